Source: an optimization exercise on an open RTL-to-GDS flow (aim: a short achievable clock period and few clock cycles per item). Production flows keep margins and buffers that such runs may drop.
The RTL was checked by simulation tests, not by an equivalence proof against the original design.
The runs stand in the order in which they began. Some may have run side by side, so a run need not build on the results above it, and the first need not be the original design.
Some runs may be left out. An edit can pass the tests and still lose a function that they never use.
The clock cells of runs 2, 4 and 6 to 11 come from the design's own scripts or RTL, not from TritonCTS.
The clock port is modelled as an ideal driver, which makes a skipped or thinned clock tree look cheaper than it is; a real chip needs a root buffer or a tree.

### flow/config.mk
export PLATFORM = sky130hd
export DESIGN_NAME = priority_command_queue_with_cancel
export DESIGN_NICKNAME = priority_command_queue_with_cancel
export VERILOG_FILES = /design/flow/design.v
export SDC_FILE = /design/flow/constraint.sdc
export NUM_CORES = 4
export LEC_CHECK = 0
export CAP_MARGIN = 20
export CORE_MARGIN = 2
export CORE_UTILIZATION = 40
export SLEW_MARGIN = 20
### flow/constraint.sdc
create_clock -name core_clock -period 7.0 [get_ports {clk}]
set_input_delay 1.4000 -clock core_clock [delete_from_list [all_inputs] [get_ports {clk}]]
set_output_delay 1.4000 -clock core_clock [all_outputs]
set_load 0.01 [all_outputs]
### flow/design.v
package pcq_pkg;
  localparam logic [2:0] CMD_INIT     = 3'd0;
  localparam logic [2:0] CMD_ENQUEUE  = 3'd1;
  localparam logic [2:0] CMD_CANCEL   = 3'd2;
  localparam logic [2:0] CMD_DISPATCH = 3'd3;
  localparam logic [2:0] CMD_MARK_ALL = 3'd4;
  localparam logic [2:0] ST_OK          = 3'd0;
  localparam logic [2:0] ST_NOT_RUNNING = 3'd1;
  localparam logic [2:0] ST_QUEUED      = 3'd2;
  localparam logic [2:0] ST_NONE        = 3'd3;
  localparam logic [2:0] ST_BAD_PRIO    = 3'd4;
  localparam logic [1:0] KIND_NONE     = 2'd0;
  localparam logic [1:0] KIND_DISPATCH = 2'd1;
  localparam logic [1:0] KIND_CANCEL   = 2'd2;
  localparam logic [0:0] CFG_RUNNING  = 1'b0;
  localparam logic [0:0] CFG_NUM_PRIO = 1'b1;
  typedef enum logic [1:0] {
    S_IDLE,
    S_EXEC,
    S_OUT
  } state_t;
  typedef struct packed {
    logic load;
    logic exec;
  } ctl_t;
  typedef struct packed {
    logic busy;
  } sts_t;
  typedef struct packed {
    logic [2:0] status;
    logic [1:0] result_kind;
    logic [4:0] out_command;
    logic [2:0] out_priority;
    logic       cancel_mark;
  } result_t;
endpackage
module pcq_ctrl (
  input  logic          clk,
  input  logic          rst_n,
  input  logic          in_fire,
  input  logic          out_fire,
  input  pcq_pkg::sts_t sts,
  output pcq_pkg::ctl_t ctl,
  output logic          in_ready,
  output logic          out_valid
);
  pcq_pkg::state_t state_r, state_nxt;
  always_ff @(posedge clk) begin
    if (!rst_n) begin
      state_r <= pcq_pkg::S_IDLE;
    end else begin
      state_r <= state_nxt;
    end
  end
  always_comb begin
    state_nxt = state_r;
    case (state_r)
      pcq_pkg::S_IDLE: if (in_fire) state_nxt = pcq_pkg::S_EXEC;
      pcq_pkg::S_EXEC: if (!sts.busy) state_nxt = pcq_pkg::S_OUT;
      pcq_pkg::S_OUT:  if (out_fire) state_nxt = pcq_pkg::S_IDLE;
      default:         state_nxt = pcq_pkg::S_IDLE;
    endcase
  end
  always_comb begin
    ctl.load  = 1'b0;
    ctl.exec  = 1'b0;
    in_ready  = 1'b0;
    out_valid = 1'b0;
    case (state_r)
      pcq_pkg::S_IDLE: begin
        in_ready = 1'b1;
        ctl.load = in_fire;
      end
      pcq_pkg::S_EXEC: ctl.exec = 1'b1;
      pcq_pkg::S_OUT:  out_valid = 1'b1;
      default: ;
    endcase
  end
endmodule
module pcq_dp #(
  parameter int MAX_COMMANDS   = 32,
  parameter int MAX_PRIORITIES = 8
) (
  input  logic              clk,
  input  logic              rst_n,
  input  pcq_pkg::ctl_t     ctl,
  output pcq_pkg::sts_t     sts,
  input  logic [2:0]        cmd,
  input  logic [4:0]        command_id,
  input  logic [2:0]        priority_req,
  input  logic              running,
  input  logic [3:0]        level_count,
  output pcq_pkg::result_t  res
);
  localparam int IW = (MAX_COMMANDS > 1) ? $clog2(MAX_COMMANDS) : 1;
  localparam int LW = (MAX_PRIORITIES > 1) ? $clog2(MAX_PRIORITIES) : 1;
  localparam int NW = $clog2(MAX_PRIORITIES + 1);
  logic [MAX_COMMANDS-1:0]   queued_r, cancel_r;
  logic [2:0]                sprio_r [MAX_COMMANDS];
  logic [IW-1:0]             next_r  [MAX_COMMANDS];
  logic [IW-1:0]             prev_r  [MAX_COMMANDS];
  logic [IW-1:0]             head_r  [MAX_PRIORITIES];
  logic [IW-1:0]             tail_r  [MAX_PRIORITIES];
  logic [MAX_PRIORITIES-1:0] nonempty_r;
  logic [2:0] cmd_r, prio_r;
  logic [4:0] id_r;
  logic [NW-1:0] np_r;
  logic run_r;
  pcq_pkg::result_t res_r, res_nxt;
  logic [NW-1:0] np_sat;
  always_comb begin
    if (level_count == 4'd0) np_sat = NW'(1);
    else if ({1'b0, level_count} > 5'(MAX_PRIORITIES)) np_sat = NW'(MAX_PRIORITIES);
    else np_sat = NW'(level_count);
  end
  logic          found;
  logic [LW-1:0] top_lvl;
  always_comb begin
    found   = 1'b0;
    top_lvl = '0;
    for (int l = 0; l < MAX_PRIORITIES; l++) begin
      if (nonempty_r[l] && (NW'(l) < np_r)) begin
        found   = 1'b1;
        top_lvl = LW'(l);
      end
    end
  end
  logic          id_ok;
  logic [IW-1:0] idx;
  assign id_ok = {27'd0, id_r} < MAX_COMMANDS;
  assign idx   = IW'(id_r);
  assign sts.busy = 1'b0;
  logic [IW-1:0] u_id, u_p, u_n;
  logic [LW-1:0] u_lvl;
  logic          u_head, u_tail;
  always_comb begin
    if (cmd_r == pcq_pkg::CMD_DISPATCH) begin
      u_id  = head_r[top_lvl];
      u_lvl = top_lvl;
    end else begin
      u_id  = idx;
      u_lvl = LW'(sprio_r[idx]);
    end
    u_p    = prev_r[u_id];
    u_n    = next_r[u_id];
    u_head = head_r[u_lvl] == u_id;
    u_tail = tail_r[u_lvl] == u_id;
  end
  logic enq_ok, unl_ok;
  assign enq_ok = id_ok && run_r && !queued_r[idx] && (prio_r < np_r);
  assign unl_ok = (cmd_r == pcq_pkg::CMD_CANCEL) ? (id_ok && queued_r[idx]) : found;
  always_comb begin
    res_nxt = '0;   
    case (cmd_r)
      pcq_pkg::CMD_INIT: begin
        if (!id_ok) res_nxt.status = pcq_pkg::ST_NONE;
        else if (queued_r[idx]) res_nxt.status = pcq_pkg::ST_QUEUED;
      end
      pcq_pkg::CMD_ENQUEUE: begin
        if (!id_ok) res_nxt.status = pcq_pkg::ST_NONE;
        else if (!run_r) res_nxt.status = pcq_pkg::ST_NOT_RUNNING;
        else if (queued_r[idx]) res_nxt.status = pcq_pkg::ST_QUEUED;
        else if (!enq_ok) res_nxt.status = pcq_pkg::ST_BAD_PRIO;
      end
      pcq_pkg::CMD_CANCEL: begin
        if (!unl_ok) res_nxt.status = pcq_pkg::ST_NONE;
        else begin
          res_nxt.result_kind  = pcq_pkg::KIND_CANCEL;
          res_nxt.out_command  = 5'(u_id);
          res_nxt.out_priority = sprio_r[u_id];
        end
      end
      pcq_pkg::CMD_DISPATCH: begin
        if (!unl_ok) res_nxt.status = pcq_pkg::ST_NONE;
        else begin
          res_nxt.result_kind  = pcq_pkg::KIND_DISPATCH;
          res_nxt.out_command  = 5'(u_id);
          res_nxt.out_priority = 3'(top_lvl);
          res_nxt.cancel_mark  = cancel_r[u_id];
        end
      end
      default: ;
    endcase
  end
  always_ff @(posedge clk) begin
    if (ctl.load) begin
      cmd_r  <= cmd;
      id_r   <= command_id;
      prio_r <= priority_req;
      np_r   <= np_sat;
      run_r  <= running;
    end
  end
  always_ff @(posedge clk) begin
    if (!rst_n) begin
      queued_r   <= '0;
      cancel_r   <= '0;
      nonempty_r <= '0;
    end else if (ctl.exec) begin
      res_r <= res_nxt;
      case (cmd_r)
        pcq_pkg::CMD_INIT: begin
          if (id_ok && !queued_r[idx]) cancel_r[idx] <= 1'b0;
        end
        pcq_pkg::CMD_ENQUEUE: begin
          if (enq_ok) begin
            if (nonempty_r[LW'(prio_r)]) begin
              next_r[tail_r[LW'(prio_r)]] <= idx;
              prev_r[idx] <= tail_r[LW'(prio_r)];
            end else begin
              head_r[LW'(prio_r)] <= idx;
              nonempty_r[LW'(prio_r)] <= 1'b1;
            end
            tail_r[LW'(prio_r)] <= idx;
            queued_r[idx] <= 1'b1;
            sprio_r[idx] <= prio_r;
          end
        end
        pcq_pkg::CMD_CANCEL, pcq_pkg::CMD_DISPATCH: begin
          if (unl_ok) begin
            if (u_head && u_tail) nonempty_r[u_lvl] <= 1'b0;
            else if (u_head) head_r[u_lvl] <= u_n;
            else if (u_tail) tail_r[u_lvl] <= u_p;
            else begin
              next_r[u_p] <= u_n;
              prev_r[u_n] <= u_p;
            end
            queued_r[u_id] <= 1'b0;
          end
        end
        pcq_pkg::CMD_MARK_ALL: begin
          for (int i = 0; i < MAX_COMMANDS; i++) begin
            if (queued_r[i] && (sprio_r[i] < np_r)) cancel_r[i] <= 1'b1;
          end
        end
        default: ;
      endcase
    end
  end
  assign res = res_r;
endmodule
module priority_command_queue_with_cancel #(
  parameter int MAX_COMMANDS   = 32,
  parameter int MAX_PRIORITIES = 8
) (
  input  logic        clk,
  input  logic        rst_n,
  input  logic        in_tvalid,
  output logic        in_tready,
  input  logic [15:0] in_tdata,    
  output logic        out_tvalid,
  input  logic        out_tready,
  output logic [15:0] out_tdata,   
  input  logic        cfg_valid,
  output logic        cfg_ready,
  input  logic [0:0]  cfg_index,
  input  logic [3:0]  cfg_data
);
  logic running_r;
  logic [3:0] num_prio_r;
  pcq_pkg::ctl_t ctl;
  pcq_pkg::sts_t sts;
  pcq_pkg::result_t res;
  assign cfg_ready = 1'b1;
  always_ff @(posedge clk) begin
    if (!rst_n) begin
      running_r  <= 1'b0;
      num_prio_r <= 4'd1;
    end else if (cfg_valid) begin
      case (cfg_index)
        pcq_pkg::CFG_RUNNING:  running_r  <= cfg_data[0];
        pcq_pkg::CFG_NUM_PRIO: num_prio_r <= cfg_data;
        default: ;
      endcase
    end
  end
  pcq_ctrl u_ctrl (
    .clk       (clk),
    .rst_n     (rst_n),
    .in_fire   (in_tvalid && in_tready),
    .out_fire  (out_tvalid && out_tready),
    .sts       (sts),
    .ctl       (ctl),
    .in_ready  (in_tready),
    .out_valid (out_tvalid)
  );
  pcq_dp #(
    .MAX_COMMANDS   (MAX_COMMANDS),
    .MAX_PRIORITIES (MAX_PRIORITIES)
  ) u_dp (
    .clk            (clk),
    .rst_n          (rst_n),
    .ctl            (ctl),
    .sts            (sts),
    .cmd            (in_tdata[2:0]),
    .command_id     (in_tdata[7:3]),
    .priority_req   (in_tdata[10:8]),
    .running        (running_r),
    .level_count    (num_prio_r),
    .res            (res)
  );
  assign out_tdata = {2'b00, res.cancel_mark, res.out_priority, res.out_command,
                      res.result_kind, res.status};
endmodule
### flow/run.sh
#!/bin/bash
# synth_recipe.tcl (not shown) runs the flow's synth.tcl, then flattens the netlist and writes it again
# the make line also repeats each setting of config.mk as NAME=value (left out here)
make -C /OpenROAD-flow-scripts/flow DESIGN_CONFIG=/design/flow/config.mk WORK_HOME=/design/flow/orfs CLKGATE_MAP_FILE= SYNTH_SCRIPT=/design/flow/synth_recipe.tcl finish
==> reports/qor.csv, run 1 <==
stage,metric,value,unit
timing,clk_skew,0.0296,ns
timing,setup TNS,0,ns
die,Rows,101,
logic_synthesis,sequential fraction of the synthesis area,57.1,%
min_path,Hold Path Class,reg2reg,
cells_and_area,ant diodes,0,
die,die area,78800,sq um
clocking,cts repair resizes,0,
clocking,CTS tree,done,
worst_setup_path,crit-path most repeated cell,buf_4,
logic_synthesis,post-synth top area cell,edfxtp_1,
grt,pin count of the biggest net entering global routing,68,
route,Remaining DRCs,0,
min_path,Hold Startpoint,running_r,
route,final WL,100000,um
outcome,outcome,timing/DRC/antenna clean,
run,max-cap viol count,0,
grt,initial antenna violation count,0,
worst_setup_path,Critical Path AT,6.82,ns
place,gpl congestion,0.974,
timing,Tmin final,6.55,ns
die,area of the core,75800,sq um
timing,fmax,153,MHz
logic_synthesis,Synth area leaders,"edfxtp_1, dfxtp_1, nand2_1",
timing,Pins Over Slew Limit,0,
timing,final hold vios,0,
route,vias per std cell,6.18,
worst_setup_path,Crit. End Element,flop,
logic_synthesis,commonest cells in the netlist,"edfxtp_1, nand2_1, nor2_1, nand3_1, a21oi_1",
grt,gr usage total,25.1,%
worst_setup_path,CP max stage delay,0.74,ns
min_path,Hold Path End,u_dp.run_r,
worst_setup_path,Worst Setup Start Kind,flop,
die,Initial Utilization,40.4,%
clocking,Post-CTS Setup Inserts,0,
worst_setup_path,internal reg-to-reg setup slack,0.45,ns
logic_synthesis,Post-synth EDFFs,526,
cells_and_area,Area Overhead vs Synth,13.2,%
place,IO Port Bufs,36,
logic_synthesis,synthesized area per cell,11.3,sq um
logic_synthesis,library cell with the highest instance count after synthesis,edfxtp_1,
worst_setup_path,CP required,7.27,ns
clocking,CTS Buf Count,70,
worst_setup_path,Crit Path Category,reg2reg,
clocking,root buffer cell,clkbuf_16,
logic_synthesis,Yosys cell types,101,
clocking,clk sink count,610,
worst_setup_path,Reg-to-Reg Start,u_dp.np_r[3],
route,mean routed wirelength per cell,26.4,um
route,DRT Pass-1 Iters,7,
timing,actual slew at the worst max-slew pin,1.18,ns
grt,grt ovf,0,
die,Die W,281,um
timing,RSZ-0062 raised after global routing,no,
cells_and_area,Fillers,6951,
logic_synthesis,Post-Syn Area,30600,sq um
clocking,H-tree depth,3,
logic_synthesis,Yosys reg bits,610,
timing,final cycle utilization of the critical path,93.6,%
worst_setup_path,worst r2r dst,u_dp.prev_r[0][0],
logic_synthesis,YS warnings,4,
min_path,worst hold stages,0,
logic_synthesis,Async SR Flop Fraction,0,%
timing,# setup viols final,0,
worst_setup_path,Critical Path Fanout Max,41,
clocking,clk slew on worst S/H paths,0.06,ns
worst_setup_path,worst-path cell chain,o21a_1 > o22ai_2 > a211oi_2 > buf_4 > mux2_2 > and3_1 > buf_4 > nand2_4 > nor2_1 > buf_4 > nand2_1 > a21oi_1 > nor4_1 > o221ai_1 > a32oi_2 > nor2b_1,
logic_synthesis,Cells after Synth,2712,
clocking,Clock Latency Late Sink,0.65,ns
cells_and_area,final net count,2864,
route,via count,23400,
timing,Slew HR,21.1,%
place,placed cells,3658,
route,post-route ant nets,0,
logic_synthesis,share of the synthesized area in the top cell type,51.6,%
clocking,Max clock buf depth,3,
worst_setup_path,worst reg2reg path depth,16,
route,initial drt markers,3289,
die,Die H,281,um
die,IO Pins,45,
cells_and_area,share of cells above drive strength 1,11.6,%
cells_and_area,Post-Layout Cell Count,3783,
grt,vias in the first global route,22300,
worst_setup_path,Worst path slowest cell,edfxtp_1,
place,Detailed Place HPWL,68100,um
logic_synthesis,"Top FF cell, synth",edfxtp_1,
grt,first-pass GRT wire length,148000,um
clocking,hold_buf cts,0,
[per-stage QoR]
| step | utilization (%) | hold slack, ns | cell area [sq um] | setup WS [ns] |
|---|---|---|---|---|
| after global placement | 42.5 | 0.450 | 32200 | 0.731 |
| after CTS | 45.7 | 0.463 | 34600 | 0.623 |
| after floorplan | - | 0.408 | 30600 | 1.06 |
| after detailed placement | 42.5 | 0.437 | 32300 | 0.679 |
| after global routing | 45.7 | 0.478 | 34700 | 0.161 |
| final | 45.7 | 0.465 | 34700 | 0.450 |
[cell type report]
cell class | count | area [sq um] | share of cell area (%)
Tap cell | 978 | 1220 | 3.53
Timing Repair Buffer | 138 | 1160 | 3.34
Clock inverter | 35 | 497 | 1.43
Multi-Input combinational cell | 1896 | 12300 | 35.4
Sequential cell | 610 | 17500 | 50.4
Inverter | 37 | 144 | 0.415
Clock buffer | 89 | 1880 | 5.44
[worst max-delay path: cells and delay by family, from the launching register on]
kind,cells,cell delay (ns)
compound gates,6,2.20
mux,1,0.18
buf+inv,3,0.93
flops,1,0.74
simple gates,6,2.11
[logic make-up after synthesis]
logic type / after synthesis / synth area share (%)
AOI/OAI and AO/OA: 610 / 14.4
muxes: 158 / 6.19
other: 2 / 0.0245
DFF: 610 / 57.1
xor gates and xnor gates: 14 / 0.400
buffers and inverters: 207 / 3.20
adders and majority gates: 85 / 3.47
and+or+nand+nor: 1026 / 15.3
[metal layers]
metal	up-vias	share of wire, %	track usage [%]
met5	-	0	0
met2	1243	45	39.4
met1	11500	43	35.5
li1	10400	-	-
met4	0	3.2	7.88
met3	209	8.7	4.30
[layout by cell type, fill, tap and decap left out, types with 24 or more instances in the layout]
cell type / instances
edfxtp_1: 526
dfxtp_1: 84
o21ai_0: 71
o221a_2: 28
nor2_1: 219
mux2i_1: 111
a22oi_1: 57
inv_1: 31
a31oi_1: 24
ha_1: 85
nand2_1: 416
a21oi_1: 143
and3_1: 42
clkbuf_16: 71
a311oi_1: 29
a21o_1: 38
nand3_1: 174
buf_4: 99
nand2b_1: 37
nor3_1: 24
clkdlybuf4s50_1: 36
a211oi_1: 24
[state kept, by name (all words and copies together), names as in the netlist, named ones only]
signal,count
u_dp.cancel_r,32
u_dp.res_r,14
u_dp.next_r,160
num_prio_r,4
u_dp.head_r,40
u_dp.prio_r,3
running_r,1
u_dp.queued_r,32
u_dp.run_r,1
u_dp.np_r,4
u_dp.prev_r,160
u_dp.sprio_r,96
u_dp.id_r,5
u_ctrl.state_r,2
u_dp.tail_r,40
u_dp.cmd_r,3
u_dp.nonempty_r,8
[worst max path at each step]
stage,start,endpoint,slack [ns],cells after the start
3_3_place_gp,u_dp.np_r[3],u_dp.next_r[7][1],0.73,18
5_1_grt,u_dp.np_r[3],u_dp.next_r[10][3],0.16,18
6_report,u_dp.np_r[3],u_dp.prev_r[0][0],0.45,16
4_1_cts,u_dp.np_r[3],u_dp.prev_r[0][0],0.62,16
2_1_floorplan,u_dp.np_r[2],u_dp.next_r[0][2],1.06,20
3_5_place_dp,u_dp.np_r[3],u_dp.next_r[19][1],0.68,18
Testbench counts, summed over its fixed seeds: cycles 36,000, items 12,000.
Power of run 1 is not shown: the default activity estimate is doubtful for this run.
==> inputs of run 2 (changes only) <==
==> flow/design.v (replaced) <==
package pcq_pkg;
  localparam logic [2:0] CMD_INIT     = 3'd0;
  localparam logic [2:0] CMD_ENQUEUE  = 3'd1;
  localparam logic [2:0] CMD_CANCEL   = 3'd2;
  localparam logic [2:0] CMD_DISPATCH = 3'd3;
  localparam logic [2:0] CMD_MARK_ALL = 3'd4;
  localparam logic [2:0] ST_OK          = 3'd0;
  localparam logic [2:0] ST_NOT_RUNNING = 3'd1;
  localparam logic [2:0] ST_QUEUED      = 3'd2;
  localparam logic [2:0] ST_NONE        = 3'd3;
  localparam logic [2:0] ST_BAD_PRIO    = 3'd4;
  localparam logic [1:0] KIND_NONE     = 2'd0;
  localparam logic [1:0] KIND_DISPATCH = 2'd1;
  localparam logic [1:0] KIND_CANCEL   = 2'd2;
  localparam logic [0:0] CFG_RUNNING  = 1'b0;
  localparam logic [0:0] CFG_NUM_PRIO = 1'b1;
endpackage
module priority_command_queue_with_cancel (
  input  logic        clk,
  input  logic        rst_n,
  input  logic        in_tvalid,
  output logic        in_tready,
  input  logic [15:0] in_tdata,    
  output logic        out_tvalid,
  input  logic        out_tready,
  output logic [15:0] out_tdata,   
  input  logic        cfg_valid,
  output logic        cfg_ready,
  input  logic [0:0]  cfg_index,
  input  logic [3:0]  cfg_data
);
  localparam int NS = 32;
  localparam int NL = 8;
  localparam int OUT_LIMIT = 8;
  assign cfg_ready = 1'b1;
  logic       running_r;
  logic [7:0] npm_r;
  logic [7:0] npm_wr;
  always_comb begin
    for (int l = 0; l < NL; l++)
      npm_wr[l] = (l == 0) || (cfg_data > 4'(l));
  end
  always_ff @(posedge clk) begin
    if (!rst_n) begin
      running_r <= 1'b0;
      npm_r     <= 8'h01;
    end else if (cfg_valid) begin
      if (cfg_index == pcq_pkg::CFG_RUNNING) running_r <= cfg_data[0];
      else npm_r <= npm_wr;
    end
  end
  logic rst_q;
  always_ff @(posedge clk) rst_q <= !rst_n;
  logic                 in_rdy_r;
  logic [OUT_LIMIT-1:0] oth_r;
  logic                 out_v_r;
  logic                 fire_in, fire_out, o_up, o_dn;
  assign in_tready = in_rdy_r;
  assign fire_in   = in_tvalid && in_rdy_r;
  assign fire_out  = out_v_r && out_tready;
  assign o_up      = fire_in && !fire_out;
  assign o_dn      = fire_out && !fire_in;
  always_ff @(posedge clk) begin
    if (!rst_n) begin
      oth_r    <= '0;
      in_rdy_r <= 1'b1;
    end else begin
      if (o_up) oth_r <= {oth_r[OUT_LIMIT-2:0], 1'b1};
      else if (o_dn) oth_r <= {1'b0, oth_r[OUT_LIMIT-1:1]};
      in_rdy_r <= o_up ? !oth_r[OUT_LIMIT-2] : (o_dn || !oth_r[OUT_LIMIT-1]);
    end
  end
  logic        acc;
  logic [10:0] in_d;
  assign acc  = fire_in && rst_n;
  assign in_d = in_tdata[10:0];
  logic        s2_v;
  logic        s2_ini, s2_enq, s2_can, s2_dis, s2_mrk;
  logic        s2_enq_pre;              
  logic        s2_run, s2_pok;
  logic [4:0]  s2_id;
  logic [31:0] s2_idoh;
  logic [2:0]  s2_pr;
  logic [7:0]  s2_proh;
  always_ff @(posedge clk) begin
    s2_v   <= acc;
    s2_ini <= acc && in_d[2:0] == pcq_pkg::CMD_INIT;
    s2_enq <= acc && in_d[2:0] == pcq_pkg::CMD_ENQUEUE;
    s2_can <= acc && in_d[2:0] == pcq_pkg::CMD_CANCEL;
    s2_dis <= acc && in_d[2:0] == pcq_pkg::CMD_DISPATCH;
    s2_mrk <= acc && in_d[2:0] == pcq_pkg::CMD_MARK_ALL;
    s2_run <= running_r;
    s2_pok <= npm_r[in_d[10:8]];
    s2_enq_pre <= acc && in_d[2:0] == pcq_pkg::CMD_ENQUEUE && running_r && npm_r[in_d[10:8]];
    s2_id  <= in_d[7:3];
    s2_pr  <= in_d[10:8];
    for (int i = 0; i < NS; i++) s2_idoh[i] <= in_d[7:3] == 5'(i);
    for (int l = 0; l < NL; l++) s2_proh[l] <= in_d[10:8] == 3'(l);
  end
  logic [31:0] q_r, c_r;
  logic [2:0]  lv_r  [NS];
  logic [31:0] bf_r  [NS];    
  logic [4:0]  rk_r  [NS];    
  logic [31:0] hd_r, r1_r;    
  logic [5:0]  cnt_r [NL];    
  logic [7:0]  inc_r, dec_r;  
  logic [5:0]  cnt [NL];      
  logic [7:0]  ne_r;          
  logic [7:0]  av_r;          
  logic       qid;
  logic [2:0] lvid;
  always_comb begin
    qid  = |(q_r & s2_idoh);
    lvid = '0;
    for (int i = 0; i < NS; i++) lvid = lvid | (lv_r[i] & {3{s2_idoh[i]}});
  end
  logic [31:0] behind;
  always_comb begin
    behind = '0;
    for (int r = 0; r < NS; r++)
      behind = behind | (bf_r[r] & {NS{s2_idoh[r] && q_r[r]}});
  end
  logic [7:0]  avail, topoh;
  logic        found;
  logic [2:0]  toplv;
  logic [31:0] dsp_oh, toplv_hit;
  always_comb begin
    avail = av_r;
    found = |avail;
    toplv = '0;
    for (int l = 0; l < NL; l++)
      if (avail[l]) toplv = 3'(l);
    for (int l = 0; l < NL; l++) begin
      topoh[l] = avail[l];
      for (int k = l + 1; k < NL; k++)
        if (avail[k]) topoh[l] = 1'b0;
    end
    for (int i = 0; i < NS; i++)
      toplv_hit[i] = s2_dis && found && lv_r[i] == toplv;
    for (int i = 0; i < NS; i++)
      dsp_oh[i] = toplv_hit[i] && q_r[i] && hd_r[i];
  end
  logic        do_enq, do_can, do_dis;
  logic [31:0] enq_oh, rm_oh, memb;
  logic [7:0]  inc, dec, can_lv;
  logic [31:0] rk_dec;
  logic [5:0]  cnt_p, cnt_rp;
  logic [7:0]  cnt1;
  logic        cnt1_p, inc_p, dec_p;
  logic        ne_p;
  always_comb begin
    do_enq = s2_enq_pre && !qid;
    do_can = s2_can && qid;
    do_dis = s2_dis && found;
    enq_oh = s2_idoh & ~q_r & {NS{s2_enq_pre}};
    rm_oh  = (s2_idoh & {NS{s2_can}}) | dsp_oh;
    for (int i = 0; i < NS; i++) memb[i] = q_r[i] && lv_r[i] == s2_pr;
    rk_dec = toplv_hit | (behind & {NS{s2_can}});
    for (int l = 0; l < NL; l++) begin
      cnt[l] = inc_r[l] ? cnt_r[l] + 6'd1 : dec_r[l] ? cnt_r[l] - 6'd1 : cnt_r[l];
      cnt1[l] = inc_r[l] ? cnt_r[l] == 6'd0 : dec_r[l] ? cnt_r[l] == 6'd2 : cnt_r[l] == 6'd1;
    end
    cnt_rp = '0;
    for (int l = 0; l < NL; l++) cnt_rp = cnt_rp | (cnt_r[l] & {6{s2_proh[l]}});
    inc_p = |(inc_r & s2_proh);
    dec_p = |(dec_r & s2_proh);
    cnt_p = inc_p ? cnt_rp + 6'd1 : dec_p ? cnt_rp - 6'd1 : cnt_rp;
    cnt1_p = |(cnt1 & s2_proh);
    ne_p = |(ne_r & s2_proh);
    can_lv = '0;
    for (int i = 0; i < NS; i++)
      for (int l = 0; l < NL; l++)
        can_lv[l] = can_lv[l] | (s2_idoh[i] && q_r[i] && lv_r[i] == 3'(l));
    for (int l = 0; l < NL; l++) begin
      inc[l] = do_enq && s2_proh[l];
      dec[l] = (do_dis && topoh[l]) || (s2_can && can_lv[l]);
    end
  end
  always_ff @(posedge clk) begin
    for (int i = 0; i < NS; i++) begin
      if (enq_oh[i]) lv_r[i] <= s2_pr;
      if (enq_oh[i]) begin
        rk_r[i] <= cnt_p[4:0];
        hd_r[i] <= !ne_p;
        r1_r[i] <= cnt1_p;
      end else if (rk_dec[i]) begin
        rk_r[i] <= rk_r[i] - 5'd1;
        hd_r[i] <= r1_r[i];
        r1_r[i] <= rk_r[i] == 5'd2;
      end
      for (int r = 0; r < NS; r++) begin
        if (r != i) begin
          if (enq_oh[i]) bf_r[r][i] <= memb[r];
          else if (enq_oh[r]) bf_r[r][i] <= 1'b0;
        end
      end
    end
  end
  always_ff @(posedge clk) begin
    if (rst_q) begin
      q_r  <= '0;
      c_r  <= '0;
      ne_r <= '0;
      av_r <= '0;
      for (int l = 0; l < NL; l++) cnt_r[l] <= '0;
      inc_r <= '0;
      dec_r <= '0;
    end else begin
      for (int i = 0; i < NS; i++) begin
        if (enq_oh[i]) q_r[i] <= 1'b1;
        else if (rm_oh[i]) q_r[i] <= 1'b0;
        if (s2_ini && !qid && s2_idoh[i]) c_r[i] <= 1'b0;
        else if (s2_mrk && q_r[i] && npm_r[lv_r[i]]) c_r[i] <= 1'b1;
      end
      for (int l = 0; l < NL; l++) begin
        if (inc[l]) ne_r[l] <= 1'b1;
        else if (dec[l] && cnt1[l]) ne_r[l] <= 1'b0;
        if (inc[l]) av_r[l] <= npm_r[l];
        else if (dec[l] && cnt1[l]) av_r[l] <= 1'b0;
        cnt_r[l] <= cnt[l];
      end
      inc_r <= inc;
      dec_r <= dec;
      if (rst_n && cfg_valid && cfg_index == pcq_pkg::CFG_NUM_PRIO) av_r <= ne_r & npm_wr;
    end
  end
  logic [2:0]  st;
  logic [1:0]  kind;
  logic [4:0]  cid;
  logic [2:0]  opr;
  always_comb begin
    st   = pcq_pkg::ST_OK;
    kind = pcq_pkg::KIND_NONE;
    cid  = '0;
    opr  = '0;
    if (s2_ini && qid) st = pcq_pkg::ST_QUEUED;
    if (s2_enq) begin
      if (!s2_run) st = pcq_pkg::ST_NOT_RUNNING;
      else if (qid) st = pcq_pkg::ST_QUEUED;
      else if (!s2_pok) st = pcq_pkg::ST_BAD_PRIO;
    end
    if (s2_can) begin
      if (!qid) st = pcq_pkg::ST_NONE;
      else begin
        kind = pcq_pkg::KIND_CANCEL;
        cid  = s2_id;
        opr  = lvid;
      end
    end
    if (s2_dis) begin
      if (!found) st = pcq_pkg::ST_NONE;
      else begin
        kind = pcq_pkg::KIND_DISPATCH;
        opr  = toplv;
      end
    end
  end
  logic        s3_v;
  logic [2:0]  s3_st;
  logic [1:0]  s3_kind;
  logic [4:0]  s3_cid;
  logic [2:0]  s3_opr;
  logic [31:0] s3_doh, s3_dmk;
  always_ff @(posedge clk) begin
    s3_v    <= s2_v && rst_n;
    s3_st   <= st;
    s3_kind <= kind;
    s3_cid  <= cid;
    s3_opr  <= opr;
    s3_doh  <= dsp_oh;
    s3_dmk  <= dsp_oh & c_r;
  end
  logic [4:0]  s3_denc;
  logic [13:0] s3_d;
  always_comb begin
    s3_denc = '0;
    for (int i = 0; i < NS; i++) s3_denc = s3_denc | (5'(i) & {5{s3_doh[i]}});
    s3_d = {|s3_dmk, s3_opr, s3_cid | s3_denc, s3_kind, s3_st};
  end
  logic [13:0] fifo_r [OUT_LIMIT];
  logic [3:0]  wp_r, rp_r, wp_inc, rp_inc;
  logic [13:0] out_d_r;
  logic        load, fne;
  assign load   = !out_v_r || out_tready;
  assign fne    = wp_r != rp_r;
  assign wp_inc = wp_r + 4'd1;
  assign rp_inc = rp_r + 4'd1;
  always_ff @(posedge clk) begin
    if (s3_v) fifo_r[wp_r[2:0]] <= s3_d;
    if (load) out_d_r <= fne ? fifo_r[rp_r[2:0]] : s3_d;
  end
  always_ff @(posedge clk) begin
    if (!rst_n) begin
      out_v_r <= 1'b0;
      wp_r    <= '0;
      rp_r    <= '0;
    end else begin
      if (load) out_v_r <= fne || s3_v;
      if (s3_v && (fne || !load)) wp_r <= wp_inc;
      if (load && fne) rp_r <= rp_inc;
    end
  end
  assign out_tvalid = out_v_r;
  assign out_tdata  = {2'b00, out_d_r};
endmodule
==> flow/flow/run.sh (new file) <==
#!/bin/bash
# Own layout flow: the standard ORFS flow (standard.sh), except that the clock tree is
# built by flow/pre_cts.tcl (two levels of clkbuf_16: four roots on the clock port, one leaf
# buffer per cluster of flip-flops) in place of TritonCTS, for a lower clock insertion delay.
# The make output goes to standard_flow.log; ORFS's per-step logs stay under orfs/logs.
set -euo pipefail
cd "$(dirname "$0")/.."
export PRE_CTS_TCL="$PWD/flow/pre_cts.tcl"
bash standard.sh > "$PWD/standard_flow.log" 2>&1
==> flow/flow/pre_cts.tcl (new file) <==
# Sourced by ORFS cts.tcl through PRE_CTS_TCL (see run.sh).
# Manual two-level clock tree: clk -> NR root clkbuf_16 (one per region) -> leaf clkbuf_16
# (one per cluster of at most LEAFN sinks, placed at the cluster's centre) -> flop clock pins.
proc build_clock_tree {clkname leafn nroot} {
  set db [ord::get_db]
  set block [ord::get_db_block]
  set master [$db findMaster sky130_fd_sc_hd__clkbuf_16]
  set clknet [$block findNet $clkname]
  set sinks {}
  foreach it [$clknet getITerms] {
    set inst [$it getInst]
    set loc [$inst getLocation]
    set m [$inst getMaster]
    set x [expr {[lindex $loc 0] + [$m getWidth]/2}]
    set y [expr {[lindex $loc 1] + [$m getHeight]/2}]
    lappend sinks [list $x $y $it]
  }
  set n [llength $sinks]
  # number of leaf clusters; columns ~ sqrt
  set nclus [expr {int(ceil(double($n)/$leafn))}]
  set ncol [expr {max(1,int(round(sqrt($nclus))))}]
  set sinks [lsort -integer -index 0 $sinks]
  set percol [expr {int(ceil(double($n)/$ncol))}]
  set leaves {}
  set li 0
  for {set c 0} {$c < $ncol} {incr c} {
    set col [lrange $sinks [expr {$c*$percol}] [expr {($c+1)*$percol-1}]]
    if {[llength $col] == 0} continue
    set col [lsort -integer -index 1 $col]
    set nrow [expr {int(ceil(double([llength $col])/$leafn))}]
    set perrow [expr {int(ceil(double([llength $col])/$nrow))}]
    for {set r 0} {$r < $nrow} {incr r} {
      set cl [lrange $col [expr {$r*$perrow}] [expr {($r+1)*$perrow-1}]]
      if {[llength $cl] == 0} continue
      set sx 0; set sy 0
      foreach s $cl { incr sx [lindex $s 0]; incr sy [lindex $s 1] }
      set cx [expr {$sx / [llength $cl]}]
      set cy [expr {$sy / [llength $cl]}]
      set inst [odb::dbInst_create $block $master "mclk_leaf_$li"]
      $inst setLocation [expr {$cx - [$master getWidth]/2}] [expr {$cy - [$master getHeight]/2}]
      $inst setPlacementStatus PLACED
      set net [odb::dbNet_create $block "mclk_leaf_net_$li"]
      $net setSigType CLOCK
      foreach s $cl {
        set it [lindex $s 2]
        $it disconnect
        $it connect $net
      }
      [$inst findITerm X] connect $net
      lappend leaves [list $cx $cy $inst]
      incr li
    }
  }
  # roots: split leaves into nroot groups by position
  set leaves [lsort -integer -index 0 $leaves]
  set nl [llength $leaves]
  set per [expr {int(ceil(double($nl)/$nroot))}]
  for {set g 0} {$g < $nroot} {incr g} {
    set grp [lrange $leaves [expr {$g*$per}] [expr {($g+1)*$per-1}]]
    if {[llength $grp] == 0} continue
    set sx 0; set sy 0
    foreach s $grp { incr sx [lindex $s 0]; incr sy [lindex $s 1] }
    set cx [expr {$sx / [llength $grp]}]
    set cy [expr {$sy / [llength $grp]}]
    set inst [odb::dbInst_create $block $master "mclk_root_$g"]
    $inst setLocation [expr {$cx - [$master getWidth]/2}] [expr {$cy - [$master getHeight]/2}]
    $inst setPlacementStatus PLACED
    set net [odb::dbNet_create $block "mclk_root_net_$g"]
    $net setSigType CLOCK
    foreach s $grp { [[lindex $s 2] findITerm A] connect $net }
    [$inst findITerm X] connect $net
    [$inst findITerm A] connect $clknet
  }
  $clknet setSigType CLOCK
  puts "manual clock tree: $n sinks, $li leaves, $nroot roots"
}

# Build the tree before the CTS step's own tree synthesis, then make that a no-op: the rest of
# the CTS step (legalisation, timing repair) runs as usual on this tree.
build_clock_tree clk 22 4
set_propagated_clock [all_clocks]
proc clock_tree_synthesis {args} {
  puts "clock tree built by flow/pre_cts.tcl; clock_tree_synthesis $args skipped"
}
==> flow/standard.sh (new file) <==
#!/bin/bash
# synth_recipe.tcl (not shown) runs the flow's synth.tcl, then flattens the netlist and writes it again
# the make line also repeats each setting of config.mk as NAME=value (left out here)
make -C /OpenROAD-flow-scripts/flow DESIGN_CONFIG=/design/flow/config.mk WORK_HOME=/design/flow/orfs CLKGATE_MAP_FILE= SYNTH_SCRIPT=/design/flow/synth_recipe.tcl "${@:-finish}"
--- a/flow/config.mk
+++ b/flow/config.mk
@@ -7,5 +7,9 @@
 export LEC_CHECK = 0
+export ABC_CLOCK_PERIOD_IN_PS = 2000
 export CAP_MARGIN = 20
 export CORE_MARGIN = 2
-export CORE_UTILIZATION = 40
+export CORE_UTILIZATION = 35
+export PLACE_DENSITY = 0.5
+export SETUP_SLACK_MARGIN = 4.5
 export SLEW_MARGIN = 20
+export TNS_END_PERCENT = 100
removed: flow/run.sh
==> run 2 against run 1 <==
  * Synthesized area grew to 2.7 times the previous value
  * Synthesized cell count rose to 2.7 times the previous value
  * Clock skew rose by 0.061 ns
  * First-iteration DRC count rose to 2.9 times the previous value
  * Global-route usage rose by 5.5 points
  * Critical path type unchanged
  * Still clean
  * Maximum frequency is 100% higher
==> reports/qor.csv, run 2 <==
stage,metric,value,unit
outcome,outcome,timing/DRC/antenna clean,
worst_setup_path,CP top delay family,compound AO/OA/AOI/OAI gates,
timing,# setup viols final,0,
worst_setup_path,Buffers & Inverters on Critical Path,3,
route,Remaining DRCs,0,
worst_setup_path,Reg-to-Reg Start,s2_idoh[16],
die,Rows,177,
route,initial drt markers,9691,
route,post-route ant nets,0,
worst_setup_path,CP max stage delay,0.87,ns
clocking,clk slew on worst S/H paths,0.12,ns
cells_and_area,most frequent cells in the layout,"edfxtp_1, nor2_1, nand2_1",
place,Detailed Place HPWL,243000,um
timing,Slew HR,22.1,%
logic_synthesis,Cells after Synth,7418,
worst_setup_path,CP Launch Point,s2_idoh[16],
worst_setup_path,worst r2r dst,rk_r[8][2],
logic_synthesis,Post-synth EDFFs,1438,
route,mean routed wirelength per cell,36.3,um
route,via count,64800,
cells_and_area,max reg flops,992,
logic_synthesis,sequential fraction of the synthesis area,60.3,%
timing,clk_skew,0.0909,ns
worst_setup_path,Critical Path AT,3.65,ns
timing,RSZ-0062 raised after global routing,yes,
min_path,worst hold stages,0,
die,die area,238000,sq um
grt,first-pass GRT wire length,506000,um
cells_and_area,Area Overhead vs Synth,15.5,%
worst_setup_path,Crit. End Element,flop,
worst_setup_path,worst reg2reg path depth,8,
place,IO Port Bufs,36,
logic_synthesis,Yosys reg bits,1746,
grt,gr usage total,30.6,%
timing,fmax,305,MHz
worst_setup_path,Worst path slowest cell,a222oi_1,
timing,final hold vios,0,
route,DRT Pass-1 Iters,8,
clocking,Clock Latency Late Sink,0.62,ns
timing,Pins Over Slew Limit,0,
worst_setup_path,Crit Path Category,reg2reg,
die,Die H,487,um
min_path,Hold Startpoint,running_r,
die,Die W,487,um
timing,final cycle utilization of the critical path,46.8,%
logic_synthesis,share of the synthesized area in the top cell type,52.8,%
logic_synthesis,Synth area leaders,"edfxtp_1, dfxtp_1, nor2_1",
die,area of the core,233000,sq um
logic_synthesis,"Top FF cell, synth",edfxtp_1,
cells_and_area,share of cells above drive strength 1,18.2,%
place,gpl congestion,0.994,
logic_synthesis,library cell with the highest instance count after synthesis,edfxtp_1,
die,Initial Utilization,35.2,%
route,final WL,378000,um
grt,grt ovf,0,
timing,setup TNS,0,ns
timing,Tmin final,3.28,ns
logic_synthesis,YS warnings,38,
logic_synthesis,Yosys cell types,72,
min_path,Hold Path End,s2_run,
min_path,Hold Path Class,reg2reg,
worst_setup_path,CP required,7.38,ns
logic_synthesis,Async SR Flop Fraction,0,%
logic_synthesis,post-synth top area cell,edfxtp_1,
cells_and_area,"commonest non-fill, non-tap cell in the layout",edfxtp_1,
die,IO Pins,45,
logic_synthesis,commonest cells in the netlist,"edfxtp_1, nor2_1, nand2_1, clkbuf_1, dfxtp_1",
timing,actual slew at the worst max-slew pin,1.17,ns
worst_setup_path,Critical Path Fanout Max,7,
worst_setup_path,Worst Setup Start Kind,flop,
grt,vias in the first global route,59600,
grt,initial antenna violation count,20,
run,max-cap viol count,0,
cells_and_area,Reg with most FFs,bf_r,
worst_setup_path,internal reg-to-reg setup slack,3.72,ns
logic_synthesis,synthesized area per cell,11.0,sq um
cells_and_area,final net count,7526,
grt,pin count of the biggest net entering global routing,78,
logic_synthesis,Post-Syn Area,81800,sq um
worst_setup_path,worst-path cell chain,buf_6 > and2_4 > buf_12 > a222oi_1 > nand4_1 > o21ai_4 > o211ai_1 > buf_4,
route,vias per std cell,6.21,
## run 2: changes by cell type after synthesis, sizes merged, moves of 109 or more
cell	previous run	this run
clkbuf	73	644
nand2	418	806
dfxtp	84	308
a22o	1	237
nand4	24	133
nor2	222	1312
edfxtp	526	1438
o22ai	16	146
a221oi	10	239
xnor2	13	292
## run 2: metrics by stage
step | std cells | hold slack (ns) | area (sq um) | utilization (%) | setup slack, ns
floorplan | 7419 | 0.343 | 81800 | - | 4.55
global placement | 9916 | 0.406 | 84700 | 36.4 | 2.59
detailed placement | 9916 | 0.402 | 84700 | 36.4 | 2.53
CTS | 10300 | 0.425 | 92500 | 39.8 | 3.73
global route | 10400 | 0.426 | 94500 | 40.6 | 3.84
finish | 10400 | 0.421 | 94500 | 40.6 | 3.72
## run 2: worst max-delay path by stage
| stage | end | cells after the start |
|---|---|---|
| 2_1_floorplan | hd_r[28] | 6 |
| 3_3_place_gp | rk_r[13][2] | 7 |
| 3_5_place_dp | rk_r[13][3] | 7 |
| 4_1_cts | rk_r[8][2] | 8 |
| 5_1_grt | rk_r[8][3] | 8 |
| 6_report | rk_r[8][2] | 8 |
## run 2: metal layers
metal / vias to the layer above / wire length [um] / track usage, %
li1: 26700 / - / -
met1: 32800 / 144000 / 40.2
met2: 4367 / 163000 / 46.7
met3: 941 / 44200 / 7.64
met4: 18 / 27200 / 16.0
met5: - / 321 / 0
## run 2: layout make-up
type                    count  area [sq um]
fillers                 22100        138000
flip-flops and latches   1746         49600
multi-input cells        4749         31600
repair buffers            673          6800
well taps                3043          3810
plain buffers              85          2130
inverters                 135           508
diodes                      8          20.0
## run 2: what timing repair did
action / 4_1_cts / 5_1_grt
pin swaps: 164 / 143
hold buffers: 0 / 0
setup buffers: 303 / 108
gates resized for setup: 750 / 249
gates cloned: 13 / 5
setup endpoints to repair: 1740 / 765
## run 2: cells by family after synthesis
kind of cell             Yosys count  synth area share, %
flip-flops                      1746                 60.3
multiplexers                     159                 2.88
adder cells (fa/ha/maj)          110                 1.68
buffers and inverters            926                 4.39
AO/OA/AOI/OAI                   1238                 11.0
XOR/XNOR                         342                 3.66
other                              2              0.00918
AND/OR/NAND/NOR                 2895                 16.0
Testbench counts for the RTL of run 2, summed over its fixed seeds: cycles 12,024, items 12,000.
Power of run 2 is not shown: the default activity estimate is doubtful for this run.
==> inputs of run 3 (changes only) <==
==> flow/run.sh (new file) <==
#!/bin/bash
# synth_recipe.tcl (not shown) runs the flow's synth.tcl, then flattens the netlist and writes it again
# the make line also repeats each setting of config.mk as NAME=value (left out here)
make -C /OpenROAD-flow-scripts/flow DESIGN_CONFIG=/design/flow/config.mk WORK_HOME=/design/flow/orfs CLKGATE_MAP_FILE= SYNTH_SCRIPT=/design/flow/synth_recipe.tcl finish
--- a/flow/config.mk
+++ b/flow/config.mk
@@ -11,4 +11,6 @@
 export CORE_UTILIZATION = 35
+export CTS_CLUSTER_DIAMETER = 80
+export CTS_CLUSTER_SIZE = 20
 export PLACE_DENSITY = 0.5
-export SETUP_SLACK_MARGIN = 4.5
+export SETUP_SLACK_MARGIN = 4.3
 export SLEW_MARGIN = 20
removed: flow/flow/run.sh
removed: flow/flow/pre_cts.tcl
removed: flow/standard.sh
==> run 3 against run 2 <==
  * Via count up 0.81%
  * Cell count up 0.68%
  * Wire length up 0.55%
  * Synthesized area unchanged
  * Critical endpoint is now rk_r[6][1]
==> reports/qor.csv, run 3 <==
stage,metric,value,unit
outcome,outcome,timing/DRC/antenna clean,
grt,grt ovf,0,
min_path,worst hold stages,0,
run,max-cap viol count,0,
clocking,clk sink count,1746,
clocking,CTS tree,done,
logic_synthesis,Post-synth EDFFs,1438,
die,Die H,487,um
worst_setup_path,Crit. End Element,flop,
route,vias per std cell,6.22,
logic_synthesis,library cell with the highest instance count after synthesis,edfxtp_1,
timing,# setup viols final,0,
timing,final cycle utilization of the critical path,43.5,%
timing,final worst slack,3.96,ns
worst_setup_path,Critical Path Fanout Max,7,
logic_synthesis,share of the synthesized area in the top cell type,52.8,%
logic_synthesis,Yosys reg bits,1746,
cells_and_area,max reg flops,992,
logic_synthesis,synthesized area per cell,11.0,sq um
grt,pin count of the biggest net entering global routing,78,
logic_synthesis,Post-Syn Area,81800,sq um
place,IO Port Bufs,36,
grt,gr usage total,31.1,%
route,initial drt markers,10300,
cells_and_area,Reg with most FFs,bf_r,
logic_synthesis,Async SR Flop Fraction,0,%
clocking,Max clock buf depth,3,
cells_and_area,share of cells above drive strength 1,17.8,%
cells_and_area,most frequent cells in the layout,"edfxtp_1, nor2_1, nand2_1",
die,area of the core,233000,sq um
timing,setup TNS,0,ns
route,DRT Pass-1 Iters,7,
timing,RSZ-0062 raised after global routing,yes,
logic_synthesis,Cells after Synth,7418,
place,"worst slack, placed",2.47,ns
die,Initial Utilization,35.2,%
clocking,Clock Latency Late Sink,0.86,ns
timing,clk_skew,0.0751,ns
timing,actual slew at the worst max-slew pin,1.16,ns
grt,first-pass GRT wire length,511000,um
min_path,Hold Path Class,reg2reg,
timing,Tmin final,3.04,ns
grt,initial antenna violation count,23,
cells_and_area,final net count,7527,
route,final WL,381000,um
worst_setup_path,CP required,7.56,ns
cells_and_area,"commonest non-fill, non-tap cell in the layout",edfxtp_1,
grt,vias in the first global route,59400,
logic_synthesis,"Top FF cell, synth",edfxtp_1,
timing,fmax,328,MHz
timing,WHS,0.398,ns
route,via count,65300,
worst_setup_path,Critical Path AT,3.60,ns
logic_synthesis,YS warnings,38,
clocking,root buffer cell,clkbuf_16,
logic_synthesis,Synth area leaders,"edfxtp_1, dfxtp_1, nor2_1",
die,die area,238000,sq um
worst_setup_path,Crit Path Category,reg2reg,
logic_synthesis,commonest cells in the netlist,"edfxtp_1, nor2_1, nand2_1, clkbuf_1, dfxtp_1",
cells_and_area,Area Overhead vs Synth,16.5,%
logic_synthesis,sequential fraction of the synthesis area,60.3,%
route,Remaining DRCs,0,
die,IO Pins,45,
worst_setup_path,Worst Setup Start Kind,flop,
die,Rows,177,
timing,final hold vios,0,
clocking,clk slew on worst S/H paths,0.09,ns
logic_synthesis,post-synth top area cell,edfxtp_1,
place,Detailed Place HPWL,243000,um
route,mean routed wirelength per cell,36.2,um
place,gpl congestion,0.975,
clocking,H-tree depth,3,
die,Die W,487,um
timing,Pins Over Slew Limit,0,
worst_setup_path,worst reg2reg path depth,7,
route,post-route ant nets,0,
timing,Slew HR,22.8,%
logic_synthesis,Yosys cell types,72,
clocking,CTS Buf Count,109,
run 3: cell counts after synthesis:
No cell type changed its count.
run 3: cells by family (layout without fill, tap and decap cells):
family / count (synthesis) / in the layout / share of synthesized area, %
flops: 1746 / 1746 / 60.3
fa+ha+maj: 110 / 110 / 1.68
xor+xnor: 342 / 342 / 3.66
simple gates: 2895 / 2898 / 16.0
mux: 159 / 159 / 2.88
buf+inv: 926 / 960 / 4.39
other cells: 2 / 14 / 0.00918
compound gates: 1238 / 1238 / 11.0
run 3: metrics by stage:
step	util (%)	instance area, sq um	std cells
2_1_floorplan	-	81800	7419
3_5_place_dp	36.4	84700	9913
4_1_cts	40.1	93200	10400
5_1_grt	41.0	95300	10500
6_report	41.0	95300	10500
3_3_place_gp	36.4	84700	9912
run 3: worst max-delay path, cell delays in order, from the launching register on:
cell	delay, ns
dfxtp_4	0.40
and2_4	0.28
a22o_1	0.30
a221oi_4	0.34
nand4_1	0.65
o21ai_2	0.45
o211ai_1	0.13
buf_4	0.19
run 3: worst paths after layout:
path / from / endpoint / slack, ns
max reg2reg: s2_idoh[29] / rk_r[6][1] / 3.96
min reg2reg: running_r / s2_run / 0.40
min: running_r / s2_run / 0.40
max: s2_idoh[29] / rk_r[6][1] / 3.96
run 3: area by class of cell:
class | instances | area (sq um)
Clock inverter | 44 | 548
Timing Repair Buffer | 649 | 6410
Tap cell | 3043 | 3810
Inverter | 135 | 507
Fill cell | 22100 | 137000
Antenna cell | 11 | 27.5
Sequential cell | 1746 | 49600
Multi-Input combinational cell | 4750 | 31500
Clock buffer | 132 | 2870
run 3: repair_timing:
action / in CTS / in global routing
setup endpoints to repair: 834 / 563
resized for setup: 616 / 206
pin swaps: 134 / 155
gates cloned: 10 / 4
setup buffers: 277 / 118
hold buffers: 0 / 0
run 3: layer usage:
layer  GRT usage [%]  vias up  part of all wire (%)
met5               0        -                 0.035
met4            17.1       20                   6.7
met3            7.16      917                    12
met2            46.1     4567                    43
met1            41.9    33100                    39
li1                -    26800                     -
Power of run 3 is not shown: the default activity estimate is doubtful for this run.
==> inputs of run 4 (changes only) <==
--- a/flow/design.v
+++ b/flow/design.v
@@ -72,6 +72,15 @@
   end
+  logic        s1_v;
+  logic [10:0] s1_d;
+  always_ff @(posedge clk) begin
+    s1_v <= fire_in && rst_n;
+    s1_d <= in_tdata[10:0];
+  end
   logic        acc;
   logic [10:0] in_d;
-  assign acc  = fire_in && rst_n;
-  assign in_d = in_tdata[10:0];
+  logic [31:0] d_idoh;
+  assign acc  = s1_v && rst_n;
+  assign in_d = s1_d;
+  always_comb
+    for (int i = 0; i < NS; i++) d_idoh[i] = in_d[7:3] == 5'(i);
   logic        s2_v;
@@ -96,3 +105,3 @@
     s2_pr  <= in_d[10:8];
-    for (int i = 0; i < NS; i++) s2_idoh[i] <= in_d[7:3] == 5'(i);
+    s2_idoh <= d_idoh;
     for (int l = 0; l < NL; l++) s2_proh[l] <= in_d[10:8] == 3'(l);
@@ -116,7 +125,17 @@
   end
+  logic [31:0] s2_row, x_enq_oh;
+  logic        x_fix, x_self;
   logic [31:0] behind;
+  logic [31:0] d_row;
+  always_comb begin
+    for (int c = 0; c < NS; c++) begin
+      d_row[c] = 1'b0;
+      for (int r = 0; r < NS; r++)
+        if (r != c) d_row[c] = d_row[c] | (d_idoh[r] && bf_r[r][c]);
+    end
+  end
+  always_ff @(posedge clk) s2_row <= d_row;
   always_comb begin
     behind = '0;
-    for (int r = 0; r < NS; r++)
-      behind = behind | (bf_r[r] & {NS{s2_idoh[r] && q_r[r]}});
+    if (qid && !x_self) behind = (x_enq_oh & {NS{x_fix}}) | (s2_row & ~x_enq_oh);
   end
@@ -179,2 +198,7 @@
   always_ff @(posedge clk) begin
+    x_enq_oh <= enq_oh;
+    x_fix    <= |(memb & d_idoh);
+    x_self   <= |(enq_oh & d_idoh);
+  end
+  always_ff @(posedge clk) begin
     for (int i = 0; i < NS; i++) begin
@@ -211,3 +235,3 @@
         else if (rm_oh[i]) q_r[i] <= 1'b0;
-        if (s2_ini && !qid && s2_idoh[i]) c_r[i] <= 1'b0;
+        if (s2_ini && s2_idoh[i] && !q_r[i]) c_r[i] <= 1'b0;
         else if (s2_mrk && q_r[i] && npm_r[lv_r[i]]) c_r[i] <= 1'b1;
@@ -226,2 +250,23 @@
   end
+  logic        s3_v;
+  logic        s3_ini, s3_enq, s3_can, s3_dis, s3_run, s3_pok, s3_qid, s3_found;
+  logic [4:0]  s3_id;
+  logic [2:0]  s3_lvid, s3_toplv;
+  logic [31:0] s3_doh, s3_dmk;
+  always_ff @(posedge clk) begin
+    s3_v     <= s2_v && rst_n;
+    s3_ini   <= s2_ini;
+    s3_enq   <= s2_enq;
+    s3_can   <= s2_can;
+    s3_dis   <= s2_dis;
+    s3_run   <= s2_run;
+    s3_pok   <= s2_pok;
+    s3_qid   <= qid;
+    s3_found <= found;
+    s3_id    <= s2_id;
+    s3_lvid  <= lvid;
+    s3_toplv <= toplv;
+    s3_doh   <= dsp_oh;
+    s3_dmk   <= dsp_oh & c_r;
+  end
   logic [2:0]  st;
@@ -230,2 +275,4 @@
   logic [2:0]  opr;
+  logic        mk;
+  logic [13:0] s3_d;
   always_comb begin
@@ -235,45 +282,27 @@
     opr  = '0;
-    if (s2_ini && qid) st = pcq_pkg::ST_QUEUED;
-    if (s2_enq) begin
-      if (!s2_run) st = pcq_pkg::ST_NOT_RUNNING;
-      else if (qid) st = pcq_pkg::ST_QUEUED;
-      else if (!s2_pok) st = pcq_pkg::ST_BAD_PRIO;
+    mk   = 1'b0;
+    if (s3_ini && s3_qid) st = pcq_pkg::ST_QUEUED;
+    if (s3_enq) begin
+      if (!s3_run) st = pcq_pkg::ST_NOT_RUNNING;
+      else if (s3_qid) st = pcq_pkg::ST_QUEUED;
+      else if (!s3_pok) st = pcq_pkg::ST_BAD_PRIO;
     end
-    if (s2_can) begin
-      if (!qid) st = pcq_pkg::ST_NONE;
+    if (s3_can) begin
+      if (!s3_qid) st = pcq_pkg::ST_NONE;
       else begin
         kind = pcq_pkg::KIND_CANCEL;
-        cid  = s2_id;
-        opr  = lvid;
+        cid  = s3_id;
+        opr  = s3_lvid;
       end
     end
-    if (s2_dis) begin
-      if (!found) st = pcq_pkg::ST_NONE;
+    if (s3_dis) begin
+      if (!s3_found) st = pcq_pkg::ST_NONE;
       else begin
         kind = pcq_pkg::KIND_DISPATCH;
-        opr  = toplv;
+        for (int i = 0; i < NS; i++) cid = cid | (5'(i) & {5{s3_doh[i]}});
+        opr  = s3_toplv;
+        mk   = |s3_dmk;
       end
     end
-  end
-  logic        s3_v;
-  logic [2:0]  s3_st;
-  logic [1:0]  s3_kind;
-  logic [4:0]  s3_cid;
-  logic [2:0]  s3_opr;
-  logic [31:0] s3_doh, s3_dmk;
-  always_ff @(posedge clk) begin
-    s3_v    <= s2_v && rst_n;
-    s3_st   <= st;
-    s3_kind <= kind;
-    s3_cid  <= cid;
-    s3_opr  <= opr;
-    s3_doh  <= dsp_oh;
-    s3_dmk  <= dsp_oh & c_r;
-  end
-  logic [4:0]  s3_denc;
-  logic [13:0] s3_d;
-  always_comb begin
-    s3_denc = '0;
-    for (int i = 0; i < NS; i++) s3_denc = s3_denc | (5'(i) & {5{s3_doh[i]}});
-    s3_d = {|s3_dmk, s3_opr, s3_cid | s3_denc, s3_kind, s3_st};
+    s3_d = {mk, opr, cid, kind, st};
   end
==> flow/flow/run.sh (new file) <==
#!/bin/bash
# Own layout flow: the standard ORFS flow (standard.sh), except that the clock tree is
# built by flow/pre_cts.tcl (two levels of clkbuf_16: four roots on the clock port, one leaf
# buffer per cluster of flip-flops) in place of TritonCTS, for a lower clock insertion delay.
# The make output goes to standard_flow.log; ORFS's per-step logs stay under orfs/logs.
set -euo pipefail
cd "$(dirname "$0")/.."
export PRE_CTS_TCL="$PWD/flow/pre_cts.tcl"
bash standard.sh > "$PWD/standard_flow.log" 2>&1
==> flow/flow/pre_cts.tcl: back to that of run 2 <==
==> flow/standard.sh (new file) <==
#!/bin/bash
# synth_recipe.tcl (not shown) runs the flow's synth.tcl, then flattens the netlist and writes it again
# the make line also repeats each setting of config.mk as NAME=value (left out here)
make -C /OpenROAD-flow-scripts/flow DESIGN_CONFIG=/design/flow/config.mk WORK_HOME=/design/flow/orfs CLKGATE_MAP_FILE= SYNTH_SCRIPT=/design/flow/synth_recipe.tcl "${@:-finish}"
--- a/flow/config.mk
+++ b/flow/config.mk
@@ -11,6 +11,4 @@
 export CORE_UTILIZATION = 35
-export CTS_CLUSTER_DIAMETER = 80
-export CTS_CLUSTER_SIZE = 20
 export PLACE_DENSITY = 0.5
-export SETUP_SLACK_MARGIN = 4.3
+export SETUP_SLACK_MARGIN = 4.5
 export SLEW_MARGIN = 20
removed: flow/run.sh
==> run 4 against run 3 <==
  * Still clean on timing, DRC and antenna
  * Register-to-register slack better by 0.19 ns
  * Synthesized cell count grew 4.4%
  * Hold slack got worse by 0.064 ns
  * Flip-flop and latch count grew 84
  * Design area is 2.3% higher
  * Via count grew 2.7%
==> reports/qor.csv, run 4 <==
stage,metric,value,unit
logic_synthesis,Cells after Synth,7743,
grt,grt ovf,0,
run,max-cap viol count,0,
min_path,Hold Startpoint,s2_run,
grt,first-pass GRT wire length,528000,um
die,Rows,180,
route,DRT Pass-1 Iters,8,
timing,clk_skew,0.0751,ns
worst_setup_path,Critical Path AT,3.30,ns
logic_synthesis,Post-Syn Area,84300,sq um
route,Remaining DRCs,0,
logic_synthesis,Yosys cell types,79,
cells_and_area,max reg flops,992,
logic_synthesis,Async SR Flop Fraction,0,%
min_path,Hold Path Class,reg2reg,
place,Detailed Place HPWL,245000,um
grt,pin count of the biggest net entering global routing,76,
cells_and_area,final net count,7841,
worst_setup_path,worst r2r dst,s2_row[8],
worst_setup_path,Crit Path Category,reg2reg,
route,final WL,398000,um
grt,initial antenna violation count,17,
route,mean routed wirelength per cell,36.5,um
place,gpl congestion,0.991,
min_path,worst hold stages,0,
timing,setup TNS,0,ns
die,IO Pins,45,
logic_synthesis,YS warnings,6,
logic_synthesis,sequential fraction of the synthesis area,60.5,%
cells_and_area,Post-Layout Cell Count,10900,
logic_synthesis,Synth area leaders,"edfxtp_1, dfxtp_1, nor2_1",
logic_synthesis,Post-synth EDFFs,1438,
cells_and_area,most frequent cells in the layout,"edfxtp_1, nor2_1, nand2_1",
worst_setup_path,CP required,7.45,ns
die,Initial Utilization,35.1,%
outcome,outcome,timing/DRC/antenna clean,
die,Die H,495,um
worst_setup_path,Reg-to-Reg Start,s1_d[4],
cells_and_area,Final Core Density,40.6,%
worst_setup_path,worst reg2reg path depth,7,
logic_synthesis,share of the synthesized area in the top cell type,51.2,%
cells_and_area,share of cells above drive strength 1,17.4,%
cells_and_area,"commonest non-fill, non-tap cell in the layout",edfxtp_1,
worst_setup_path,internal reg-to-reg setup slack,4.15,ns
clocking,hold_buf cts,0,
timing,actual slew at the worst max-slew pin,1.15,ns
timing,final hold vios,0,
die,Die W,495,um
timing,RSZ-0062 raised after global routing,yes,
timing,Tmin final,2.85,ns
die,die area,245000,sq um
route,via count,67100,
logic_synthesis,Yosys reg bits,1830,
logic_synthesis,"Top FF cell, synth",edfxtp_1,
timing,# setup viols final,0,
clocking,clk slew on worst S/H paths,0.10,ns
die,area of the core,240000,sq um
worst_setup_path,Crit. End Element,flop,
route,post-route ant nets,0,
logic_synthesis,library cell with the highest instance count after synthesis,edfxtp_1,
timing,Slew HR,23.1,%
logic_synthesis,post-synth top area cell,edfxtp_1,
cells_and_area,Reg with most FFs,bf_r,
logic_synthesis,synthesized area per cell,10.9,sq um
timing,Pins Over Slew Limit,0,
clocking,Clock Latency Late Sink,0.64,ns
grt,gr usage total,31.0,%
logic_synthesis,commonest cells in the netlist,"edfxtp_1, nor2_1, nand2_1, clkbuf_1, dfxtp_1",
timing,fmax,351,MHz
route,initial drt markers,9833,
worst_setup_path,Worst Setup Start Kind,flop,
worst_setup_path,Critical Path Fanout Max,10,
place,IO Port Bufs,36,
route,vias per std cell,6.16,
cells_and_area,Area Overhead vs Synth,15.6,%
place,placed cells,10400,
min_path,Hold Path End,s3_run,
grt,vias in the first global route,61800,
timing,final cycle utilization of the critical path,40.7,%
==> run 4: kinds of logic after synthesis <==
kind of cell             share of synthesized area [%]
adder cells (fa/ha/maj)                           1.63
XOR/XNOR                                          3.56
flip-flops                                        60.5
AND/OR/NAND/NOR                                   16.6
multiplexers                                      2.76
buffers and inverters                             4.21
other                                          0.00891
AO/OA/AOI/OAI                                     10.7
==> run 4: final cells by class <==
| cell class | instances | area [sq um] |
|---|---|---|
| fillers | 23000 | 143000 |
| diodes | 7 | 17.5 |
| multi-input cells | 5007 | 32600 |
| well taps | 3185 | 3990 |
| plain buffers | 93 | 2330 |
| repair buffers | 623 | 6610 |
| flip-flops and latches | 1830 | 51200 |
| inverters | 149 | 703 |
| repair inverters | 1 | 8.76 |
==> run 4: worst max path at each step <==
| stage | from | slack [ns] | end | cells after the start |
|---|---|---|---|---|
| after floorplan | cfg_index[0] | 4.51 | av_r[0] | 6 |
| after global placement | s2_idoh[26] | 3.05 | rk_r[25][1] | 8 |
| final | s1_d[4] | 4.15 | s2_row[8] | 7 |
| after detailed placement | s2_idoh[26] | 2.97 | rk_r[25][0] | 8 |
| after global routing | s1_d[3] | 4.22 | s2_row[10] | 7 |
| after CTS | s1_d[5] | 4.24 | s2_row[7] | 7 |
==> run 4: critical path, stage by stage (launching register included) <==
cell	delay, ns
dfxtp_4	0.39
nor2b_4	0.18
nand2_2	0.11
inv_4	0.07
buf_12	0.16
a22oi_2	0.55
nand4_1	0.54
or4_4	0.65
==> run 4: metrics by stage <==
| step | area, sq um | hold WS (ns) | worst slack [ns] |
|---|---|---|---|
| floorplan | 84300 | 0.310 | 4.51 |
| detailed placement | 87400 | 0.314 | 2.97 |
| finish | 97400 | 0.334 | 4.15 |
| global placement | 87300 | 0.315 | 3.05 |
| CTS | 95200 | 0.336 | 4.24 |
| global route | 97400 | 0.343 | 4.22 |
==> run 4: repair_timing <==
item,CTS,global route
hold endpoints to repair,0,0
cloned,18,7
setup buffers,272,131
resized for setup,676,250
endpoints found under the setup margin,1962,514
pin swaps,113,121
==> run 4: routing by layer <==
| metal | GRT usage (%) | share of wire, % | up-vias |
|---|---|---|---|
| met2 | 48.3 | 44 | 4414 |
| met4 | 18.2 | 7.6 | 8 |
| met5 | 0 | 0.016 | - |
| met3 | 5.42 | 11 | 994 |
| met1 | 40.6 | 38 | 34000 |
| li1 | - | - | 27700 |
Testbench counts for the RTL of run 4, summed over its fixed seeds: cycles 12,032, items 12,000.
Power of run 4 is not shown: the default activity estimate is doubtful for this run.
==> inputs of run 5 (changes only) <==
--- a/flow/design.v
+++ b/flow/design.v
@@ -74,2 +74,3 @@
   logic [10:0] s1_d;
+  logic [31:0] s1_idoh;                 
   always_ff @(posedge clk) begin
@@ -77,2 +78,3 @@
     s1_d <= in_tdata[10:0];
+    for (int i = 0; i < NS; i++) s1_idoh[i] <= in_tdata[7:3] == 5'(i);
   end
@@ -81,6 +83,5 @@
   logic [31:0] d_idoh;
-  assign acc  = s1_v && rst_n;
-  assign in_d = s1_d;
-  always_comb
-    for (int i = 0; i < NS; i++) d_idoh[i] = in_d[7:3] == 5'(i);
+  assign acc    = s1_v && rst_n;
+  assign in_d   = s1_d;
+  assign d_idoh = s1_idoh;
   logic        s2_v;
@@ -88,2 +89,3 @@
   logic        s2_enq_pre;              
+  logic [31:0] s2_enqoh;                
   logic        s2_run, s2_pok;
@@ -103,2 +105,3 @@
     s2_enq_pre <= acc && in_d[2:0] == pcq_pkg::CMD_ENQUEUE && running_r && npm_r[in_d[10:8]];
+    s2_enqoh <= d_idoh & {NS{acc && in_d[2:0] == pcq_pkg::CMD_ENQUEUE && running_r && npm_r[in_d[10:8]]}};
     s2_id  <= in_d[7:3];
@@ -118,2 +121,7 @@
   logic [7:0]  av_r;          
+  logic [7:0]  ne_eff, av_eff;
+  assign ne_eff = ne_r | inc_r;
+  assign av_eff = av_r | (inc_r & npm_r);
+  logic       s2_qpre, x_rm;
+  logic [7:0] s2_lvoh, x_proh;
   logic       qid;
@@ -121,3 +129,3 @@
   always_comb begin
-    qid  = |(q_r & s2_idoh);
+    qid  = (s2_qpre && !x_rm) || x_self;
     lvid = '0;
@@ -146,3 +154,3 @@
   always_comb begin
-    avail = av_r;
+    avail = av_eff;
     found = |avail;
@@ -173,3 +181,3 @@
     do_dis = s2_dis && found;
-    enq_oh = s2_idoh & ~q_r & {NS{s2_enq_pre}};
+    enq_oh = s2_enqoh & ~q_r;
     rm_oh  = (s2_idoh & {NS{s2_can}}) | dsp_oh;
@@ -187,7 +195,4 @@
     cnt1_p = |(cnt1 & s2_proh);
-    ne_p = |(ne_r & s2_proh);
-    can_lv = '0;
-    for (int i = 0; i < NS; i++)
-      for (int l = 0; l < NL; l++)
-        can_lv[l] = can_lv[l] | (s2_idoh[i] && q_r[i] && lv_r[i] == 3'(l));
+    ne_p = |(ne_eff & s2_proh);
+    can_lv = (x_self ? x_proh : s2_lvoh) & {NL{qid}};
     for (int l = 0; l < NL; l++) begin
@@ -197,2 +202,10 @@
   end
+  logic       d_q, d_hq;
+  logic [2:0] d_lv;
+  always_comb begin
+    d_q  = |(q_r & d_idoh);
+    d_hq = |(q_r & hd_r & d_idoh);
+    d_lv = '0;
+    for (int i = 0; i < NS; i++) d_lv = d_lv | (lv_r[i] & {3{d_idoh[i]}});
+  end
   always_ff @(posedge clk) begin
@@ -201,2 +214,6 @@
     x_self   <= |(enq_oh & d_idoh);
+    x_proh   <= s2_proh;
+    for (int l = 0; l < NL; l++) s2_lvoh[l] <= d_lv == 3'(l);
+    s2_qpre  <= d_q;
+    x_rm     <= (s2_can && |(s2_idoh & d_idoh)) || (do_dis && d_hq && d_lv == toplv);
   end
@@ -239,6 +256,4 @@
       for (int l = 0; l < NL; l++) begin
-        if (inc[l]) ne_r[l] <= 1'b1;
-        else if (dec[l] && cnt1[l]) ne_r[l] <= 1'b0;
-        if (inc[l]) av_r[l] <= npm_r[l];
-        else if (dec[l] && cnt1[l]) av_r[l] <= 1'b0;
+        ne_r[l] <= ne_eff[l] && !(dec[l] && cnt1[l]);
+        av_r[l] <= av_eff[l] && !(dec[l] && cnt1[l]);
         cnt_r[l] <= cnt[l];
@@ -247,3 +262,3 @@
       dec_r <= dec;
-      if (rst_n && cfg_valid && cfg_index == pcq_pkg::CFG_NUM_PRIO) av_r <= ne_r & npm_wr;
+      if (rst_n && cfg_valid && cfg_index == pcq_pkg::CFG_NUM_PRIO) av_r <= ne_eff & npm_wr;
     end
==> flow/run.sh (new file) <==
#!/bin/bash
# synth_recipe.tcl (not shown) runs the flow's synth.tcl, then flattens the netlist and writes it again
# the make line also repeats each setting of config.mk as NAME=value (left out here)
make -C /OpenROAD-flow-scripts/flow DESIGN_CONFIG=/design/flow/config.mk WORK_HOME=/design/flow/orfs CLKGATE_MAP_FILE= SYNTH_SCRIPT=/design/flow/synth_recipe.tcl finish
--- a/flow/config.mk
+++ b/flow/config.mk
@@ -11,4 +11,6 @@
 export CORE_UTILIZATION = 35
+export CTS_CLUSTER_DIAMETER = 80
+export CTS_CLUSTER_SIZE = 20
 export PLACE_DENSITY = 0.5
-export SETUP_SLACK_MARGIN = 4.5
+export SETUP_SLACK_MARGIN = 4.3
 export SLEW_MARGIN = 20
removed: flow/flow/run.sh
removed: flow/flow/pre_cts.tcl
removed: flow/standard.sh
==> run 5 against run 4 <==
  * Still clean
  * Register-to-register slack about the same
  * Clock skew down 0.0042 ns
  * Synthesized area up 1.4%
  * Global-route usage down 1.3 points
  * Sequential share of layout area up 2.9 points
  * Critical path depth down 2
  * Maximum frequency down 0.15%
  * Utilization down 1.4 points
  * Wire length down 3.5%
  * Via count down 0.62%
  * Critical path type unchanged
  * Largest cell class unchanged
  * Highest routed layer unchanged
==> reports/qor.csv, run 5 <==
stage,metric,value,unit
die,Initial Utilization,35.2,%
logic_synthesis,Async SR Flop Fraction,0,%
timing,setup TNS,0,ns
cells_and_area,Post-Layout Cell Count,10800,
timing,final cycle utilization of the critical path,40.8,%
clocking,H-tree depth,3,
logic_synthesis,Synth area leaders,"edfxtp_1, dfxtp_1, nor2_1",
timing,Slew HR,26.5,%
route,Remaining DRCs,0,
place,IO Port Bufs,36,
die,Rows,181,
cells_and_area,"commonest non-fill, non-tap cell in the layout",nor2_1,
logic_synthesis,Compound-Gate Fraction of Synth Area,10.2,%
worst_setup_path,crit-path most repeated cell,buf_4,
cells_and_area,most frequent cells in the layout,"nor2_1, edfxtp_1, nand2_1",
logic_synthesis,mux cell area share after synthesis,3.51,%
clocking,CTS Buf Count,117,
die,Die W,498,um
timing,# setup viols final,0,
timing,clk_skew,0.0709,ns
logic_synthesis,synthesized area per cell,10.9,sq um
cells_and_area,Reg with most FFs,bf_r,
place,gpl congestion,0.995,
grt,pin count of the biggest net entering global routing,72,
logic_synthesis,largest family of logic cells by synthesized area,simple AND/OR/NAND/NOR gates,
logic_synthesis,Yosys cell types,69,
die,Die H,498,um
clocking,root buffer cell,clkbuf_16,
route,mean routed wirelength per cell,35.5,um
clocking,Clock Latency Late Sink,0.86,ns
die,IO Pins,45,
logic_synthesis,Post-Syn Area,85400,sq um
cells_and_area,Area Overhead vs Synth,11.4,%
place,placed cells,10400,
logic_synthesis,post-synth top area cell,edfxtp_1,
cells_and_area,final net count,7657,
logic_synthesis,sequential fraction of the synthesis area,61.6,%
clocking,hold_buf cts,0,
min_path,Hold Path Class,reg2reg,
route,vias per std cell,6.17,
clocking,Max clock buf depth,3,
worst_setup_path,Critical Path Fanout Max,17,
logic_synthesis,Adder-Cell Fraction of Synth Area,1.61,%
timing,actual slew at the worst max-slew pin,1.10,ns
worst_setup_path,CP required,7.68,ns
grt,first-pass GRT wire length,513000,um
grt,grt ovf,0,
grt,initial antenna violation count,42,
logic_synthesis,Post-synth EDFFs,1438,
clocking,clk slew on worst S/H paths,0.08,ns
timing,Pins Over Slew Limit,0,
worst_setup_path,Worst Setup Start Kind,flop,
worst_setup_path,Worst path slowest cell,or4_4,
die,area of the core,243000,sq um
route,via count,66700,
cells_and_area,share of cells above drive strength 1,11.2,%
clocking,clk sink count,1912,
logic_synthesis,library cell with the highest instance count after synthesis,nor2_1,
worst_setup_path,worst-path cell chain,buf_4 > buf_4 > a22oi_2 > nand3_1 > or4_4,
logic_synthesis,xor/xnor share of the synthesized area,2.89,%
die,die area,248000,sq um
logic_synthesis,share of the synthesized area in the top cell type,50.5,%
route,final WL,384000,um
outcome,outcome,timing/DRC/antenna clean,
run,max-cap viol count,0,
logic_synthesis,Cells after Synth,7809,
logic_synthesis,YS warnings,6,
place,Detailed Place HPWL,240000,um
timing,RSZ-0062 raised after global routing,yes,
timing,Tmin final,2.86,ns
route,post-route ant nets,0,
logic_synthesis,Yosys reg bits,1912,
worst_setup_path,Critical Path AT,3.54,ns
route,DRT Pass-1 Iters,8,
logic_synthesis,commonest cells in the netlist,"nor2_1, edfxtp_1, nand2_1, clkbuf_1, dfxtp_1",
logic_synthesis,simple-gate share of the synthesized area,15.7,%
clocking,CTS tree,done,
cells_and_area,Final Core Density,39.2,%
timing,final hold vios,0,
route,initial drt markers,11100,
grt,gr usage total,29.7,%
worst_setup_path,Crit. End Element,flop,
timing,fmax,350,MHz
cells_and_area,max reg flops,992,
worst_setup_path,Crit Path Category,reg2reg,
worst_setup_path,CP max stage delay,0.68,ns
worst_setup_path,internal reg-to-reg setup slack,4.14,ns
grt,vias in the first global route,61000,
logic_synthesis,"Top FF cell, synth",edfxtp_1,
## run 5: cell types whose count changed after synthesis, sizes merged, moves of 71 or more
| cell | change |
|---|---|
| nand3 | +71 |
| buf | -73 |
| nor2 | +151 |
| o22ai | -111 |
| clkbuf | +88 |
| dfxtp | +82 |
## run 5: layout make-up
cell class	count	area [sq um]
Clock inverter	42	591
Tap cell	3202	4010
Timing Repair Buffer	356	3540
Inverter	213	811
Sequential cell	1912	52800
Multi-Input combinational cell	4921	30200
Fill cell	23400	148000
Clock buffer	159	3160
Antenna cell	10	25.0
## run 5: path summary, 6_finish.rpt
path               startpoint          to  cells after the start
hold / removal       s2_id[4]    s3_id[4]                      0
setup / recovery  s1_idoh[31]  s2_row[21]                      5
setup reg to reg  s1_idoh[31]  s2_row[21]                      5
hold reg to reg      s2_id[4]    s3_id[4]                      0
## run 5: cells by family after synthesis
logic type                 after synthesis
adders and majority gates              110
xor gates and xnor gates               281
DFF                                   1912
other                                    2
muxes                                  223
buffers and inverters                  989
AOI/OAI and AO/OA                     1187
and+or+nand+nor                       3105
## run 5: worst max-delay path, delay by kind of cell, from the launching register on
family          cells  cell delay [ns]
buf+inv             2             0.63
simple gates        2             1.01
flops               1             0.53
compound gates      1             0.51
## run 5: per-layer routing
layer	routed length [um]	GRT usage, %	share of wire, %
met5	125	0	0.033
met2	168000	45.5	44
met3	44100	6.34	11
met4	26600	16.6	6.9
met1	145000	39.0	38
## run 5: repair_timing
action / CTS / global route
pin swaps: 34 / 26
setup buffers: 100 / 42
setup endpoints to repair: 956 / 403
cloned: 17 / 5
resized for setup: 304 / 123
## run 5: stage by stage
step	cell area [sq um]	setup WS [ns]	hold WS, ns
2_1_floorplan	85400	4.38	0.310
3_3_place_gp	88600	2.63	0.311
3_5_place_dp	88600	2.55	0.312
4_1_cts	94300	4.13	0.327
5_1_grt	95200	4.14	0.332
6_report	95200	4.14	0.318
Testbench counts for the RTL of run 5, summed over its fixed seeds: cycles 12,032, items 12,000.
Power of run 5 is not shown: the default activity estimate is doubtful for this run.
==> inputs of run 6 (changes only) <==
--- a/flow/design.v
+++ b/flow/design.v
@@ -202,3 +202,3 @@
   end
-  logic       d_q, d_hq;
+  logic       d_q, d_hq, same_id;
   logic [2:0] d_lv;
@@ -206,2 +206,3 @@
     d_q  = |(q_r & d_idoh);
+    same_id = s2_id == in_d[7:3];
     d_hq = |(q_r & hd_r & d_idoh);
@@ -212,4 +213,4 @@
     x_enq_oh <= enq_oh;
-    x_fix    <= |(memb & d_idoh);
-    x_self   <= |(enq_oh & d_idoh);
+    x_fix    <= d_q && d_lv == s2_pr;
+    x_self   <= s2_enq_pre && same_id && !d_q;
     x_proh   <= s2_proh;
@@ -217,3 +218,3 @@
     s2_qpre  <= d_q;
-    x_rm     <= (s2_can && |(s2_idoh & d_idoh)) || (do_dis && d_hq && d_lv == toplv);
+    x_rm     <= (s2_can && same_id) || (do_dis && d_hq && d_lv == toplv);
   end
==> flow/flow/run.sh (new file) <==
#!/bin/bash
# Own layout flow: the standard ORFS flow (standard.sh), except that the clock tree is
# built by flow/pre_cts.tcl (two levels of clkbuf_16: four roots on the clock port, one leaf
# buffer per cluster of flip-flops) in place of TritonCTS, for a lower clock insertion delay.
# The make output goes to standard_flow.log; ORFS's per-step logs stay under orfs/logs.
set -euo pipefail
cd "$(dirname "$0")/.."
export PRE_CTS_TCL="$PWD/flow/pre_cts.tcl"
bash standard.sh > "$PWD/standard_flow.log" 2>&1
==> flow/flow/pre_cts.tcl: back to that of run 2 <==
==> flow/standard.sh (new file) <==
#!/bin/bash
# synth_recipe.tcl (not shown) runs the flow's synth.tcl, then flattens the netlist and writes it again
# the make line also repeats each setting of config.mk as NAME=value (left out here)
make -C /OpenROAD-flow-scripts/flow DESIGN_CONFIG=/design/flow/config.mk WORK_HOME=/design/flow/orfs CLKGATE_MAP_FILE= SYNTH_SCRIPT=/design/flow/synth_recipe.tcl "${@:-finish}"
--- a/flow/config.mk
+++ b/flow/config.mk
@@ -11,6 +11,4 @@
 export CORE_UTILIZATION = 35
-export CTS_CLUSTER_DIAMETER = 80
-export CTS_CLUSTER_SIZE = 20
 export PLACE_DENSITY = 0.5
-export SETUP_SLACK_MARGIN = 4.3
+export SETUP_SLACK_MARGIN = 4.5
 export SLEW_MARGIN = 20
removed: flow/run.sh
==> run 6 against run 5 <==
  * Still clean on timing, DRC and antenna
  * Setup slack better by 0.15 ns
  * Flip-flop and latch count stayed put
  * Critical endpoint is now hd_r[0]
  * Highest routed layer unchanged
  * Design area is 0.25% higher
  * Die area is 0.55% lower
  * Critical path type unchanged
==> reports/qor.csv, run 6 <==
stage,metric,value,unit
route,final WL,375000,um
die,Die W,497,um
route,mean routed wirelength per cell,35.4,um
route,Remaining DRCs,0,
logic_synthesis,Yosys cell types,71,
worst_setup_path,Crit Path Category,reg2reg,
timing,Pins Over Slew Limit,0,
worst_setup_path,Worst Setup Start Kind,flop,
grt,pin count of the biggest net entering global routing,96,
die,Initial Utilization,35.3,%
place,Detailed Place HPWL,227000,um
logic_synthesis,Post-Syn Area,85000,sq um
logic_synthesis,Yosys reg bits,1912,
clocking,Clock Latency Late Sink,0.65,ns
die,Die H,497,um
cells_and_area,final net count,7537,
cells_and_area,Reg with most FFs,bf_r,
die,die area,247000,sq um
route,via count,65100,
timing,Tmin final,2.70,ns
route,post-route ant nets,0,
worst_setup_path,Critical Path Fanout Max,8,
outcome,outcome,timing/DRC/antenna clean,
logic_synthesis,"Top FF cell, synth",edfxtp_1,
place,gpl congestion,0.987,
cells_and_area,max reg flops,992,
min_path,Hold Path Class,reg2reg,
timing,clk_skew,0.0722,ns
timing,# setup viols final,0,
timing,Slew HR,24.8,%
logic_synthesis,sequential fraction of the synthesis area,62.0,%
timing,fmax,370,MHz
timing,setup TNS,0,ns
logic_synthesis,synthesized area per cell,11.1,sq um
logic_synthesis,Async SR Flop Fraction,0,%
timing,final hold vios,0,
route,vias per std cell,6.15,
worst_setup_path,CP required,7.32,ns
timing,RSZ-0062 raised after global routing,yes,
route,DRT Pass-1 Iters,7,
die,Rows,180,
clocking,clk slew on worst S/H paths,0.09,ns
grt,first-pass GRT wire length,492000,um
min_path,worst hold stages,0,
worst_setup_path,worst reg2reg path depth,12,
timing,final cycle utilization of the critical path,38.6,%
grt,gr usage total,28.5,%
cells_and_area,Area Overhead vs Synth,12.3,%
logic_synthesis,Synth area leaders,"edfxtp_1, dfxtp_1, nor2_1",
grt,vias in the first global route,59800,
logic_synthesis,post-synth top area cell,edfxtp_1,
route,initial drt markers,10900,
place,IO Port Bufs,36,
timing,actual slew at the worst max-slew pin,1.13,ns
worst_setup_path,Crit. End Element,flop,
cells_and_area,share of cells above drive strength 1,13.2,%
grt,initial antenna violation count,32,
logic_synthesis,commonest cells in the netlist,"edfxtp_1, nor2_1, nand2_1, clkbuf_1, dfxtp_1",
die,area of the core,241000,sq um
die,IO Pins,45,
logic_synthesis,Cells after Synth,7626,
clocking,hold_buf cts,0,
logic_synthesis,share of the synthesized area in the top cell type,50.8,%
cells_and_area,"commonest non-fill, non-tap cell in the layout",edfxtp_1,
logic_synthesis,YS warnings,6,
logic_synthesis,library cell with the highest instance count after synthesis,edfxtp_1,
logic_synthesis,Post-synth EDFFs,1438,
run,max-cap viol count,0,
cells_and_area,most frequent cells in the layout,"edfxtp_1, nor2_1, nand2_1",
worst_setup_path,Critical Path AT,3.02,ns
grt,grt ovf,0,
==> run 6: cell types whose count changed in the layout (fill, tap and decap cells not counted), moves of 36 or more <==
cell / previous run / this run
nand2_1: 879 / 836
buf_6: 32 / 74
a21oi_1: 127 / 86
xnor2_1: 219 / 173
inv_1: 190 / 125
clkbuf_1: 38 / 0
and2_1: 32 / 82
nand3_1: 204 / 168
nor2_1: 1473 / 1380
==> run 6: critical path: stages (launching register included) <==
cell and delay, ns:
dfxtp_4 0.37, buf_12 0.10, a21oi_4 0.05, and4_4 0.21
buf_12 0.15, buf_12 0.12, buf_16 0.15, buf_8 0.13
a31oi_4 0.37, clkbuf_16 0.28, nand3_1 0.11, o211ai_1 0.13
buf_4 0.21
==> run 6: layout make-up <==
cell class	count	area, sq um
Timing Repair Buffer	463	5160
Sequential cell	1912	52900
Multi-Input combinational cell	4804	30600
Antenna cell	11	27.5
Inverter	126	477
Buffer	94	2350
Fill cell	23000	146000
Tap cell	3185	3990
==> run 6: repair_timing <==
item | CTS | global route
resized for setup | 413 | 188
setup buffers | 152 | 73
pin swaps | 46 | 53
gates cloned | 22 | 15
endpoints found under the hold margin | 0 | 0
setup endpoints to repair | 1609 | 588
==> run 6: path summary, 6_finish.rpt <==
path / endpoint / start / slack, ns
worst min-delay path: s3_pok / s2_pok / 0.34
worst max register to register: hd_r[0] / npm_r[2] / 4.30
worst max-delay path: hd_r[0] / npm_r[2] / 4.30
worst min register to register: s3_pok / s2_pok / 0.34
==> run 6: metrics by stage <==
stage	utilization (%)	cell area [sq um]	setup WS, ns	cells	hold slack, ns
after floorplan	-	85000	4.44	7627	0.310
after global placement	36.5	87900	3.12	10200	0.314
after detailed placement	36.5	87900	3.04	10200	0.313
after CTS	38.8	93600	4.37	10500	0.334
after global routing	39.6	95400	4.26	10600	0.340
final	39.6	95500	4.30	10600	0.338
==> run 6: kinds of logic (layout without fill, tap and decap cells) <==
logic type	Yosys count	after routing	synth area share, %
AO/OA/AOI/OAI	1135	1135	9.78
XOR/XNOR	288	288	2.97
buffers and inverters	919	683	4.18
multiplexers	219	219	3.48
other	2	14	0.00884
adder cells (fa/ha/maj)	110	110	1.62
flip-flops	1912	1912	62.0
AND/OR/NAND/NOR	3041	3049	16.0
==> run 6: per-layer routing <==
metal  global-route usage (%)  vias to the layer above  share of wire [%]
met4                     15.6                       18                7.2
li1                         -                    26700                  -
met3                     5.79                      988                 12
met1                     37.9                    32900                 38
met2                     43.4                     4495                 43
met5                        0                        -              0.029
Testbench counts for the RTL of run 6, summed over its fixed seeds: cycles 12,032, items 12,000.
Power of run 6 is not shown: the default activity estimate is doubtful for this run.
==> inputs of run 7 (changes only) <==
--- a/flow/design.v
+++ b/flow/design.v
@@ -113,2 +113,3 @@
   logic [2:0]  lv_r  [NS];
+  logic [7:0]  lvoh_r [NS];   
   logic [31:0] bf_r  [NS];    
@@ -118,2 +119,3 @@
   logic [7:0]  inc_r, dec_r;  
+  logic [7:0]  incav_r;       
   logic [5:0]  cnt [NL];      
@@ -123,3 +125,3 @@
   assign ne_eff = ne_r | inc_r;
-  assign av_eff = av_r | (inc_r & npm_r);
+  assign av_eff = av_r | incav_r;
   logic       s2_qpre, x_rm;
@@ -165,3 +167,3 @@
     for (int i = 0; i < NS; i++)
-      toplv_hit[i] = s2_dis && found && lv_r[i] == toplv;
+      toplv_hit[i] = s2_dis && |(lvoh_r[i] & topoh);
     for (int i = 0; i < NS; i++)
@@ -223,2 +225,3 @@
       if (enq_oh[i]) lv_r[i] <= s2_pr;
+      if (enq_oh[i]) lvoh_r[i] <= s2_proh;
       if (enq_oh[i]) begin
@@ -248,2 +251,3 @@
       inc_r <= '0;
+      incav_r <= '0;
       dec_r <= '0;
@@ -262,2 +266,3 @@
       inc_r <= inc;
+      incav_r <= inc & npm_r;
       dec_r <= dec;
==> run 7 against run 6 <==
  * First-iteration DRC count fell by 13%
  * Still clean
  * Design area grew 9.7%
  * Critical endpoint is now bf_r[19][13]
  * Maximum frequency up 1.6%
==> reports/qor.csv, run 7 <==
stage,metric,value,unit
clocking,Clock Latency Late Sink,0.68,ns
grt,initial antenna violation count,21,
route,initial drt markers,9502,
place,Detailed Place HPWL,245000,um
logic_synthesis,sequential fraction of the synthesis area,65.1,%
logic_synthesis,YS warnings,7,
worst_setup_path,Critical Path AT,2.93,ns
die,IO Pins,45,
worst_setup_path,CP required,7.27,ns
logic_synthesis,synthesized area per cell,11.6,sq um
outcome,outcome,timing/DRC/antenna clean,
logic_synthesis,post-synth top area cell,edfxtp_1,
worst_setup_path,Critical Path Fanout Max,54,
route,final WL,403000,um
logic_synthesis,Post-synth EDFFs,1694,
cells_and_area,"commonest non-fill, non-tap cell in the layout",edfxtp_1,
logic_synthesis,commonest cells in the netlist,"edfxtp_1, nor2_1, nand2_1, clkbuf_1, dfxtp_1",
place,gpl congestion,0.953,
cells_and_area,final net count,7906,
cells_and_area,Reg with most FFs,bf_r,
grt,grt ovf,0,
cells_and_area,most frequent cells in the layout,"edfxtp_1, nor2_1, nand2_1",
worst_setup_path,Crit Path Category,reg2reg,
route,Remaining DRCs,0,
cells_and_area,max reg flops,992,
timing,clk_skew,0.0573,ns
die,Die H,519,um
timing,Pins Over Slew Limit,0,
logic_synthesis,Post-Syn Area,93000,sq um
worst_setup_path,worst reg2reg path depth,3,
route,mean routed wirelength per cell,35.6,um
grt,pin count of the biggest net entering global routing,73,
timing,final hold vios,0,
logic_synthesis,library cell with the highest instance count after synthesis,edfxtp_1,
place,IO Port Bufs,36,
logic_synthesis,Cells after Synth,7984,
logic_synthesis,Synth area leaders,"edfxtp_1, dfxtp_1, nor2_1",
timing,# setup viols final,0,
timing,WHS,0.332,ns
die,Initial Utilization,35.1,%
cells_and_area,Final Core Density,39.6,%
worst_setup_path,Worst Setup Start Kind,flop,
grt,first-pass GRT wire length,536000,um
timing,actual slew at the worst max-slew pin,1.20,ns
timing,Tmin final,2.66,ns
grt,gr usage total,28.3,%
logic_synthesis,Yosys cell types,72,
cells_and_area,share of cells above drive strength 1,13.7,%
timing,final cycle utilization of the critical path,38.0,%
timing,fmax,376,MHz
route,DRT Pass-1 Iters,7,
cells_and_area,Area Overhead vs Synth,12.6,%
cells_and_area,Fillers,25100,
timing,Slew HR,20.1,%
logic_synthesis,share of the synthesized area in the top cell type,54.7,%
die,Rows,189,
die,die area,270000,sq um
timing,RSZ-0062 raised after global routing,yes,
timing,final worst slack,4.34,ns
min_path,worst hold stages,0,
route,post-route ant nets,0,
timing,setup TNS,0,ns
place,"worst slack, placed",2.46,ns
min_path,Hold Path Class,reg2reg,
worst_setup_path,Crit. End Element,flop,
die,Die W,519,um
grt,vias in the first global route,63800,
logic_synthesis,Yosys reg bits,2175,
route,vias per std cell,6.08,
die,area of the core,265000,sq um
run,max-cap viol count,0,
logic_synthesis,Async SR Flop Fraction,0,%
clocking,clk slew on worst S/H paths,0.10,ns
route,via count,68800,
logic_synthesis,"Top FF cell, synth",edfxtp_1,
==> run 7: cell types whose count changed in the layout (fill, tap and decap cells not counted), moves of 32 or more <==
| cell | change |
|---|---|
| xor2_1 | -34 |
| mux2i_1 | -34 |
| o21ai_2 | +35 |
| nor3_1 | +50 |
| a31oi_1 | +63 |
| buf_4 | -49 |
| o21a_1 | +32 |
| nand3b_1 | -33 |
| edfxtp_1 | +256 |
==> run 7: layout make-up <==
type                            count  area (sq um)  share of cell area (%)
Antenna cell                       13          32.5                  0.0311
Buffer                            104          2600                    2.49
Inverter                          159           654                   0.625
Multi-Input combinational cell   4907         31200                    29.8
Sequential cell                  2175         60700                    57.9
Tap cell                         3533          4420                    4.22
Timing Repair Buffer              421          5090                    4.86
Timing Repair inverter              2          25.0                  0.0239
==> run 7: stage by stage <==
| stage | std cells | area, sq um |
|---|---|---|
| 2_1_floorplan | 7985 | 93000 |
| 4_1_cts | 11200 | 103000 |
| 5_1_grt | 11300 | 105000 |
| 6_report | 11300 | 105000 |
| 3_5_place_dp | 11000 | 96700 |
| 3_3_place_gp | 11000 | 96700 |
==> run 7: repair_timing <==
action / in CTS / in global routing
hold buffers: 0 / 0
gates cloned: 32 / 16
resized for setup: 492 / 240
setup buffers: 104 / 54
pin swaps: 76 / 82
setup endpoints to repair: 1742 / 881
endpoints found under the hold margin: 0 / 0
==> run 7: per-layer routing <==
layer  GRT usage (%)  vias up  routed length [um]
met2            44.4     4376              179000
li1                -    28300                   -
met5               0        -                  35
met4            18.7        6               34500
met3            3.79     1000               39700
met1            36.7    35200              149000
==> run 7: final timing paths <==
| check | to | slack (ns) | startpoint |
|---|---|---|---|
| worst max-delay path | bf_r[19][13] | 4.34 | q_r[19] |
| worst min-delay path | s3_pok | 0.33 | s2_pok |
| worst min register to register | s3_pok | 0.33 | s2_pok |
| worst max register to register | bf_r[19][13] | 4.34 | q_r[19] |
==> run 7: worst max-delay path: stages, from the launching register on <==
cell      delay, ns
dfxtp_1        0.68
nand2b_4       0.53
buf_6          0.48
nand2_1        0.52
==> run 7: logic make-up after synthesis <==
group	after synthesis	synth area share (%)
muxes	188	2.85
adders and majority gates	110	1.48
and+or+nand+nor	3052	14.3
buffers and inverters	909	3.80
xor gates and xnor gates	255	2.41
DFF	2175	65.1
other	2	0.00808
AOI/OAI and AO/OA	1293	10.1
Testbench counts for the RTL of run 7, summed over its fixed seeds: cycles 12,032, items 12,000.
Power of run 7 is not shown: the default activity estimate is doubtful for this run.
==> inputs of run 8 (changes only) <==
--- a/flow/config.mk
+++ b/flow/config.mk
@@ -10,4 +10,4 @@
 export CORE_MARGIN = 2
-export CORE_UTILIZATION = 35
-export PLACE_DENSITY = 0.5
+export CORE_UTILIZATION = 42
+export PLACE_DENSITY = 0.58
 export SETUP_SLACK_MARGIN = 4.5
==> run 8 against run 7 <==
  * Synthesized area stayed put
  * First-iteration DRC count is 26% higher
  * Die area decreased by 17%
  * Register-to-register slack worse by 0.06 ns
  * Sequential share of layout area increased by 0.66 points
  * Cell count down 5.1%
  * Setup slack worse by 0.057 ns
  * Largest cell class unchanged
  * Via count increased by 1.5%
  * Synthesized cell count did not move
  * Maximum frequency shrank 2.1%
  * Critical path type unchanged
  * Design area is 1.1% lower
  * Critical endpoint is now s2_row[14]
==> reports/qor.csv, run 8 <==
stage,metric,value,unit
die,Initial Utilization,42.3,%
timing,RSZ-0062 raised after global routing,yes,
grt,vias in the first global route,63900,
timing,fmax,368,MHz
cells_and_area,final net count,7896,
route,Remaining DRCs,0,
timing,Tmin final,2.72,ns
logic_synthesis,Synth area leaders,"edfxtp_1, dfxtp_1, nor2_1",
cells_and_area,Fillers,19800,
worst_setup_path,CP Launch Point,s1_idoh[9],
logic_synthesis,Cells after Synth,7984,
worst_setup_path,Critical Path AT,3.24,ns
worst_setup_path,Worst Setup Start Kind,flop,
cells_and_area,"commonest non-fill, non-tap cell in the layout",edfxtp_1,
timing,# setup viols final,0,
worst_setup_path,Crit Path Category,reg2reg,
timing,clk_skew,0.0247,ns
clocking,clk slew on worst S/H paths,0.09,ns
clocking,Clock Latency Late Sink,0.65,ns
die,IO Pins,45,
cells_and_area,Final Core Density,47.1,%
grt,first-pass GRT wire length,517000,um
worst_setup_path,worst-path cell chain,buf_12 > buf_16 > a222oi_1 > nand3_2 > or4_4,
worst_setup_path,Crit. End Element,flop,
grt,grt ovf,0,
route,mean routed wirelength per cell,36.0,um
die,Die H,475,um
die,die area,225000,sq um
timing,Pins Over Slew Limit,0,
logic_synthesis,commonest cells in the netlist,"edfxtp_1, nor2_1, nand2_1, clkbuf_1, dfxtp_1",
timing,final hold vios,0,
route,initial drt markers,11900,
cells_and_area,most frequent cells in the layout,"edfxtp_1, nor2_1, nand2_1",
place,gpl congestion,1.00,
die,Die W,475,um
logic_synthesis,YS warnings,7,
timing,Slew HR,19.2,%
min_path,Hold Path Class,reg2reg,
run,max-cap viol count,0,
cells_and_area,register area,60700,sq um
die,Rows,172,
min_path,Hold Startpoint,s2_pok,
grt,initial antenna violation count,34,
grt,gr usage total,32.8,%
logic_synthesis,Post-synth EDFFs,1694,
logic_synthesis,Yosys cell types,72,
route,final WL,387000,um
worst_setup_path,Reg-to-Reg Start,s1_idoh[9],
route,via count,69900,
route,vias per std cell,6.51,
grt,pin count of the biggest net entering global routing,74,
logic_synthesis,Yosys reg bits,2175,
worst_setup_path,CP max stage delay,0.72,ns
worst_setup_path,CP required,7.52,ns
logic_synthesis,synthesized area per cell,11.6,sq um
place,IO Port Bufs,36,
logic_synthesis,share of the synthesized area in the top cell type,54.7,%
clocking,hold_buf cts,0,
logic_synthesis,sequential fraction of the synthesis area,65.1,%
logic_synthesis,Post-Syn Area,93000,sq um
logic_synthesis,library cell with the highest instance count after synthesis,edfxtp_1,
timing,setup TNS,0,ns
worst_setup_path,Critical Path Fanout Max,3,
cells_and_area,max reg flops,992,
cells_and_area,share of cells above drive strength 1,13.4,%
cells_and_area,Reg with most FFs,bf_r,
timing,final cycle utilization of the critical path,38.8,%
cells_and_area,Area Overhead vs Synth,11.3,%
route,DRT Pass-1 Iters,10,
logic_synthesis,Async SR Flop Fraction,0,%
logic_synthesis,post-synth top area cell,edfxtp_1,
die,area of the core,220000,sq um
place,Detailed Place HPWL,231000,um
timing,actual slew at the worst max-slew pin,1.21,ns
outcome,outcome,timing/DRC/antenna clean,
worst_setup_path,Worst path slowest cell,a222oi_1,
route,post-route ant nets,0,
cells_and_area,Multi-input gate area,30900,sq um
logic_synthesis,"Top FF cell, synth",edfxtp_1,
run 8: cell counts after synthesis:
Identical to the previous run, type by type.
run 8: cell type report:
class                   count  area share, %
flip-flops and latches   2175           58.6
multi-input cells        4909           29.9
repair buffers            410           4.73
well taps                2958           3.57
plain buffers             104           2.51
inverters                 159          0.636
diodes                     21         0.0508
repair inverters            1        0.00846
run 8: worst paths after layout:
path         slack (ns)    endpoint  cells past startpoint
max                4.28  s2_row[14]                      5
min                0.34      s3_pok                      0
max reg2reg        4.28  s2_row[14]                      5
min reg2reg        0.34      s3_pok                      0
run 8: cells by family (layout without fill, tap and decap cells):
family / after synthesis / count (layout) / synth area share [%]
AND/OR/NAND/NOR: 3052 / 3060 / 14.3
other: 2 / 24 / 0.00808
flip-flops: 2175 / 2175 / 65.1
AO/OA/AOI/OAI: 1293 / 1293 / 10.1
buffers and inverters: 909 / 674 / 3.80
multiplexers: 188 / 188 / 2.85
XOR/XNOR: 255 / 255 / 2.41
adder cells (fa/ha/maj): 110 / 110 / 1.48
run 8: critical path: cells and delay by family, from the launching register on:
family                 cells  cell delay [ns]
and+or+nand+nor            2             1.23
AOI/OAI and AO/OA          1             0.72
DFF                        1             0.36
buffers and inverters      2             0.26
run 8: through the flow:
step	std cells	area, sq um	setup slack, ns	hold slack, ns
2_1_floorplan	7985	93000	4.54	0.310
3_3_place_gp	10400	95900	3.09	0.316
3_5_place_dp	10400	95900	3.17	0.314
4_1_cts	10600	102000	4.37	0.336
5_1_grt	10700	103000	4.28	0.339
6_report	10700	104000	4.28	0.335
run 8: timing repair:
action / in CTS / in global routing
cloned: 29 / 20
pin swaps: 69 / 74
setup buffers: 102 / 49
resized for setup: 459 / 249
endpoints found under the setup margin: 1744 / 587
run 8: routing by layer:
metal	vias up	global-route usage, %	part of all wire (%)
met5	-	0	0.047
met4	22	24.8	9.8
met3	1332	6.76	12
met2	5349	49.6	43
met1	34900	41.6	35
li1	28300	-	-
Power of run 8 is not shown: the default activity estimate is doubtful for this run.
==> inputs of run 9 (changes only) <==
--- a/flow/design.v
+++ b/flow/design.v
@@ -138,11 +138,15 @@
   logic [31:0] behind;
-  logic [31:0] d_row;
+  logic [31:0] d_rowp [4];
+  logic [31:0] s2_rowp [4];
   always_comb begin
-    for (int c = 0; c < NS; c++) begin
-      d_row[c] = 1'b0;
-      for (int r = 0; r < NS; r++)
-        if (r != c) d_row[c] = d_row[c] | (d_idoh[r] && bf_r[r][c]);
-    end
+    for (int g = 0; g < 4; g++)
+      for (int c = 0; c < NS; c++) begin
+        d_rowp[g][c] = 1'b0;
+        for (int r = 8 * g; r < 8 * g + 8; r++)
+          if (r != c) d_rowp[g][c] = d_rowp[g][c] | (d_idoh[r] && bf_r[r][c]);
+      end
   end
-  always_ff @(posedge clk) s2_row <= d_row;
+  always_ff @(posedge clk)
+    for (int g = 0; g < 4; g++) s2_rowp[g] <= d_rowp[g];
+  assign s2_row = s2_rowp[0] | s2_rowp[1] | s2_rowp[2] | s2_rowp[3];
   always_comb begin
@@ -175,3 +179,6 @@
   logic [31:0] rk_dec;
-  logic [5:0]  cnt_p, cnt_rp;
+  logic [5:0]  cnt_p;
+  logic [7:0]  d_proh;
+  logic [5:0]  d_c0, d_cp1, d_cm1, s2_c0, s2_cp1, s2_cm1;
+  logic        s2_c0is0, s2_c0is1, s2_c0is2;
   logic [7:0]  cnt1;
@@ -191,8 +198,6 @@
     end
-    cnt_rp = '0;
-    for (int l = 0; l < NL; l++) cnt_rp = cnt_rp | (cnt_r[l] & {6{s2_proh[l]}});
     inc_p = |(inc_r & s2_proh);
     dec_p = |(dec_r & s2_proh);
-    cnt_p = inc_p ? cnt_rp + 6'd1 : dec_p ? cnt_rp - 6'd1 : cnt_rp;
-    cnt1_p = |(cnt1 & s2_proh);
+    cnt_p = inc_p ? s2_cp1 : dec_p ? s2_cm1 : s2_c0;
+    cnt1_p = inc_p ? s2_c0is0 : dec_p ? s2_c0is2 : s2_c0is1;
     ne_p = |(ne_eff & s2_proh);
@@ -213,3 +218,20 @@
   end
+  always_comb begin
+    for (int l = 0; l < NL; l++) d_proh[l] = in_d[10:8] == 3'(l);
+    d_c0  = '0;
+    d_cp1 = '0;
+    d_cm1 = '0;
+    for (int l = 0; l < NL; l++) begin
+      d_c0  = d_c0  | (cnt[l] & {6{d_proh[l]}});
+      d_cp1 = d_cp1 | ((inc_r[l] ? cnt_r[l] + 6'd2 : dec_r[l] ? cnt_r[l] : cnt_r[l] + 6'd1) & {6{d_proh[l]}});
+      d_cm1 = d_cm1 | ((inc_r[l] ? cnt_r[l] : dec_r[l] ? cnt_r[l] - 6'd2 : cnt_r[l] - 6'd1) & {6{d_proh[l]}});
+    end
+  end
   always_ff @(posedge clk) begin
+    s2_c0    <= d_c0;
+    s2_cp1   <= d_cp1;
+    s2_cm1   <= d_cm1;
+    s2_c0is0 <= d_c0 == 6'd0;
+    s2_c0is1 <= d_c0 == 6'd1;
+    s2_c0is2 <= d_c0 == 6'd2;
     x_enq_oh <= enq_oh;
--- a/flow/config.mk
+++ b/flow/config.mk
@@ -10,4 +10,4 @@
 export CORE_MARGIN = 2
-export CORE_UTILIZATION = 42
-export PLACE_DENSITY = 0.58
+export CORE_UTILIZATION = 35
+export PLACE_DENSITY = 0.5
 export SETUP_SLACK_MARGIN = 4.5
==> run 9 against run 8 <==
  * Cell count grew 10%
  * Global-route usage is 8.3 points lower
  * Synthesized area increased by 4.0%
  * Synthesized cell count grew 5.3%
  * Hold slack lost 0.0036 ns
  * Via count down 1.2%
  * Maximum frequency decreased by 2.7%
  * Clock skew is 0.036 ns higher
  * Flip-flop and latch count grew 113
  * Setup slack got worse by 0.074 ns
  * Design area rose by 4.0%
  * Critical path type unchanged
  * Largest cell class unchanged
==> reports/qor.csv, run 9 <==
stage,metric,value,unit
timing,final hold vios,0,
die,die area,280000,sq um
logic_synthesis,YS warnings,9,
cells_and_area,Fillers,26000,
worst_setup_path,CP max stage delay,0.87,ns
worst_setup_path,CP required,7.53,ns
grt,gr usage total,24.5,%
die,Initial Utilization,35.3,%
logic_synthesis,commonest cells in the netlist,"edfxtp_1, nor2_1, nand2_1, clkbuf_1, dfxtp_1",
route,initial drt markers,9258,
route,final WL,363000,um
grt,pin count of the biggest net entering global routing,78,
die,IO Pins,45,
cells_and_area,final net count,8304,
worst_setup_path,worst reg2reg path depth,5,
min_path,Hold Path Class,reg2reg,
cells_and_area,max reg flops,992,
timing,fmax,358,MHz
worst_setup_path,Buffers & Inverters on Critical Path,0,
worst_setup_path,Crit Path Category,reg2reg,
place,placed cells,11500,
worst_setup_path,CP top delay family,simple AND/OR/NAND/NOR gates,
logic_synthesis,Cells after Synth,8406,
worst_setup_path,Worst Setup Start Kind,flop,
route,post-route ant nets,0,
die,Die H,530,um
place,gpl congestion,0.968,
cells_and_area,Post-Layout Cell Count,11800,
cells_and_area,Area Overhead vs Synth,11.3,%
clocking,clk slew on worst S/H paths,0.09,ns
worst_setup_path,Worst path slowest cell,nor4_4,
timing,Pins Over Slew Limit,0,
cells_and_area,most frequent cells in the layout,"edfxtp_1, nor2_1, nand2_1",
grt,grt ovf,0,
worst_setup_path,Critical Path AT,3.33,ns
timing,RSZ-0062 raised after global routing,yes,
worst_setup_path,worst-path cell chain,nand3_1 > nand4_1 > nor4_4 > a211oi_1 > a32o_1,
logic_synthesis,Post-Syn Area,96700,sq um
timing,Slew HR,14.6,%
outcome,outcome,timing/DRC/antenna clean,
logic_synthesis,Post-synth EDFFs,1694,
worst_setup_path,Critical Path Fanout Max,10,
place,Detailed Place HPWL,213000,um
logic_synthesis,post-synth top area cell,edfxtp_1,
logic_synthesis,synthesized area per cell,11.5,sq um
worst_setup_path,WP depth,5,
worst_setup_path,Crit. End Element,flop,
route,vias per std cell,5.83,
timing,actual slew at the worst max-slew pin,1.27,ns
route,mean routed wirelength per cell,30.7,um
grt,initial antenna violation count,29,
min_path,worst hold stages,0,
route,via count,69000,
logic_synthesis,Yosys reg bits,2288,
timing,setup TNS,0,ns
timing,final cycle utilization of the critical path,39.9,%
logic_synthesis,"Top FF cell, synth",edfxtp_1,
route,DRT Pass-1 Iters,9,
grt,first-pass GRT wire length,496000,um
route,Remaining DRCs,0,
grt,vias in the first global route,64900,
timing,clk_skew,0.0609,ns
logic_synthesis,Yosys cell types,75,
logic_synthesis,Synth area leaders,"edfxtp_1, dfxtp_1, nor2_1",
logic_synthesis,sequential fraction of the synthesis area,64.9,%
die,area of the core,274000,sq um
place,IO Port Bufs,36,
logic_synthesis,share of the synthesized area in the top cell type,52.6,%
cells_and_area,share of cells above drive strength 1,12.3,%
logic_synthesis,Async SR Flop Fraction,0,%
cells_and_area,Reg with most FFs,bf_r,
logic_synthesis,library cell with the highest instance count after synthesis,edfxtp_1,
cells_and_area,"commonest non-fill, non-tap cell in the layout",edfxtp_1,
timing,# setup viols final,0,
die,Die W,530,um
clocking,Clock Latency Late Sink,0.69,ns
timing,Tmin final,2.79,ns
die,Rows,192,
run,max-cap viol count,0,
run 9: changes by cell type in the layout (fill, tap and decap cells not counted), sizes merged, moves of 45 or more:
cell,before,now
a31oi,85,40
nand4,101,168
dfxtp,481,594
a22oi,443,579
a221oi,108,48
o21ai,158,250
nand3,186,110
a21oi,131,191
nor3,169,93
nor2,1396,1458
o22ai,0,66
run 9: path summary, 6_finish.rpt:
kind         startpoint      to  slack, ns
max              q_r[5]    x_rm       4.21
min              s2_run  s3_run       0.33
max reg2reg      q_r[5]    x_rm       4.21
min reg2reg      s2_run  s3_run       0.33
run 9: cell type report:
| class | count | area [sq um] | share of cell area (%) |
|---|---|---|---|
| diodes | 10 | 25.0 | 0.0232 |
| plain buffers | 114 | 2850 | 2.65 |
| inverters | 180 | 706 | 0.656 |
| multi-input cells | 5168 | 32500 | 30.2 |
| flip-flops and latches | 2288 | 62900 | 58.5 |
| well taps | 3686 | 4610 | 4.28 |
| repair buffers | 394 | 3980 | 3.69 |
run 9: per-stage QoR:
stage	utilization [%]	hold WS (ns)	worst slack [ns]	instance area [sq um]
after floorplan	-	0.310	4.54	96700
after global placement	36.6	0.316	3.17	100000
after detailed placement	36.6	0.313	3.14	100000
after CTS	38.6	0.334	4.19	106000
after global routing	39.3	0.341	4.19	108000
final	39.3	0.332	4.21	108000
run 9: logic make-up (layout without fill, tap and decap cells):
logic type,count (synthesis),after routing,share of synthesized area [%]
AO/OA/AOI/OAI,1455,1455,10.4
adder cells (fa/ha/maj),132,132,1.71
AND/OR/NAND/NOR,3101,3124,14.1
buffers and inverters,977,688,3.84
other,2,13,0.00777
flip-flops,2288,2288,64.9
XOR/XNOR,293,293,2.65
multiplexers,158,161,2.43
run 9: worst reg2reg max path, stage by stage (launching register included):
cell	delay, ns
dfxtp_1	0.53
nand3_1	0.23
nand4_1	0.52
nor4_4	0.88
a211oi_1	0.18
a32o_1	0.30
run 9: layer usage:
metal	GRT usage, %	part of all wire, %	vias up
met5	0	0.011	-
met4	6.79	3.5	8
li1	-	-	29600
met1	35.3	42	35400
met2	38.5	45	3542
met3	3.41	9.9	480
run 9: what timing repair did:
item / in CTS / in global routing
gates cloned: 29 / 15
pin swaps: 124 / 128
gates resized for setup: 414 / 234
hold buffers: 0 / 0
setup buffers: 105 / 81
setup endpoints to repair: 1067 / 609
Testbench counts for the RTL of run 9, summed over its fixed seeds: cycles 12,032, items 12,000.
Power of run 9 is not shown: the default activity estimate is doubtful for this run.
==> inputs of run 10 (changes only) <==
--- a/flow/design.v
+++ b/flow/design.v
@@ -155,17 +155,10 @@
   end
-  logic [7:0]  avail, topoh;
-  logic        found;
-  logic [2:0]  toplv;
+  logic [7:0]  topoh, top_r;
+  logic        found, found_r;
+  logic [2:0]  toplv, tlv_r;
   logic [31:0] dsp_oh, toplv_hit;
   always_comb begin
-    avail = av_eff;
-    found = |avail;
-    toplv = '0;
-    for (int l = 0; l < NL; l++)
-      if (avail[l]) toplv = 3'(l);
-    for (int l = 0; l < NL; l++) begin
-      topoh[l] = avail[l];
-      for (int k = l + 1; k < NL; k++)
-        if (avail[k]) topoh[l] = 1'b0;
-    end
+    topoh = top_r;
+    toplv = tlv_r;
+    found = found_r;
     for (int i = 0; i < NS; i++)
@@ -265,2 +258,9 @@
   end
+  logic [7:0] av_nx;
+  always_comb begin
+    for (int l = 0; l < NL; l++)
+      av_nx[l] = (av_eff[l] && !(dec[l] && cnt1[l])) || (inc[l] && npm_r[l]);
+    if (rst_n && cfg_valid && cfg_index == pcq_pkg::CFG_NUM_PRIO)
+      av_nx = (ne_eff & npm_wr) | (inc & npm_r);
+  end
   always_ff @(posedge clk) begin
@@ -271,2 +271,5 @@
       av_r <= '0;
+      top_r <= '0;
+      tlv_r <= '0;
+      found_r <= 1'b0;
       for (int l = 0; l < NL; l++) cnt_r[l] <= '0;
@@ -290,3 +293,14 @@
       dec_r <= dec;
-      if (rst_n && cfg_valid && cfg_index == pcq_pkg::CFG_NUM_PRIO) av_r <= ne_eff & npm_wr;
+      if (rst_n && cfg_valid && cfg_index == pcq_pkg::CFG_NUM_PRIO) begin
+        av_r <= ne_eff & npm_wr;
+      end
+      found_r <= |av_nx;
+      tlv_r   <= '0;
+      for (int l = 0; l < NL; l++)
+        if (av_nx[l]) tlv_r <= 3'(l);
+      for (int l = 0; l < NL; l++) begin
+        top_r[l] <= av_nx[l];
+        for (int k = l + 1; k < NL; k++)
+          if (av_nx[k]) top_r[l] <= 1'b0;
+      end
     end
==> run 10 against run 9 <==
  * Utilization fell by 0.55 points
  * Wire length rose by 0.54%
  * Flip-flop and latch count rose by 12
  * First-iteration DRC count rose by 1.3%
  * Still clean on timing, DRC and antenna
==> reports/qor.csv, run 10 <==
stage,metric,value,unit
logic_synthesis,sequential fraction of the synthesis area,65.2,%
timing,RSZ-0062 raised after global routing,yes,
cells_and_area,Post-Layout Cell Count,11800,
route,mean routed wirelength per cell,31.0,um
outcome,outcome,timing/DRC/antenna clean,
timing,clk_skew,0.0763,ns
timing,WHS,0.332,ns
die,area of the core,274000,sq um
worst_setup_path,CP required,7.57,ns
place,"worst slack, placed",2.98,ns
route,final WL,365000,um
logic_synthesis,Post-synth EDFFs,1694,
die,die area,280000,sq um
logic_synthesis,share of the synthesized area in the top cell type,52.7,%
route,vias per std cell,5.88,
cells_and_area,Fillers,26200,
route,initial drt markers,9377,
timing,actual slew at the worst max-slew pin,1.13,ns
route,Remaining DRCs,0,
timing,# setup viols final,0,
logic_synthesis,post-synth top area cell,edfxtp_1,
worst_setup_path,Crit Path Category,reg2reg,
clocking,hold_buf cts,0,
grt,first-pass GRT wire length,503000,um
run,max-cap viol count,0,
place,gpl congestion,0.982,
timing,final cycle utilization of the critical path,37.9,%
die,IO Pins,45,
logic_synthesis,library cell with the highest instance count after synthesis,edfxtp_1,
grt,initial antenna violation count,39,
timing,Pins Over Slew Limit,0,
grt,pin count of the biggest net entering global routing,78,
die,Die W,529,um
logic_synthesis,Yosys cell types,81,
logic_synthesis,Cells after Synth,8361,
timing,fmax,377,MHz
timing,final worst slack,4.35,ns
die,Die H,529,um
logic_synthesis,"Top FF cell, synth",edfxtp_1,
worst_setup_path,Crit. End Element,flop,
route,post-route ant nets,0,
die,Rows,192,
logic_synthesis,commonest cells in the netlist,"edfxtp_1, nor2_1, nand2_1, a22oi_1, clkbuf_1",
cells_and_area,Reg with most FFs,bf_r,
clocking,clk slew on worst S/H paths,0.09,ns
logic_synthesis,Synth area leaders,"edfxtp_1, dfxtp_1, nor2_1",
place,placed cells,11500,
cells_and_area,most frequent cells in the layout,"edfxtp_1, nor2_1, nand2_1",
place,Detailed Place HPWL,212000,um
cells_and_area,Area Overhead vs Synth,9.93,%
die,Initial Utilization,35.2,%
logic_synthesis,synthesized area per cell,11.5,sq um
cells_and_area,max reg flops,992,
min_path,worst hold stages,0,
cells_and_area,final net count,8227,
min_path,Hold Path Class,reg2reg,
logic_synthesis,Post-Syn Area,96600,sq um
grt,vias in the first global route,65600,
logic_synthesis,Yosys reg bits,2300,
route,via count,69200,
cells_and_area,share of cells above drive strength 1,10.6,%
worst_setup_path,Critical Path AT,3.22,ns
worst_setup_path,Worst Setup Start Kind,flop,
route,DRT Pass-1 Iters,10,
logic_synthesis,YS warnings,9,
place,IO Port Bufs,36,
timing,Slew HR,23.8,%
grt,grt ovf,0,
worst_setup_path,Critical Path Fanout Max,7,
clocking,Clock Latency Late Sink,0.71,ns
grt,gr usage total,25.0,%
logic_synthesis,Async SR Flop Fraction,0,%
timing,setup TNS,0,ns
worst_setup_path,worst reg2reg path depth,9,
timing,Tmin final,2.65,ns
cells_and_area,"commonest non-fill, non-tap cell in the layout",edfxtp_1,
timing,final hold vios,0,
==> run 10: cell types whose count changed in the layout (fill, tap and decap cells not counted), sizes merged, moves of 26 or more <==
cell / previous run / this run
a222oi: 63 / 37
o31ai: 39 / 7
a22o: 54 / 20
a22oi: 579 / 678
inv: 173 / 137
buf: 364 / 310
nand3b: 43 / 15
o21ai: 250 / 222
nor2: 1458 / 1413
nand2: 864 / 903
a21oi: 191 / 239
o22ai: 66 / 28
nand4: 168 / 204
==> run 10: per-stage QoR <==
stage	utilization [%]	area [sq um]
final	38.7	106000
after global routing	38.7	106000
after CTS	38.2	105000
after detailed placement	36.6	100000
after global placement	36.5	100000
after floorplan	-	96600
==> run 10: final cells by class <==
| type | count | area, sq um | area share [%] |
|---|---|---|---|
| Antenna cell | 10 | 25.0 | 0.0236 |
| Buffer | 114 | 2850 | 2.69 |
| Inverter | 150 | 642 | 0.605 |
| Multi-Input combinational cell | 5170 | 31600 | 29.8 |
| Sequential cell | 2300 | 63200 | 59.6 |
| Tap cell | 3686 | 4610 | 4.35 |
| Timing Repair Buffer | 341 | 3150 | 2.97 |
==> run 10: worst paths after layout <==
check | start | endpoint | slack [ns]
max reg2reg | cnt_r[4][1] | s2_c0is2 | 4.35
min reg2reg | s2_enq | s3_enq | 0.33
max | cnt_r[4][1] | s2_c0is2 | 4.35
min | s2_enq | s3_enq | 0.33
==> run 10: metal layers <==
| layer | up-vias | share of wire [%] | global-route usage (%) |
|---|---|---|---|
| li1 | 29500 | - | - |
| met1 | 35400 | 41 | 34.9 |
| met2 | 3706 | 45 | 39.6 |
| met3 | 649 | 9.5 | 3.59 |
| met4 | 16 | 4.5 | 8.71 |
| met5 | - | 0.029 | 0 |
==> run 10: cell families after synthesis <==
kind of cell | Yosys count | share of synthesized area, %
flops | 2300 | 65.2
compound gates | 1474 | 10.4
xor+xnor | 284 | 2.58
fa+ha+maj | 124 | 1.61
other cells | 2 | 0.00778
buf+inv | 920 | 3.63
mux | 149 | 2.35
simple gates | 3108 | 14.1
==> run 10: worst max-delay path, stage by stage (launching register included) <==
cell and delay (ns):
dfxtp_4 0.39, inv_4 0.08, ha_4 0.15, nand3b_1 0.13, o22a_2 0.25, mux2i_2 0.22
o2111ai_2 0.14, a2111o_1 0.41, or4b_4 0.60, nor3b_2 0.16
==> run 10: repair_timing <==
item,in CTS,in global routing
resized for setup,326,122
endpoints found under the setup margin,1233,482
setup buffers,73,77
pin swaps,44,41
cloned,28,11
Testbench counts for the RTL of run 10, summed over its fixed seeds: cycles 12,032, items 12,000.
Power of run 10 is not shown: the default activity estimate is doubtful for this run.
==> inputs of run 11 (changes only) <==
--- a/flow/design.v
+++ b/flow/design.v
@@ -138,15 +138,11 @@
   logic [31:0] behind;
-  logic [31:0] d_rowp [4];
-  logic [31:0] s2_rowp [4];
+  logic [31:0] d_row;
   always_comb begin
-    for (int g = 0; g < 4; g++)
-      for (int c = 0; c < NS; c++) begin
-        d_rowp[g][c] = 1'b0;
-        for (int r = 8 * g; r < 8 * g + 8; r++)
-          if (r != c) d_rowp[g][c] = d_rowp[g][c] | (d_idoh[r] && bf_r[r][c]);
-      end
+    for (int c = 0; c < NS; c++) begin
+      d_row[c] = 1'b0;
+      for (int r = 0; r < NS; r++)
+        if (r != c) d_row[c] = d_row[c] | (d_idoh[r] && bf_r[r][c]);
+    end
   end
-  always_ff @(posedge clk)
-    for (int g = 0; g < 4; g++) s2_rowp[g] <= d_rowp[g];
-  assign s2_row = s2_rowp[0] | s2_rowp[1] | s2_rowp[2] | s2_rowp[3];
+  always_ff @(posedge clk) s2_row <= d_row;
   always_comb begin
@@ -172,6 +168,3 @@
   logic [31:0] rk_dec;
-  logic [5:0]  cnt_p;
-  logic [7:0]  d_proh;
-  logic [5:0]  d_c0, d_cp1, d_cm1, s2_c0, s2_cp1, s2_cm1;
-  logic        s2_c0is0, s2_c0is1, s2_c0is2;
+  logic [5:0]  cnt_p, cnt_rp;
   logic [7:0]  cnt1;
@@ -191,6 +184,8 @@
     end
+    cnt_rp = '0;
+    for (int l = 0; l < NL; l++) cnt_rp = cnt_rp | (cnt_r[l] & {6{s2_proh[l]}});
     inc_p = |(inc_r & s2_proh);
     dec_p = |(dec_r & s2_proh);
-    cnt_p = inc_p ? s2_cp1 : dec_p ? s2_cm1 : s2_c0;
-    cnt1_p = inc_p ? s2_c0is0 : dec_p ? s2_c0is2 : s2_c0is1;
+    cnt_p = inc_p ? cnt_rp + 6'd1 : dec_p ? cnt_rp - 6'd1 : cnt_rp;
+    cnt1_p = |(cnt1 & s2_proh);
     ne_p = |(ne_eff & s2_proh);
@@ -211,20 +206,3 @@
   end
-  always_comb begin
-    for (int l = 0; l < NL; l++) d_proh[l] = in_d[10:8] == 3'(l);
-    d_c0  = '0;
-    d_cp1 = '0;
-    d_cm1 = '0;
-    for (int l = 0; l < NL; l++) begin
-      d_c0  = d_c0  | (cnt[l] & {6{d_proh[l]}});
-      d_cp1 = d_cp1 | ((inc_r[l] ? cnt_r[l] + 6'd2 : dec_r[l] ? cnt_r[l] : cnt_r[l] + 6'd1) & {6{d_proh[l]}});
-      d_cm1 = d_cm1 | ((inc_r[l] ? cnt_r[l] : dec_r[l] ? cnt_r[l] - 6'd2 : cnt_r[l] - 6'd1) & {6{d_proh[l]}});
-    end
-  end
   always_ff @(posedge clk) begin
-    s2_c0    <= d_c0;
-    s2_cp1   <= d_cp1;
-    s2_cm1   <= d_cm1;
-    s2_c0is0 <= d_c0 == 6'd0;
-    s2_c0is1 <= d_c0 == 6'd1;
-    s2_c0is2 <= d_c0 == 6'd2;
     x_enq_oh <= enq_oh;
@@ -293,5 +271,3 @@
       dec_r <= dec;
-      if (rst_n && cfg_valid && cfg_index == pcq_pkg::CFG_NUM_PRIO) begin
-        av_r <= ne_eff & npm_wr;
-      end
+      if (rst_n && cfg_valid && cfg_index == pcq_pkg::CFG_NUM_PRIO) av_r <= ne_eff & npm_wr;
       found_r <= |av_nx;
==> run 11 against run 10 <==
  * Still clean on timing, DRC and antenna
  * Flip-flop and latch count fell by 113
  * Setup slack better by 0.011 ns
  * Synthesized area decreased by 4.6%
  * Sequential share of layout area shrank 0.31 points
  * Cell count decreased by 6.1%
  * Maximum frequency up 0.41%
  * Design area down 3.2%
  * Synthesized cell count down 6.9%
  * Critical endpoint is now rk_r[10][2]
==> reports/qor.csv, run 11 <==
stage,metric,value,unit
route,initial drt markers,11100,
route,DRT Pass-1 Iters,8,
die,IO Pins,45,
place,IO Port Bufs,36,
timing,Slew HR,16.3,%
die,Initial Utilization,35.2,%
logic_synthesis,Yosys reg bits,2187,
logic_synthesis,"Top FF cell, synth",edfxtp_1,
logic_synthesis,Synth area leaders,"edfxtp_1, dfxtp_1, nor2_1",
logic_synthesis,synthesized area per cell,11.8,sq um
timing,final hold vios,0,
worst_setup_path,Critical Path Fanout Max,11,
cells_and_area,finished layout cell area,103000,sq um
grt,vias in the first global route,61300,
die,Die W,517,um
grt,first-pass GRT wire length,514000,um
logic_synthesis,Compound-Gate Fraction of Synth Area,10.1,%
route,vias per std cell,6.05,
worst_setup_path,Worst Setup Start Kind,flop,
worst_setup_path,Critical Path AT,3.01,ns
timing,final cycle utilization of the critical path,37.7,%
timing,actual slew at the worst max-slew pin,1.25,ns
logic_synthesis,Yosys cell types,70,
logic_synthesis,Cells after Synth,7781,
worst_setup_path,Reg-to-Reg Start,s2_proh[4],
worst_setup_path,CP required,7.37,ns
worst_setup_path,worst-path cell chain,buf_12 > a22oi_2 > nand4_1 > buf_4 > inv_4 > ha_4 > inv_4 > a41oi_2 > mux2i_2 > xnor2_2 > buf_6 > buf_12 > buf_16 > nand2_4 > o21ai_2,
grt,grt ovf,0,
logic_synthesis,share of the synthesized area in the top cell type,55.2,%
die,Die H,517,um
timing,WHS,0.336,ns
grt,gr usage total,27.5,%
logic_synthesis,library cell with the highest instance count after synthesis,edfxtp_1,
min_path,Hold Startpoint,s2_enq,
run,max-cap viol count,0,
min_path,worst hold stages,0,
cells_and_area,Fillers,24900,
clocking,Clock Latency Late Sink,0.68,ns
cells_and_area,Multi-input gate area,29800,sq um
place,Detailed Place HPWL,236000,um
worst_setup_path,CP top delay family,buffers and inverters,
timing,fmax,379,MHz
route,mean routed wirelength per cell,35.0,um
cells_and_area,max reg flops,992,
worst_setup_path,worst reg2reg path depth,15,
logic_synthesis,largest family of logic cells by synthesized area,simple AND/OR/NAND/NOR gates,
grt,initial antenna violation count,40,
cells_and_area,Reg with most FFs,bf_r,
timing,RSZ-0062 raised after global routing,yes,
logic_synthesis,mux cell area share after synthesis,2.89,%
route,Remaining DRCs,0,
logic_synthesis,Async SR Flop Fraction,0,%
min_path,Hold Path End,s3_enq,
timing,Pins Over Slew Limit,0,
logic_synthesis,Adder-Cell Fraction of Synth Area,1.39,%
worst_setup_path,Crit. End Element,flop,
logic_synthesis,sequential fraction of the synthesis area,65.9,%
cells_and_area,share of cells above drive strength 1,12.3,%
timing,clk_skew,0.0537,ns
cells_and_area,most frequent cells in the layout,"edfxtp_1, nor2_1, nand2_1",
place,Placed Area,95800,sq um
route,final WL,386000,um
grt,pin count of the biggest net entering global routing,73,
die,Rows,188,
cells_and_area,Area Overhead vs Synth,11.5,%
logic_synthesis,commonest cells in the netlist,"edfxtp_1, nor2_1, nand2_1, clkbuf_1, a22oi_1",
logic_synthesis,YS warnings,7,
worst_setup_path,Crit Path Category,reg2reg,
worst_setup_path,worst r2r dst,rk_r[10][2],
logic_synthesis,Post-Syn Area,92100,sq um
timing,setup TNS,0,ns
clocking,clk slew on worst S/H paths,0.09,ns
die,die area,267000,sq um
outcome,outcome,timing/DRC/antenna clean,
logic_synthesis,simple-gate share of the synthesized area,13.6,%
logic_synthesis,Post-synth EDFFs,1694,
worst_setup_path,CP max stage delay,0.36,ns
place,gpl congestion,0.983,
timing,Tmin final,2.64,ns
route,post-route ant nets,0,
worst_setup_path,Buffers & Inverters on Critical Path,7,
route,via count,66900,
cells_and_area,"commonest non-fill, non-tap cell in the layout",edfxtp_1,
timing,# setup viols final,0,
cells_and_area,final net count,7645,
logic_synthesis,post-synth top area cell,edfxtp_1,
logic_synthesis,xor/xnor share of the synthesized area,2.44,%
die,area of the core,262000,sq um
worst_setup_path,Worst path slowest cell,dfxtp_4,
worst_setup_path,internal reg-to-reg setup slack,4.36,ns
min_path,Hold Path Class,reg2reg,
cells_and_area,register area,60900,sq um
==> run 11: cell types whose count changed in the layout (fill, tap and decap cells not counted), sizes merged, moves of 64 or more <==
cell,before,now
nand2,903,817
o21ai,222,155
a221oi,45,109
a22oi,678,568
a21oi,239,123
dfxtp,606,493
==> run 11: worst max-delay path by stage <==
| stage | from | to | slack, ns | depth (start not counted) |
|---|---|---|---|---|
| 6_report | s2_proh[4] | rk_r[10][2] | 4.36 | 15 |
| 5_1_grt | s2_proh[4] | rk_r[27][2] | 4.26 | 15 |
| 2_1_floorplan | cfg_data[3] | found_r | 4.26 | 7 |
| 4_1_cts | cnt_r[3][0] | rk_r[22][2] | 4.39 | 15 |
| 3_5_place_dp | rst_n | s2_enqoh[23] | 3.04 | 5 |
| 3_3_place_gp | rst_n | s2_enqoh[23] | 3.13 | 5 |
==> run 11: area by class of cell <==
| cell class | instances | area share (%) |
|---|---|---|
| buffer | 104 | 2.53 |
| sequential | 2187 | 59.3 |
| multi-input combinational | 4727 | 29.0 |
| antenna | 25 | 0.0609 |
| tap | 3515 | 4.28 |
| timing repair buffer | 363 | 4.33 |
| inverter | 134 | 0.509 |
==> run 11: timing repair <==
action / 4_1_cts / 5_1_grt
gates resized for setup: 400 / 294
setup buffers: 85 / 28
pin swaps: 54 / 91
hold buffers: 0 / 0
endpoints found under the setup margin: 1107 / 432
gates cloned: 33 / 12
==> run 11: layer usage <==
| metal | vias to the layer above | part of all wire [%] | wire [um] | global-route usage (%) |
|---|---|---|---|---|
| li1 | 27600 | - | - | - |
| met1 | 34400 | 40 | 154000 | 38.6 |
| met2 | 4140 | 43 | 167000 | 41.6 |
| met3 | 698 | 12 | 45800 | 5.67 |
| met4 | 36 | 5.1 | 19600 | 10.5 |
| met5 | - | 0.075 | 291 | 0 |
==> run 11: kinds of logic after synthesis <==
family	Yosys count
mux	189
xor+xnor	257
flops	2187
simple gates	2892
fa+ha+maj	102
compound gates	1279
other cells	2
buf+inv	873
==> run 11: per-stage QoR <==
step | util, % | cells | setup WS (ns)
global route | 39.2 | 11000 | 4.26
finish | 39.2 | 11100 | 4.36
global placement | 36.5 | 10800 | 3.13
floorplan | - | 7782 | 4.26
detailed placement | 36.6 | 10800 | 3.04
CTS | 38.6 | 11000 | 4.39
==> run 11: worst register-to-register path: stages, from the launching register on <==
cell and delay (ns):
dfxtp_4 0.36, buf_12 0.14, a22oi_2 0.22, nand4_1 0.16
buf_4 0.18, inv_4 0.05, ha_4 0.12, inv_4 0.04
a41oi_2 0.18, mux2i_2 0.12, xnor2_2 0.15, buf_6 0.13
buf_12 0.15, buf_16 0.18, nand2_4 0.12, o21ai_2 0.06
Testbench counts for the RTL of run 11, summed over its fixed seeds: cycles 12,032, items 12,000.
Power of run 11 is not shown: the default activity estimate is doubtful for this run.

re-timing with driven ports:
In the flow no input, the clock included, has a driving cell. The finished layouts below were timed again as built, in two steps. Step 1 sets driving cells, clkbuf_16 on the clock port and buf_2 on the other inputs (assumed; they add their load-dependent delay and slew). Step 2 also shifts input and output timing later by t, the mid clock arrival at the registers, as if the neighbouring blocks saw the same clock. Three values: ideal, step 1, step 2; two values: the first two.
run | t (ns) | setup WS [ns] | hold slack, ns | latest minus earliest clock arrival (ns) | slew at the worst register clock pin (ns)
run 1 | 0.699 | 0.450 / 0.450 / 0.450 | 0.465 / 0.465 / 0.465 | 0.030 / 0.029 | 0.06 / 0.06
run 2 | 0.754 | 3.723 / 3.723 / 3.723 | 0.421 / 0.421 / 0.421 | 0.094 / 0.094 | 0.12 / 0.12
run 3 | 0.914 | 3.955 / 3.955 / 3.577 | 0.398 / 0.398 / 0.398 | 0.081 / 0.081 | 0.10 / 0.10
run 4 | 0.768 | 4.149 / 4.149 / 4.017 | 0.334 / 0.334 / 0.334 | 0.077 / 0.077 | 0.10 / 0.10
run 5 | 0.922 | 4.145 / 4.098 / 3.551 | 0.318 / 0.318 / 0.318 | 0.072 / 0.072 | 0.10 / 0.10
run 6 | 0.777 | 4.296 / 4.296 / 3.901 | 0.338 / 0.338 / 0.338 | 0.073 / 0.074 | 0.10 / 0.10
run 7 | 0.829 | 4.338 / 4.229 / 3.938 | 0.332 / 0.332 / 0.332 | 0.068 / 0.069 | 0.11 / 0.11
run 8 | 0.808 | 4.281 / 4.249 / 3.961 | 0.335 / 0.335 / 0.335 | 0.029 / 0.028 | 0.10 / 0.10
run 9 | 0.820 | 4.207 / 4.206 / 3.915 | 0.331 / 0.332 / 0.332 | 0.067 / 0.067 | 0.11 / 0.11
run 10 | 0.842 | 4.350 / 4.188 / 3.937 | 0.332 / 0.332 / 0.332 | 0.076 / 0.076 | 0.12 / 0.12
run 11 | 0.801 | 4.361 / 4.264 / 3.814 | 0.336 / 0.336 / 0.336 | 0.055 / 0.055 | 0.11 / 0.11
After both steps every run listed still meets setup and hold. The setup slack of run 5, which loses most, moves by -0.047 ns with the drivers and by -0.594 ns with both steps.
